From an optimization exercise on the open Yosys and OpenROAD flow, aimed at small area, a short achievable clock period and few clock cycles per item; shortcuts taken in it are not production practice.
The RTL was checked by simulation tests, not by an equivalence proof against the original design.
Runs are listed by start time; runs that overlapped did not see each other's results, and the first one shown may already differ from the original design.
The series may have gaps, and a smaller design here may also do less where the tests do not look.

==> flow/design.v <==
package chacha_pkg;
  localparam int unsigned NumWords  = 16;
  localparam int unsigned WordW     = 32;
  localparam int unsigned IdxW      = 4;
  localparam int unsigned RoundW    = 5;
  localparam int unsigned CfgIdxW   = 3;
  localparam int unsigned CfgDataW  = 64;
  localparam int unsigned CounterW  = 64;
  localparam logic [RoundW-1:0] RoundsReset = 5'd20;
  localparam logic [CfgIdxW-1:0] CFG_ROUND_COUNT = 3'd0;
  localparam logic [CfgIdxW-1:0] CFG_KEY_01      = 3'd1;
  localparam logic [CfgIdxW-1:0] CFG_KEY_23      = 3'd2;
  localparam logic [CfgIdxW-1:0] CFG_KEY_45      = 3'd3;
  localparam logic [CfgIdxW-1:0] CFG_KEY_67      = 3'd4;
  localparam logic [CfgIdxW-1:0] CFG_NONCE       = 3'd5;
  localparam logic [WordW-1:0] SIGMA0 = 32'h6170_7865;
  localparam logic [WordW-1:0] SIGMA1 = 32'h3320_646E;
  localparam logic [WordW-1:0] SIGMA2 = 32'h7962_2D32;
  localparam logic [WordW-1:0] SIGMA3 = 32'h6B20_6574;
  typedef struct packed {
    logic            load;
    logic            step;
    logic            diag;
    logic            second;
    logic            emit;
    logic [IdxW-1:0] idx;
  } chacha_cmd_t;
  typedef struct packed {
    logic [RoundW-1:0] round_count;
    logic              out_free;
  } chacha_sts_t;
endpackage
import chacha_pkg::*;
module chacha_ctrl (
  input  logic                    clk_i,
  input  logic                    rst_ni,
  input  logic                    in_valid_i,
  output logic                    in_stall_o,
  output chacha_pkg::chacha_cmd_t cmd_o,
  input  chacha_pkg::chacha_sts_t sts_i
);
  localparam logic [1:0] S_IDLE  = 2'd0;
  localparam logic [1:0] S_ROUND = 2'd1;
  localparam logic [1:0] S_EMIT  = 2'd2;
  logic [1:0]        state_q, state_d;
  logic [RoundW-1:0] done_q, done_d;
  logic              half_q, half_d;
  logic [IdxW-1:0]   idx_q, idx_d;
  logic              accept;
  assign in_stall_o = (state_q != S_IDLE);
  assign accept     = in_valid_i && !in_stall_o;
  always_comb begin
    state_d      = state_q;
    done_d       = done_q;
    half_d       = half_q;
    idx_d        = idx_q;
    cmd_o        = '0;
    cmd_o.diag   = done_q[0];
    cmd_o.second = half_q;
    cmd_o.idx    = idx_q;
    case (state_q)
      S_IDLE: begin
        if (accept) begin
          cmd_o.load = 1'b1;
          done_d     = '0;
          half_d     = 1'b0;
          idx_d      = '0;
          state_d    = (sts_i.round_count == '0) ? S_EMIT : S_ROUND;
        end
      end
      S_ROUND: begin
        cmd_o.step = 1'b1;
        half_d     = !half_q;
        if (half_q) begin
          done_d = done_q + 5'd1;
          if (done_d == sts_i.round_count) begin
            state_d = S_EMIT;
          end
        end
      end
      S_EMIT: begin
        if (sts_i.out_free) begin
          cmd_o.emit = 1'b1;
          idx_d      = idx_q + 4'd1;
          if (idx_q == 4'(NumWords - 1)) begin
            state_d = S_IDLE;
          end
        end
      end
      default: state_d = S_IDLE;
    endcase
  end
  always_ff @(posedge clk_i or negedge rst_ni) begin
    if (!rst_ni) begin
      state_q <= S_IDLE;
      done_q  <= '0;
      half_q  <= 1'b0;
      idx_q   <= '0;
    end else begin
      state_q <= state_d;
      done_q  <= done_d;
      half_q  <= half_d;
      idx_q   <= idx_d;
    end
  end
endmodule
import chacha_pkg::*;
module chacha_dp (
  input  logic                           clk_i,
  input  logic                           rst_ni,
  input  chacha_pkg::chacha_cmd_t        cmd_i,
  output chacha_pkg::chacha_sts_t        sts_o,
  input  logic [chacha_pkg::CounterW-1:0] block_counter_i,
  input  logic                           cfg_valid_i,
  output logic                           cfg_ready_o,
  input  logic [chacha_pkg::CfgIdxW-1:0] cfg_index_i,
  input  logic [chacha_pkg::CfgDataW-1:0] cfg_data_i,
  output logic                           out_valid_o,
  input  logic                           out_stall_i,
  output logic [chacha_pkg::WordW-1:0]   keystream_word_o,
  output logic [chacha_pkg::IdxW-1:0]    word_index_o,
  output logic                           last_word_o
);
  logic [RoundW-1:0]   rounds_q;
  logic [CfgDataW-1:0] key01_q, key23_q, key45_q, key67_q, nonce_q;
  logic [CounterW-1:0] cnt_q;
  logic [NumWords-1:0][WordW-1:0] w_q;
  logic [NumWords-1:0][WordW-1:0] w_d;
  logic [NumWords-1:0][WordW-1:0] st;
  logic [4-1:0][WordW-1:0] na;
  logic [4-1:0][WordW-1:0] nb;
  logic [4-1:0][WordW-1:0] nc;
  logic [4-1:0][WordW-1:0] nd;
  logic                out_valid_q;
  logic [WordW-1:0]    out_word_q;
  logic [IdxW-1:0]     out_idx_q;
  logic                out_last_q;
  assign cfg_ready_o = 1'b1;
  always_ff @(posedge clk_i or negedge rst_ni) begin
    if (!rst_ni) begin
      rounds_q <= RoundsReset;
      key01_q  <= '0;
      key23_q  <= '0;
      key45_q  <= '0;
      key67_q  <= '0;
      nonce_q  <= '0;
    end else if (cfg_valid_i && cfg_ready_o) begin
      case (cfg_index_i)
        CFG_ROUND_COUNT: rounds_q <= cfg_data_i[RoundW-1:0];
        CFG_KEY_01:      key01_q  <= cfg_data_i;
        CFG_KEY_23:      key23_q  <= cfg_data_i;
        CFG_KEY_45:      key45_q  <= cfg_data_i;
        CFG_KEY_67:      key67_q  <= cfg_data_i;
        CFG_NONCE:       nonce_q  <= cfg_data_i;
        default: ;
      endcase
    end
  end
  always_comb begin
    st[0]  = SIGMA0;
    st[1]  = SIGMA1;
    st[2]  = SIGMA2;
    st[3]  = SIGMA3;
    st[4]  = key01_q[31:0];
    st[5]  = key01_q[63:32];
    st[6]  = key23_q[31:0];
    st[7]  = key23_q[63:32];
    st[8]  = key45_q[31:0];
    st[9]  = key45_q[63:32];
    st[10] = key67_q[31:0];
    st[11] = key67_q[63:32];
    st[12] = cnt_q[31:0];
    st[13] = cnt_q[63:32];
    st[14] = nonce_q[31:0];
    st[15] = nonce_q[63:32];
  end
  for (genvar g = 0; g < 4; g++) begin : g_lane
    localparam logic [IdxW-1:0] AI = 4'(g);
    localparam logic [IdxW-1:0] BC = 4'(4 + g);
    localparam logic [IdxW-1:0] CC = 4'(8 + g);
    localparam logic [IdxW-1:0] DC = 4'(12 + g);
    localparam logic [IdxW-1:0] BD = 4'(4 + ((g + 1) % 4));
    localparam logic [IdxW-1:0] CD = 4'(8 + ((g + 2) % 4));
    localparam logic [IdxW-1:0] DD = 4'(12 + ((g + 3) % 4));
    logic [WordW-1:0] b_op, c_op, d_op, x1, x2;
    always_comb begin
      b_op  = cmd_i.diag ? w_q[BD] : w_q[BC];
      c_op  = cmd_i.diag ? w_q[CD] : w_q[CC];
      d_op  = cmd_i.diag ? w_q[DD] : w_q[DC];
      na[g] = w_q[AI] + b_op;
      x1    = d_op ^ na[g];
      nd[g] = cmd_i.second ? {x1[23:0], x1[31:24]} : {x1[15:0], x1[31:16]};
      nc[g] = c_op + nd[g];
      x2    = b_op ^ nc[g];
      nb[g] = cmd_i.second ? {x2[24:0], x2[31:25]} : {x2[19:0], x2[31:20]};
    end
  end
  always_comb begin
    w_d = w_q;
    if (cmd_i.load) begin
      w_d     = st;
      w_d[12] = block_counter_i[31:0];
      w_d[13] = block_counter_i[63:32];
    end else if (cmd_i.step) begin
      w_d[0]  = na[0];
      w_d[1]  = na[1];
      w_d[2]  = na[2];
      w_d[3]  = na[3];
      w_d[4]  = cmd_i.diag ? nb[3] : nb[0];
      w_d[5]  = cmd_i.diag ? nb[0] : nb[1];
      w_d[6]  = cmd_i.diag ? nb[1] : nb[2];
      w_d[7]  = cmd_i.diag ? nb[2] : nb[3];
      w_d[8]  = cmd_i.diag ? nc[2] : nc[0];
      w_d[9]  = cmd_i.diag ? nc[3] : nc[1];
      w_d[10] = cmd_i.diag ? nc[0] : nc[2];
      w_d[11] = cmd_i.diag ? nc[1] : nc[3];
      w_d[12] = cmd_i.diag ? nd[1] : nd[0];
      w_d[13] = cmd_i.diag ? nd[2] : nd[1];
      w_d[14] = cmd_i.diag ? nd[3] : nd[2];
      w_d[15] = cmd_i.diag ? nd[0] : nd[3];
    end
  end
  always_ff @(posedge clk_i) begin
    w_q <= w_d;
    if (cmd_i.load) begin
      cnt_q <= block_counter_i;
    end
    if (cmd_i.emit) begin
      out_word_q <= w_q[cmd_i.idx] + st[cmd_i.idx];
      out_idx_q  <= cmd_i.idx;
      out_last_q <= (cmd_i.idx == 4'(NumWords - 1));
    end
  end
  always_ff @(posedge clk_i or negedge rst_ni) begin
    if (!rst_ni) begin
      out_valid_q <= 1'b0;
    end else if (cmd_i.emit) begin
      out_valid_q <= 1'b1;
    end else if (!out_stall_i) begin
      out_valid_q <= 1'b0;
    end
  end
  assign sts_o.round_count = rounds_q;
  assign sts_o.out_free    = !out_valid_q || !out_stall_i;
  assign out_valid_o      = out_valid_q;
  assign keystream_word_o = out_word_q;
  assign word_index_o     = out_idx_q;
  assign last_word_o      = out_last_q;
endmodule
import chacha_pkg::*;
module chacha_keystream_block_core (
  input  logic                            clk_i,
  input  logic                            rst_ni,
  input  logic                            in_valid_i,
  output logic                            in_stall_o,
  input  logic [chacha_pkg::CounterW-1:0] block_counter_i,
  output logic                            out_valid_o,
  input  logic                            out_stall_i,
  output logic [chacha_pkg::WordW-1:0]    keystream_word_o,
  output logic [chacha_pkg::IdxW-1:0]     word_index_o,
  output logic                            last_word_o,
  input  logic                            cfg_valid_i,
  output logic                            cfg_ready_o,
  input  logic [chacha_pkg::CfgIdxW-1:0]  cfg_index_i,
  input  logic [chacha_pkg::CfgDataW-1:0] cfg_data_i
);
  chacha_pkg::chacha_cmd_t cmd;
  chacha_pkg::chacha_sts_t sts;
  chacha_ctrl u_ctrl (
    .clk_i      (clk_i),
    .rst_ni     (rst_ni),
    .in_valid_i (in_valid_i),
    .in_stall_o (in_stall_o),
    .cmd_o      (cmd),
    .sts_i      (sts)
  );
  chacha_dp u_dp (
    .clk_i            (clk_i),
    .rst_ni           (rst_ni),
    .cmd_i            (cmd),
    .sts_o            (sts),
    .block_counter_i  (block_counter_i),
    .cfg_valid_i      (cfg_valid_i),
    .cfg_ready_o      (cfg_ready_o),
    .cfg_index_i      (cfg_index_i),
    .cfg_data_i       (cfg_data_i),
    .out_valid_o      (out_valid_o),
    .out_stall_i      (out_stall_i),
    .keystream_word_o (keystream_word_o),
    .word_index_o     (word_index_o),
    .last_word_o      (last_word_o)
  );
endmodule
==> flow/run.sh <==
#!/bin/bash
# synth_recipe.tcl (not shown) runs the flow's synth.tcl, then flattens the netlist and writes it again
# the make line also repeats each setting of config.mk as NAME=value (left out here)
make -C /OpenROAD-flow-scripts/flow DESIGN_CONFIG=/design/flow/config.mk WORK_HOME=/design/flow/orfs CLKGATE_MAP_FILE= SYNTH_SCRIPT=/design/flow/synth_recipe.tcl finish
==> flow/config.mk <==
export PLATFORM = sky130hd
export DESIGN_NAME = chacha_keystream_block_core
export DESIGN_NICKNAME = chacha_keystream_block_core
export VERILOG_FILES = /design/flow/design.v
export SDC_FILE = /design/flow/constraint.sdc
export NUM_CORES = 4
export LEC_CHECK = 0
export CAP_MARGIN = 35
export CORE_MARGIN = 2
export CORE_UTILIZATION = 40
export SETUP_SLACK_MARGIN = 0.4
export SLEW_MARGIN = 35
==> flow/constraint.sdc <==
create_clock -name core_clock -period 10.0 [get_ports {clk_i}]
set_input_delay 2.0000 -clock core_clock [delete_from_list [all_inputs] [get_ports {clk_i}]]
set_output_delay 2.0000 -clock core_clock [all_outputs]
set_load 0.01 [all_outputs]
==> impl_results.md, run 1 <==
- Outcome: finished clean
- Number of nets in the layout: 8103
- Post-detailed-route count of antenna-violating nets: 0
- Max Root-Sink Buffers: 3
- Worst Path Class, Setup: reg -> reg
- Combined global-route utilization of all metal layers: 0.4622
- Root Buffer Master: sky130_fd_sc_hd__clkbuf_16
- DRC errors left: 0
- Overflow left after global routing: 0
- Number of enable-type register cells in the synthesized netlist: 485
- Via count of the first global-routing pass: 62.15k
- Clock latency on the worst-skew pair: 0.84 ns
- Initial Utilization: 0.4019
- Routed wire length: 431500 um
- Post-synthesis register bit count: 951
- Top cells by count, synth: 594 x sky130_fd_sc_hd__nor2_1, 580 x sky130_fd_sc_hd__nand2_1, 560 x sky130_fd_sc_hd__mux2_2, 532 x sky130_fd_sc_hd__a21oi_1, 485 x sky130_fd_sc_hd__edfxtp_1
- Register-to-Register Path Depth: 36
- Most instantiated flip-flop cell in the synthesis netlist: sky130_fd_sc_hd__edfxtp_1
- Global-route wire length before repair: 562900 um
- Synth Net Count: 7362
- Leading area contributor after synthesis: sky130_fd_sc_hd__edfxtp_1
- Slew @ Worst Pin: 1.083 ns
- Data arrival time of the critical path: 10.04 ns
- Worst clock skew: 0.04790 ns
- Beginning of the worst register-to-register path: u_ctrl.done_q[0]$_DFFE_PN0P_
- Number of sinks handled by clock tree synthesis: 951
- Post-synth cell types: 128
- Count of H-tree levels built during CTS: 3
- Slowest cell delay on critical path: 0.54 ns
- Tcrit/Tclk final: 0.9448
- Shortest period the worst path allows: 9.448 ns
- Number of buffers added by the clock tree synthesis step: 115
- Highest attainable clock frequency: 105.8 MHz
- Headroom to the max-slew limit: 0.2576
- Worst Hold Class: reg -> reg
- Instance count of the mapped netlist: 6941
- Most area-consuming cells after synthesis: sky130_fd_sc_hd__edfxtp_1 20%, sky130_fd_sc_hd__dfrtp_1 12%, sky130_fd_sc_hd__mux2_2 8.8%
- Worst hold endpoint: u_dp.w_q[64]$_SDFFE_PP0P_
- Final-layout fill cell count: 16.72k
- Reg-to-reg critical path endpoint: u_dp.w_q[230]$_DFFE_PP_
- Sequential-to-total area share from yosys stat: 0.3572
- Required time worst endpoint: 10.59 ns
- Most numerous cell in the Yosys netlist: sky130_fd_sc_hd__nor2_1
- Clock tree from TritonCTS: built
- First-pass iteration count of the detailed router: 9
- Area occupied by multi-input gates: 44320 um2
- Instance count along the most critical hold path: 2
- Area fraction of the dominant cell type after synthesis: 0.2033
- Violation count after the first detailed-route iteration: 10.23k
- Floorplan core area: 178200 um2
- Detailed Place HPWL: 348900 um
- Maximum Capacitance Violations: 0
- Crit Path Max Fanout: 14
- Number of endpoints with negative hold slack in the final report: 0
- Average cell area after synthesis: 10.32 um2
- Row cnt: 155
- Synth-to-layout area growth: 20.39%
- Chip Width: 427.2 um
- CP endpoint kind: flop
- Largest net degree at the start of global routing: 150
- Routed via count divided by cell count: 6.573
- Cell area after synthesis: 71620 um2
- Buffers added on ports: 174
- WL/cell: 42.44 um
- Cell seen most often among critical-path stages: sky130_fd_sc_hd__buf_4
- Share of final-layout standard cells stronger than drive strength 1: 0.2753
- Seq. cell area: 25610 um2
- Final setup violating endpoints: 0
- Routability congestion estimate from global placement: 1.143
- Die boundary height: 427.2 um
- Final Max Tran Viols: 0
- Antenna violations before repair: 58
- Flop2flop setup slack: 0.55 ns
- Total number of vias: 66.82k
- Worst min-delay path startpoint: u_dp.w_q[64]$_SDFFE_PP0P_
- Hold slack: 0.4916 ns
- Worst setup SP type: flop
- Cell type of the slowest stage on the worst timing path: sky130_fd_sc_hd__a2111oi_4
- Async SR Flop Fraction: 0.3554
- Ports: 176
- Setup repair after global routing missed its margin: no
- Total of warnings raised by yosys: 2
- Clock transition at the register clock pins on the worst setup and hold paths after CTS: 0.06 ns
- Die area: 182500 um2
## worst max-delay path: cells and delay by family (launching register included)
family	cells	cell delay, ns
AO/OA/AOI/OAI	17	4.29
XOR/XNOR	4	1.08
adder cells (fa/ha/maj)	2	0.70
buffers and inverters	10	1.92
flip-flops	1	0.50
multiplexers	1	0.49
AND/OR/NAND/NOR	2	0.15
## stage by stage
stage          std cells  utilization   TNS (ns)  worst slack, ns  instance area, um2
2_1_floorplan       6941            -          0           0.4006               71680
3_3_place_gp        9902       0.4566   -0.01609         -0.01609               81380
5_1_grt            10150       0.4836          0           0.3877               86190
3_5_place_dp        9902       0.4579  -0.006568        -0.006568               81600
6_report           10170       0.4838          0           0.5522               86230
4_1_cts            10130       0.4806          0           0.4094               85660
## registers in the layout, indices dropped and copies added (netlist names)
name,cells
u_dp.key01_q,64
u_dp.cnt_q,64
u_dp.out_valid_q,1
u_ctrl.half_q,1
u_dp.key45_q,64
u_ctrl.state_q,2
u_dp.nonce_q,64
u_dp.out_idx_q,4
u_ctrl.done_q,5
u_dp.key67_q,64
u_dp.w_q,512
u_dp.rounds_q,5
u_dp.key23_q,64
u_dp.out_word_q,32
u_ctrl.idx_q,4
u_dp.out_last_q,1
## what timing repair did
item | 4_1_cts | 5_1_grt
hold buffers | 0 | 0
pin swaps | 1 | 12
endpoints found under the setup margin | 24 | 74
setup buffers | 4 | 8
gates cloned | 1 | 3
hold endpoints to repair | 0 | 0
resized for setup | 11 | 44
## cell type report
cell class                 count  area share
sequential                   951      0.2970
clock buffer                 161     0.03762
antenna                       26   0.0007545
timing repair buffer        1048      0.1012
tap                         2355     0.03417
clock inverter                59    0.008067
multi-input combinational   5408      0.5140
inverter                     158    0.007255
## worst max-delay path by stage
stage	from	to	slack (ns)	cells after the start
2_1_floorplan	u_ctrl.done_q[0]$_DFFE_PN0P_	u_dp.w_q[165]$_DFFE_PP_	0.40	49
3_3_place_gp	u_ctrl.done_q[0]$_DFFE_PN0P_	u_dp.w_q[202]$_DFFE_PP_	-0.02	44
3_5_place_dp	u_ctrl.done_q[0]$_DFFE_PN0P_	u_dp.w_q[202]$_DFFE_PP_	-0.007	44
4_1_cts	u_ctrl.done_q[0]$_DFFE_PN0P_	u_dp.w_q[202]$_DFFE_PP_	0.41	43
5_1_grt	u_ctrl.done_q[0]$_DFFE_PN0P_	u_dp.w_q[198]$_DFFE_PP_	0.39	47
6_report	u_ctrl.done_q[0]$_DFFE_PN0P_	u_dp.w_q[230]$_DFFE_PP_	0.55	36
## placed cells by master (no fill, tap or decap), types with 36 or more instances in the layout
master | Yosys | final
sky130_fd_sc_hd__a211oi_1 | 42 | 41
sky130_fd_sc_hd__a21o_1 | 108 | 108
sky130_fd_sc_hd__a21oi_1 | 532 | 524
sky130_fd_sc_hd__a22o_1 | 60 | 60
sky130_fd_sc_hd__a31oi_1 | 57 | 54
sky130_fd_sc_hd__and2_1 | 36 | 36
sky130_fd_sc_hd__buf_4 | 9 | 838
sky130_fd_sc_hd__clkbuf_16 | 0 | 121
sky130_fd_sc_hd__clkdlybuf4s50_1 | 0 | 173
sky130_fd_sc_hd__dfrtp_1 | 336 | 330
sky130_fd_sc_hd__dfxtp_1 | 128 | 128
sky130_fd_sc_hd__edfxtp_1 | 485 | 485
sky130_fd_sc_hd__ha_1 | 276 | 272
sky130_fd_sc_hd__inv_1 | 154 | 152
sky130_fd_sc_hd__mux2_2 | 560 | 560
sky130_fd_sc_hd__mux2i_1 | 447 | 415
sky130_fd_sc_hd__mux4_2 | 266 | 266
sky130_fd_sc_hd__nand2_1 | 580 | 578
sky130_fd_sc_hd__nand2b_1 | 40 | 39
sky130_fd_sc_hd__nand3_1 | 91 | 90
sky130_fd_sc_hd__nor2_1 | 594 | 581
sky130_fd_sc_hd__nor2b_1 | 38 | 37
sky130_fd_sc_hd__nor3_1 | 69 | 67
sky130_fd_sc_hd__o211ai_1 | 38 | 38
sky130_fd_sc_hd__o21a_1 | 42 | 42
sky130_fd_sc_hd__o21ai_0 | 410 | 395
sky130_fd_sc_hd__o21bai_1 | 38 | 37
sky130_fd_sc_hd__xnor2_1 | 335 | 315
sky130_fd_sc_hd__xor2_1 | 225 | 216
## metal layers
| metal | vias to the layer above | routed length (um) | GRT usage |
|---|---|---|---|
| met5 | - | 211 | 0 |
| met4 | 30 | 49110 | 0.4175 |
| met3 | 1223 | 45460 | 0.1303 |
| met2 | 4585 | 178500 | 0.6643 |
| met1 | 33700 | 158200 | 0.5612 |
| li1 | 27290 | - | - |
## cell families after synthesis
family / after synthesis / synth area share
compound gates: 1646 / 0.1476
simple gates: 1611 / 0.09844
mux: 1276 / 0.2349
flops: 951 / 0.3572
xor+xnor: 584 / 0.07546
buf+inv: 582 / 0.03487
fa+ha+maj: 290 / 0.05143
other cells: 1 / 0.00005236
Testbench counts, summed over its fixed seeds: cycles 21,920, blocks 384.
Power of run 1 is left out: the tool's default activity adds up to more than one toggle a clock period on the data nets, which glitch-free logic cannot reach.
==> run 2: changes to the inputs <==
==> flow/design.v (replaced) <==
package chacha_pkg;
  localparam int unsigned NumWords  = 16;
  localparam int unsigned WordW     = 32;
  localparam int unsigned IdxW      = 4;
  localparam int unsigned RoundW    = 5;
  localparam int unsigned CfgIdxW   = 3;
  localparam int unsigned CfgDataW  = 64;
  localparam int unsigned CounterW  = 64;
  localparam logic [RoundW-1:0] RoundsReset = 5'd20;
  localparam logic [CfgIdxW-1:0] CFG_ROUND_COUNT = 3'd0;
  localparam logic [CfgIdxW-1:0] CFG_KEY_01      = 3'd1;
  localparam logic [CfgIdxW-1:0] CFG_KEY_23      = 3'd2;
  localparam logic [CfgIdxW-1:0] CFG_KEY_45      = 3'd3;
  localparam logic [CfgIdxW-1:0] CFG_KEY_67      = 3'd4;
  localparam logic [CfgIdxW-1:0] CFG_NONCE       = 3'd5;
  localparam logic [WordW-1:0] SIGMA0 = 32'h6170_7865;
  localparam logic [WordW-1:0] SIGMA1 = 32'h3320_646E;
  localparam logic [WordW-1:0] SIGMA2 = 32'h7962_2D32;
  localparam logic [WordW-1:0] SIGMA3 = 32'h6B20_6574;
  localparam int unsigned Slots   = 4;
  localparam int unsigned SeqW    = 2;
  localparam int unsigned GapW    = 5;
  localparam logic [GapW-1:0] MinGap = 5'd16;
  typedef struct packed {
    logic            load;
    logic            renew;
    logic            take;
    logic            read;
    logic            advance;
    logic [IdxW-1:0] idx;
  } chacha_cmd_t;
  typedef struct packed {
    logic [RoundW-1:0] round_count;
  } chacha_sts_t;
endpackage
import chacha_pkg::*;
module chacha_ctrl (
  input  logic                    clk_i,
  input  logic                    rst_ni,
  input  logic                    in_valid_i,
  output logic                    in_stall_o,
  input  logic                    out_stall_i,
  output logic                    out_valid_o,
  output chacha_pkg::chacha_cmd_t cmd_o,
  input  chacha_pkg::chacha_sts_t sts_i
);
  logic [Slots-1:0]             vld_q;
  logic [Slots-1:0][RoundW-1:0] left_q;
  logic [Slots-1:0][SeqW-1:0]   seq_q;
  logic [SeqW-1:0] in_seq_q, out_seq_q;
  logic [GapW-1:0] gap_q, gap_d;
  logic            buf_busy_q, buf_busy_d;
  logic [IdxW-1:0] idx_q, idx_d;
  logic            pv_q, pv_d;
  logic            ov_q, ov_d;
  logic            stall_q, stall_d;
  logic fin, take, slot_free, accept, restart;
  logic out_free, p_free, read;
  logic fin_n, take_n;
  logic [SeqW-1:0] out_seq_d;
  assign fin       = vld_q[3] && (left_q[3] <= 5'd1);
  assign take      = fin && (seq_q[3] == out_seq_q) && !buf_busy_q;
  assign restart   = fin && !take;
  assign slot_free = !vld_q[3] || take;
  assign accept    = in_valid_i && !stall_q;
  assign out_free = !ov_q || !out_stall_i;
  assign p_free   = !pv_q || out_free;
  assign read     = buf_busy_q && p_free;
  always_comb begin
    buf_busy_d = buf_busy_q;
    idx_d      = idx_q;
    if (read) begin
      idx_d = idx_q + 4'd1;
      if (idx_q == 4'(NumWords - 1)) buf_busy_d = 1'b0;
    end
    if (take) begin
      buf_busy_d = 1'b1;
      idx_d      = '0;
    end
    pv_d = read ? 1'b1 : (out_free ? 1'b0 : pv_q);
    ov_d = out_free ? pv_q : ov_q;
    gap_d     = accept ? '0 : ((gap_q == '1) ? gap_q : gap_q + 1'b1);
    out_seq_d = out_seq_q + SeqW'(take);
    fin_n   = vld_q[2] && (left_q[2] <= 5'd1);
    take_n  = fin_n && (seq_q[2] == out_seq_d) && !buf_busy_d;
    stall_d = !((!vld_q[2] || take_n) && (gap_d >= MinGap));
  end
  always_ff @(posedge clk_i or negedge rst_ni) begin
    if (!rst_ni) begin
      vld_q      <= '0;
      in_seq_q   <= '0;
      out_seq_q  <= '0;
      gap_q      <= '1;
      buf_busy_q <= 1'b0;
      idx_q      <= '0;
      pv_q       <= 1'b0;
      ov_q       <= 1'b0;
      stall_q    <= 1'b0;
    end else begin
      vld_q[3:1] <= vld_q[2:0];
      vld_q[0]   <= accept || restart || (vld_q[3] && !fin);
      in_seq_q   <= in_seq_q + SeqW'(accept);
      out_seq_q  <= out_seq_d;
      gap_q      <= gap_d;
      buf_busy_q <= buf_busy_d;
      idx_q      <= idx_d;
      pv_q       <= pv_d;
      ov_q       <= ov_d;
      stall_q    <= stall_d;
    end
  end
  always_ff @(posedge clk_i) begin
    left_q[3:1] <= left_q[2:0];
    seq_q[3:1]  <= seq_q[2:0];
    if (slot_free) begin
      left_q[0] <= sts_i.round_count;
      seq_q[0]  <= in_seq_q;
    end else if (restart) begin
      left_q[0] <= sts_i.round_count;
      seq_q[0]  <= seq_q[3];
    end else begin
      left_q[0] <= left_q[3] - 5'd1;
      seq_q[0]  <= seq_q[3];
    end
  end
  assign in_stall_o  = stall_q;
  assign out_valid_o = ov_q;
  assign cmd_o.load    = slot_free || restart;
  assign cmd_o.renew   = slot_free;
  assign cmd_o.take    = take;
  assign cmd_o.read    = read;
  assign cmd_o.advance = out_free;
  assign cmd_o.idx     = idx_q;
endmodule
import chacha_pkg::*;
module chacha_dp (
  input  logic                           clk_i,
  input  logic                           rst_ni,
  input  chacha_pkg::chacha_cmd_t        cmd_i,
  output chacha_pkg::chacha_sts_t        sts_o,
  input  logic [chacha_pkg::CounterW-1:0] block_counter_i,
  input  logic                           cfg_valid_i,
  output logic                           cfg_ready_o,
  input  logic [chacha_pkg::CfgIdxW-1:0] cfg_index_i,
  input  logic [chacha_pkg::CfgDataW-1:0] cfg_data_i,
  output logic [chacha_pkg::WordW-1:0]   keystream_word_o,
  output logic [chacha_pkg::IdxW-1:0]    word_index_o,
  output logic                           last_word_o
);
  logic [RoundW-1:0]   rounds_q;
  logic [CfgDataW-1:0] key01_q, key23_q, key45_q, key67_q, nonce_q;
  logic [Slots-1:0][3:0][WordW-1:0] ra_q;
  logic [Slots-1:0][3:0][WordW-1:0] rb_q;
  logic [Slots-1:0][3:0][WordW-1:0] rc_q;
  logic [Slots-1:0][3:0][WordW-1:0] rd_q;
  logic [Slots-1:0][CounterW-1:0] rcnt_q;
  logic [3:0][WordW-1:0] ba_q, bb_q, bc_q, bd_q;
  logic [CounterW-1:0] bcnt_q;
  logic [WordW-1:0]    p_word_q, p_st_q;
  logic [IdxW-1:0]     p_idx_q;
  logic [WordW-1:0]    out_word_q;
  logic [IdxW-1:0]     out_idx_q;
  logic                out_last_q;
  assign cfg_ready_o = 1'b1;
  always_ff @(posedge clk_i or negedge rst_ni) begin
    if (!rst_ni) begin
      rounds_q <= RoundsReset;
      key01_q  <= '0;
      key23_q  <= '0;
      key45_q  <= '0;
      key67_q  <= '0;
      nonce_q  <= '0;
    end else if (cfg_valid_i && cfg_ready_o) begin
      case (cfg_index_i)
        CFG_ROUND_COUNT: rounds_q <= cfg_data_i[RoundW-1:0];
        CFG_KEY_01:      key01_q  <= cfg_data_i;
        CFG_KEY_23:      key23_q  <= cfg_data_i;
        CFG_KEY_45:      key45_q  <= cfg_data_i;
        CFG_KEY_67:      key67_q  <= cfg_data_i;
        CFG_NONCE:       nonce_q  <= cfg_data_i;
        default: ;
      endcase
    end
  end
  logic [Slots-1:0][3:0][WordW-1:0] sa;
  logic [Slots-1:0][3:0][WordW-1:0] sb;
  logic [Slots-1:0][3:0][WordW-1:0] sc;
  logic [Slots-1:0][3:0][WordW-1:0] sd;
  for (genvar k = 0; k < 4; k++) begin : g_stage
    localparam int Rot = (k == 0) ? 16 : (k == 1) ? 12 : (k == 2) ? 8 : 7;
    for (genvar g = 0; g < 4; g++) begin : g_lane
      logic [WordW-1:0] x;
      if (k % 2 == 0) begin : g_abd
        assign sa[k][g] = ra_q[k][g] + rb_q[k][g];
        assign x        = rd_q[k][g] ^ sa[k][g];
        assign sd[k][g] = {x[WordW-1-Rot:0], x[WordW-1:WordW-Rot]};
        assign sb[k][g] = rb_q[k][g];
        assign sc[k][g] = rc_q[k][g];
      end else begin : g_cdb
        assign sc[k][g] = rc_q[k][g] + rd_q[k][g];
        assign x        = rb_q[k][g] ^ sc[k][g];
        assign sb[k][g] = {x[WordW-1-Rot:0], x[WordW-1:WordW-Rot]};
        assign sa[k][g] = ra_q[k][g];
        assign sd[k][g] = rd_q[k][g];
      end
    end
  end
  logic [3:0][WordW-1:0] fa, fb, fc, fd;
  for (genvar g = 0; g < 4; g++) begin : g_regroup
    assign fa[g] = sa[3][(4 - g) % 4];
    assign fb[g] = sb[3][(5 - g) % 4];
    assign fc[g] = sc[3][(6 - g) % 4];
    assign fd[g] = sd[3][(7 - g) % 4];
  end
  logic [CounterW-1:0] ctr;
  logic [3:0][WordW-1:0] ia, ib, ic, id;
  assign ctr = cmd_i.renew ? block_counter_i : rcnt_q[3];
  assign ia  = {SIGMA3, SIGMA2, SIGMA1, SIGMA0};
  assign ib  = {key23_q, key01_q};
  assign ic  = {key67_q, key45_q};
  assign id  = {nonce_q, ctr};
  always_ff @(posedge clk_i) begin
    for (int k = 1; k < 4; k++) begin
      ra_q[k]   <= sa[k-1];
      rb_q[k]   <= sb[k-1];
      rc_q[k]   <= sc[k-1];
      rd_q[k]   <= sd[k-1];
      rcnt_q[k] <= rcnt_q[k-1];
    end
    if (cmd_i.load) begin
      ra_q[0] <= ia;
      rb_q[0] <= ib;
      rc_q[0] <= ic;
      rd_q[0] <= id;
    end else begin
      ra_q[0] <= fa;
      rb_q[0] <= fb;
      rc_q[0] <= fc;
      rd_q[0] <= fd;
    end
    rcnt_q[0] <= ctr;
  end
  always_ff @(posedge clk_i) begin
    if (cmd_i.take) begin
      ba_q   <= fa;
      bb_q   <= fb;
      bc_q   <= fc;
      bd_q   <= fd;
      bcnt_q <= rcnt_q[3];
    end
  end
  logic [NumWords-1:0][WordW-1:0] st;
  assign st = {nonce_q, bcnt_q, key67_q, key45_q, key23_q, key01_q,
               SIGMA3, SIGMA2, SIGMA1, SIGMA0};
  logic [1:0]       rd_row, rd_lane;
  logic [WordW-1:0] rd_word;
  always_comb begin
    rd_row  = cmd_i.idx[3:2];
    rd_lane = rounds_q[0] ? (rd_row - cmd_i.idx[1:0]) : cmd_i.idx[1:0];
    case (rd_row)
      2'd0:    rd_word = ba_q[rd_lane];
      2'd1:    rd_word = bb_q[rd_lane];
      2'd2:    rd_word = bc_q[rd_lane];
      default: rd_word = bd_q[rd_lane];
    endcase
    if (rounds_q == '0) rd_word = st[cmd_i.idx];
  end
  always_ff @(posedge clk_i) begin
    if (cmd_i.read) begin
      p_word_q <= rd_word;
      p_st_q   <= st[cmd_i.idx];
      p_idx_q  <= cmd_i.idx;
    end
    if (cmd_i.advance) begin
      out_word_q <= p_word_q + p_st_q;
      out_idx_q  <= p_idx_q;
      out_last_q <= (p_idx_q == 4'(NumWords - 1));
    end
  end
  assign sts_o.round_count = rounds_q;
  assign keystream_word_o = out_word_q;
  assign word_index_o     = out_idx_q;
  assign last_word_o      = out_last_q;
endmodule
import chacha_pkg::*;
module chacha_keystream_block_core (
  input  logic                            clk_i,
  input  logic                            rst_ni,
  input  logic                            in_valid_i,
  output logic                            in_stall_o,
  input  logic [chacha_pkg::CounterW-1:0] block_counter_i,
  output logic                            out_valid_o,
  input  logic                            out_stall_i,
  output logic [chacha_pkg::WordW-1:0]    keystream_word_o,
  output logic [chacha_pkg::IdxW-1:0]     word_index_o,
  output logic                            last_word_o,
  input  logic                            cfg_valid_i,
  output logic                            cfg_ready_o,
  input  logic [chacha_pkg::CfgIdxW-1:0]  cfg_index_i,
  input  logic [chacha_pkg::CfgDataW-1:0] cfg_data_i
);
  chacha_pkg::chacha_cmd_t cmd;
  chacha_pkg::chacha_sts_t sts;
  chacha_ctrl u_ctrl (
    .clk_i       (clk_i),
    .rst_ni      (rst_ni),
    .in_valid_i  (in_valid_i),
    .in_stall_o  (in_stall_o),
    .out_stall_i (out_stall_i),
    .out_valid_o (out_valid_o),
    .cmd_o       (cmd),
    .sts_i       (sts)
  );
  chacha_dp u_dp (
    .clk_i            (clk_i),
    .rst_ni           (rst_ni),
    .cmd_i            (cmd),
    .sts_o            (sts),
    .block_counter_i  (block_counter_i),
    .cfg_valid_i      (cfg_valid_i),
    .cfg_ready_o      (cfg_ready_o),
    .cfg_index_i      (cfg_index_i),
    .cfg_data_i       (cfg_data_i),
    .keystream_word_o (keystream_word_o),
    .word_index_o     (word_index_o),
    .last_word_o      (last_word_o)
  );
endmodule
--- a/flow/config.mk
+++ b/flow/config.mk
@@ -8,5 +8,5 @@
 export CAP_MARGIN = 35
 export CORE_MARGIN = 2
-export CORE_UTILIZATION = 40
-export SETUP_SLACK_MARGIN = 0.4
+export CORE_UTILIZATION = 50
+export SETUP_SLACK_MARGIN = 5
 export SLEW_MARGIN = 35
==> impl_results.md, run 2 <==
- Headroom to the max-slew limit: 0.1961
- Worst Path Class, Setup: reg -> reg
- Required time worst endpoint: 10.80 ns
- Global-route wire length before repair: 794800 um
- Beginning of the worst register-to-register path: u_dp.rb_q[262]$_DFF_P_
- Post-detailed-route count of antenna-violating nets: 0
- Routed wire length: 621400 um
- Total instance count after detailed placement: 13.57k
- Flop2flop setup slack: 5.14 ns
- Crit Path Max Fanout: 5
- Number of sinks handled by clock tree synthesis: 3359
- Worst hold endpoint: u_dp.rc_q[227]$_DFF_P_
- Number of endpoints with negative hold slack in the final report: 0
- Top delay family on crit path: compound AO/OA/AOI/OAI gates
- Synth Net Count: 10.96k
- Tcrit/Tclk final: 0.4863
- Clock latency on the worst-skew pair: 1.00 ns
- Total of warnings raised by yosys: 2
- DRC errors left: 0
- Post-synth cell types: 101
- Antenna violations before repair: 205
- Buffers added on ports: 174
- Routability congestion estimate from global placement: 1.136
- Floorplan core area: 250900 um2
- Largest net degree at the start of global routing: 122
- Die area: 256100 um2
- Worst Hold Class: reg -> reg
- Top cells by count, synth: 2332 x sky130_fd_sc_hd__dfxtp_1, 1102 x sky130_fd_sc_hd__nand2_1, 681 x sky130_fd_sc_hd__edfxtp_1, 627 x sky130_fd_sc_hd__xor2_1, 543 x sky130_fd_sc_hd__nor2_1
- Worst clock skew: 0.07580 ns
- Worst setup SP type: flop
- Number of buffers added by the clock tree synthesis step: 354
- Worst path setup slack after routing: 5.137 ns
- Post-synthesis register bit count: 3359
- Chip Width: 506.0 um
- Register-to-Register Path Depth: 9
- Initial Utilization: 0.5022
- Number of nets in the layout: 11.27k
- Cell type of the slowest stage on the worst timing path: sky130_fd_sc_hd__xor2_1
- Combined global-route utilization of all metal layers: 0.4741
- Cell chain of the critical path: ha_1 > a2111o_1 > o22ai_1 > a21oi_1 > o211ai_1 > a21boi_1 > a31oi_1 > o211ai_1 > xor2_1
- Average cell area after synthesis: 12.27 um2
- Setup slack after placement: 5.018 ns
- Leading cell type in the layout, fill and taps excluded: sky130_fd_sc_hd__dfxtp_1
- Sequential-to-total area share from yosys stat: 0.6015
- Worst min-delay path startpoint: u_dp.rc_q[99]$_DFF_P_
- Instance count along the most critical hold path: 0
- Final Non-Filler Cells: 14.38k
- WL/cell: 43.23 um
- Most used cells in the layout excluding fill and tap cells: 2330 x sky130_fd_sc_hd__dfxtp_1, 1099 x sky130_fd_sc_hd__nand2_1, 681 x sky130_fd_sc_hd__edfxtp_1
- Shortest period the worst path allows: 4.863 ns
- Area fraction of the dominant cell type after synthesis: 0.3705
- Clock tree from TritonCTS: built
- Via count of the first global-routing pass: 83.61k
- # hold bufs at CTS: 0
- Outcome: finished clean
- Cell count along the critical path: 9
- Final-layout fill cell count: 20.63k
- Synth-to-layout area growth: 15.26%
- Cell area after synthesis: 126000 um2
- Reg-to-reg critical path endpoint: u_dp.rd_q[389]$_DFF_P_
- Clock transition at the register clock pins on the worst setup and hold paths after CTS: 0.07 ns
- Ports: 176
- Violation count after the first detailed-route iteration: 15.74k
- Setup TNS: 0 ns
- Row cnt: 184
- Slew @ Worst Pin: 1.202 ns
- Leading area contributor after synthesis: sky130_fd_sc_hd__dfxtp_1
- Overflow left after global routing: 0
- Final Max Tran Viols: 0
- Cell seen most often among critical-path stages: sky130_fd_sc_hd__o211ai_1
- Setup repair after global routing missed its margin: no
- Final setup violating endpoints: 0
- Number of enable-type register cells in the synthesized netlist: 681
- Most instantiated flip-flop cell in the synthesis netlist: sky130_fd_sc_hd__dfxtp_1
- Most numerous cell in the Yosys netlist: sky130_fd_sc_hd__dfxtp_1
- Post-CTS setup buffer count: 0
- Maximum Capacitance Violations: 0
- Most area-consuming cells after synthesis: sky130_fd_sc_hd__dfxtp_1 37%, sky130_fd_sc_hd__edfxtp_1 16%, sky130_fd_sc_hd__dfrtp_1 6.7%
- Count of H-tree levels built during CTS: 5
- Data arrival time of the critical path: 5.67 ns
- Total number of vias: 92.96k
- Slowest cell delay on critical path: 0.86 ns
- Root Buffer Master: sky130_fd_sc_hd__clkbuf_16
- Share of final-layout standard cells stronger than drive strength 1: 0.1385
- Max Root-Sink Buffers: 4
- Number of instances resized during post-cts repair: 0
- Async SR Flop Fraction: 0.1030
- CP endpoint kind: flop
- Routed via count divided by cell count: 6.467
- Instance count of the mapped netlist: 10.27k
- Die boundary height: 506.0 um
- First-pass iteration count of the detailed router: 8
- Hold slack: 0.2922 ns
- Highest attainable clock frequency: 205.6 MHz
- Detailed Place HPWL: 503600 um
- Crit path buf inv count: 0
run 2: cell types whose count changed after synthesis, sizes merged, moves of 88 or more:
cell	delta
a21o	+196
and3	+88
dfxtp	+2204
edfxtp	+196
ha	+264
mux2	-88
mux2i	-404
nand2	+521
xor2	+396
run 2: layout make-up:
| type | count | area (um2) | area share |
|---|---|---|---|
| inverter | 169 | 634.4 | 0.004368 |
| antenna | 168 | 420.4 | 0.002894 |
| timing repair buffer | 287 | 2884 | 0.01986 |
| multi-input combinational | 6407 | 49300 | 0.3394 |
| clock buffer | 498 | 10370 | 0.07138 |
| sequential | 3359 | 75820 | 0.5220 |
| tap | 3348 | 4189 | 0.02884 |
| clock inverter | 140 | 1629 | 0.01122 |
run 2: stage by stage:
| stage | instance area (um2) | util |
|---|---|---|
| finish | 145200 | 0.5788 |
| global route | 145000 | 0.5779 |
| CTS | 144600 | 0.5761 |
| detailed placement | 132600 | 0.5283 |
| global placement | 131900 | 0.5257 |
| floorplan | 126300 | - |
run 2: worst max path at each step:
stage	startpoint	to	slack (ns)
after detailed placement	cfg_valid_i	u_dp.key23_q[7]$_DFFE_PN0P_	5.02
final	u_dp.rb_q[262]$_DFF_P_	u_dp.rd_q[389]$_DFF_P_	5.14
after floorplan	u_ctrl.out_seq_q[0]$_DFF_PN0_	u_ctrl.stall_q$_DFF_PN0_	-6.17
after global placement	cfg_valid_i	u_dp.key23_q[4]$_DFFE_PN0P_	4.80
after global routing	u_ctrl.left_q[17]$_DFF_P_	u_dp.bd_q[21]$_DFFE_PP_	5.18
after CTS	u_ctrl.vld_q[3]$_DFF_PN0_	u_dp.bd_q[21]$_DFFE_PP_	5.12
run 2: cells by family after synthesis:
group | share of synthesized area
flip-flops | 0.6015
AND/OR/NAND/NOR | 0.08041
AO/OA/AOI/OAI | 0.09222
XOR/XNOR | 0.07493
multiplexers | 0.07944
adder cells (fa/ha/maj) | 0.05632
buffers and inverters | 0.01510
other | 0.00002976
run 2: metal layers:
metal / GRT usage / vias up / wire (um) / part of all wire
met2: 0.6374 / 7611 / 244300 / 0.39
met5: 0.003889 / - / 616 / 0.00099
met1: 0.5969 / 46400 / 226100 / 0.36
li1: - / 37040 / - / -
met3: 0.1924 / 1835 / 88950 / 0.14
met4: 0.3812 / 80 / 61490 / 0.099
Testbench counts for the RTL of run 2, summed over its fixed seeds: cycles 9,920, blocks 384.
Power of run 2 is left out for the same reason.
==> run 3: changes to the inputs <==
--- a/flow/config.mk
+++ b/flow/config.mk
@@ -8,5 +8,5 @@
 export CAP_MARGIN = 35
 export CORE_MARGIN = 2
-export CORE_UTILIZATION = 50
-export SETUP_SLACK_MARGIN = 5
+export CORE_UTILIZATION = 40
+export SETUP_SLACK_MARGIN = 0.4
 export SLEW_MARGIN = 35
==> impl_results.md, run 3 <==
- Outcome: finished clean
- Area fraction of the dominant cell type after synthesis: 0.3705
- Most numerous cell in the Yosys netlist: sky130_fd_sc_hd__dfxtp_1
- Clock tree from TritonCTS: built
- Data arrival time of the critical path: 5.90 ns
- Maximum Capacitance Violations: 0
- Worst clock skew: 0.07037 ns
- Worst min-delay path startpoint: u_dp.rcnt_q[11]$_DFF_P_
- Clock latency on the worst-skew pair: 1.00 ns
- Hold slack: 0.2864 ns
- Via count of the first global-routing pass: 83.92k
- Worst path setup slack after routing: 5.002 ns
- Overflow left after global routing: 0
- Combined global-route utilization of all metal layers: 0.4014
- Start point of the critical path: u_dp.rd_q[480]$_DFF_P_
- Post-CTS setup buffer count: 0
- Total of warnings raised by yosys: 2
- Slew @ Worst Pin: 1.190 ns
- Most area-consuming cells after synthesis: sky130_fd_sc_hd__dfxtp_1 37%, sky130_fd_sc_hd__edfxtp_1 16%, sky130_fd_sc_hd__dfrtp_1 6.7%
- Global-route wire length before repair: 831500 um
- Die area: 319500 um2
- Setup repair after global routing missed its margin: no
- Headroom to the max-slew limit: 0.2010
- Top cells by count, synth: 2332 x sky130_fd_sc_hd__dfxtp_1, 1102 x sky130_fd_sc_hd__nand2_1, 681 x sky130_fd_sc_hd__edfxtp_1, 627 x sky130_fd_sc_hd__xor2_1, 543 x sky130_fd_sc_hd__nor2_1
- Leading area contributor after synthesis: sky130_fd_sc_hd__dfxtp_1
- Most used cells in the layout excluding fill and tap cells: 2326 x sky130_fd_sc_hd__dfxtp_1, 1099 x sky130_fd_sc_hd__nand2_1, 681 x sky130_fd_sc_hd__edfxtp_1
- Synth Net Count: 10.96k
- Max Root-Sink Buffers: 4
- Antenna violations before repair: 206
- DRC errors left: 0
- Highest attainable clock frequency: 200.1 MHz
- Ports: 176
- First-pass iteration count of the detailed router: 10
- Shortest period the worst path allows: 4.998 ns
- Leading cell type in the layout, fill and taps excluded: sky130_fd_sc_hd__dfxtp_1
- Synth-to-layout area growth: 16.37%
- # hold bufs at CTS: 0
- Post-detailed-route count of antenna-violating nets: 0
- Routed via count divided by cell count: 5.956
- Sequential-to-total area share from yosys stat: 0.6015
- Total number of vias: 90.52k
- Routability congestion estimate from global placement: 1.065
- Share of final-layout standard cells stronger than drive strength 1: 0.1415
- Final Max Tran Viols: 0
- Final setup violating endpoints: 0
- Routed wire length: 654000 um
- Buffers added on ports: 174
- Number of instances resized during post-cts repair: 0
- Number of buffers added by the clock tree synthesis step: 359
- Layout Utilization: 0.4667
- Worst Path Class, Setup: reg -> reg
- Worst setup SP type: flop
- Post-synth cell types: 101
- Worst Hold Class: reg -> reg
- Cell area after synthesis: 126000 um2
- Setup slack after placement: 5.012 ns
- Die boundary height: 565.3 um
- Async SR Flop Fraction: 0.1030
- Required time worst endpoint: 10.91 ns
- Detailed Place HPWL: 536900 um
- Initial Utilization: 0.4011
- WL/cell: 43.03 um
- Beginning of the worst register-to-register path: u_dp.rd_q[480]$_DFF_P_
- Instance count of the mapped netlist: 10.27k
- Number of endpoints with negative hold slack in the final report: 0
- Post-synthesis register bit count: 3359
- Row cnt: 206
- Count of H-tree levels built during CTS: 5
- Most instantiated flip-flop cell in the synthesis netlist: sky130_fd_sc_hd__dfxtp_1
- Root Buffer Master: sky130_fd_sc_hd__clkbuf_16
- Number of enable-type register cells in the synthesized netlist: 681
- Average cell area after synthesis: 12.27 um2
- CP endpoint kind: flop
- Tcrit/Tclk final: 0.4998
- Number of sinks handled by clock tree synthesis: 3359
- Largest net degree at the start of global routing: 133
- Violation count after the first detailed-route iteration: 13.11k
- Clock transition at the register clock pins on the worst setup and hold paths after CTS: 0.06 ns
- Floorplan core area: 314200 um2
- Chip Width: 565.3 um
- Number of nets in the layout: 11.29k
- Crit Path Max Fanout: 6
run 3: cell counts after synthesis:
Identical to the previous run, type by type.
run 3: worst max-delay path, stage by stage (launching register included):
cell	delay, ns
sky130_fd_sc_hd__dfxtp_1	0.37
sky130_fd_sc_hd__ha_1	0.24
sky130_fd_sc_hd__inv_1	0.07
sky130_fd_sc_hd__fa_1	0.40
sky130_fd_sc_hd__nand2b_1	0.20
sky130_fd_sc_hd__a21oi_1	0.29
sky130_fd_sc_hd__o2111ai_1	0.29
sky130_fd_sc_hd__o21ai_0	0.90
sky130_fd_sc_hd__o21ai_1	0.17
sky130_fd_sc_hd__buf_4	0.21
sky130_fd_sc_hd__and4_1	0.17
sky130_fd_sc_hd__nor3_1	0.70
sky130_fd_sc_hd__xor2_1	0.63
sky130_fd_sc_hd__mux2_2	0.28
run 3: path summary, 6_finish.rpt:
check,slack [ns],endpoint,cells after the start
setup / recovery,5.00,u_dp.rb_q[69]$_DFF_P_,13
hold / removal,0.29,u_dp.rcnt_q[75]$_DFF_P_,0
setup reg to reg,5.00,u_dp.rb_q[69]$_DFF_P_,13
hold reg to reg,0.29,u_dp.rcnt_q[75]$_DFF_P_,0
max in group asynchronous,7.01,u_dp.nonce_q[30]$_DFFE_PN0P_,3
min in group asynchronous,1.03,u_dp.key01_q[7]$_DFFE_PN0P_,1
run 3: per-layer routing:
metal  global-route usage  part of all wire  vias to the layer above
met5             0.001637            0.0013                        -
met4               0.2929             0.085                       90
met3               0.1061              0.10                     1396
met2               0.5757              0.42                     5653
met1               0.5211              0.40                    46270
li1                     -                 -                    37110
run 3: through the flow:
step	area [um2]	setup TNS, ns	cells
2_1_floorplan	126300	-3585.58	10270
3_3_place_gp	133300	0	14390
3_5_place_dp	133800	0	14390
4_1_cts	146100	0	15060
5_1_grt	146400	0	15100
6_report	146600	0	15200
run 3: kinds of logic after synthesis:
| family | synth area share |
|---|---|
| multiplexers | 0.07944 |
| other | 0.00002976 |
| buffers and inverters | 0.01510 |
| AND/OR/NAND/NOR | 0.08041 |
| flip-flops | 0.6015 |
| adder cells (fa/ha/maj) | 0.05632 |
| XOR/XNOR | 0.07493 |
| AO/OA/AOI/OAI | 0.09222 |
run 3: final cells by class:
type | instances | area (um2)
diodes | 138 | 345.3
clock buffers | 495 | 10430
clock inverters | 172 | 1957
fillers | 28360 | 167600
inverters | 169 | 636.9
multi-input cells | 6407 | 49310
flip-flops and latches | 3359 | 75830
well taps | 4160 | 5205
repair buffers | 299 | 2925
Power of run 3 is left out for the same reason.
==> run 4: changes to the inputs <==
--- a/flow/design.v
+++ b/flow/design.v
@@ -55,13 +55,10 @@
   logic            ov_q, ov_d;
   logic            stall_q, stall_d;
-  logic fin, take, slot_free, accept, restart;
+  logic            take_q, load_q, renew_q;
+  logic accept;
   logic out_free, p_free, read;
-  logic fin_n, take_n;
+  logic fin_n, take_n, free_n;
   logic [SeqW-1:0] out_seq_d;
-  assign fin       = vld_q[3] && (left_q[3] <= 5'd1);
-  assign take      = fin && (seq_q[3] == out_seq_q) && !buf_busy_q;
-  assign restart   = fin && !take;
-  assign slot_free = !vld_q[3] || take;
-  assign accept    = in_valid_i && !stall_q;
+  assign accept = in_valid_i && !stall_q;
   assign out_free = !ov_q || !out_stall_i;
   assign p_free   = !pv_q || out_free;
@@ -74,5 +71,5 @@
       if (idx_q == 4'(NumWords - 1)) buf_busy_d = 1'b0;
     end
-    if (take) begin
+    if (take_q) begin
       buf_busy_d = 1'b1;
       idx_d      = '0;
@@ -81,8 +78,9 @@
     ov_d = out_free ? pv_q : ov_q;
     gap_d     = accept ? '0 : ((gap_q == '1) ? gap_q : gap_q + 1'b1);
-    out_seq_d = out_seq_q + SeqW'(take);
+    out_seq_d = out_seq_q + SeqW'(take_q);
     fin_n   = vld_q[2] && (left_q[2] <= 5'd1);
     take_n  = fin_n && (seq_q[2] == out_seq_d) && !buf_busy_d;
-    stall_d = !((!vld_q[2] || take_n) && (gap_d >= MinGap));
+    free_n  = !vld_q[2] || take_n;
+    stall_d = !(free_n && (gap_d >= MinGap));
   end
   always_ff @(posedge clk_i or negedge rst_ni) begin
@@ -97,7 +95,10 @@
       ov_q       <= 1'b0;
       stall_q    <= 1'b0;
+      take_q     <= 1'b0;
+      load_q     <= 1'b1;
+      renew_q    <= 1'b1;
     end else begin
       vld_q[3:1] <= vld_q[2:0];
-      vld_q[0]   <= accept || restart || (vld_q[3] && !fin);
+      vld_q[0]   <= accept || (vld_q[3] && !take_q);
       in_seq_q   <= in_seq_q + SeqW'(accept);
       out_seq_q  <= out_seq_d;
@@ -108,4 +109,7 @@
       ov_q       <= ov_d;
       stall_q    <= stall_d;
+      take_q     <= take_n;
+      load_q     <= !vld_q[2] || fin_n;
+      renew_q    <= free_n;
     end
   end
@@ -113,20 +117,12 @@
     left_q[3:1] <= left_q[2:0];
     seq_q[3:1]  <= seq_q[2:0];
-    if (slot_free) begin
-      left_q[0] <= sts_i.round_count;
-      seq_q[0]  <= in_seq_q;
-    end else if (restart) begin
-      left_q[0] <= sts_i.round_count;
-      seq_q[0]  <= seq_q[3];
-    end else begin
-      left_q[0] <= left_q[3] - 5'd1;
-      seq_q[0]  <= seq_q[3];
-    end
+    left_q[0] <= load_q ? sts_i.round_count : left_q[3] - 5'd1;
+    seq_q[0]  <= renew_q ? in_seq_q : seq_q[3];
   end
   assign in_stall_o  = stall_q;
   assign out_valid_o = ov_q;
-  assign cmd_o.load    = slot_free || restart;
-  assign cmd_o.renew   = slot_free;
-  assign cmd_o.take    = take;
+  assign cmd_o.load    = load_q;
+  assign cmd_o.renew   = renew_q;
+  assign cmd_o.take    = take_q;
   assign cmd_o.read    = read;
   assign cmd_o.advance = out_free;
--- a/flow/config.mk
+++ b/flow/config.mk
@@ -8,5 +8,5 @@
 export CAP_MARGIN = 35
 export CORE_MARGIN = 2
-export CORE_UTILIZATION = 40
-export SETUP_SLACK_MARGIN = 0.4
+export CORE_UTILIZATION = 45
+export SETUP_SLACK_MARGIN = 5
 export SLEW_MARGIN = 35
==> impl_results.md, run 4 <==
- Headroom to the max-slew limit: 0.1942
- Worst setup SP type: flop
- Row cnt: 191
- Buffers added on ports: 174
- Post-CTS setup buffer count: 0
- Number of nets in the layout: 10.08k
- Number of sinks handled by clock tree synthesis: 3362
- Required time worst endpoint: 10.86 ns
- Setup TNS: 0 ns
- Average cell area after synthesis: 13.65 um2
- Number of buffers added by the clock tree synthesis step: 352
- Setup repair after global routing missed its margin: no
- Initial Utilization: 0.4530
- Maximum Capacitance Violations: 0
- Max Root-Sink Buffers: 4
- Post-synth cell types: 92
- Count of H-tree levels built during CTS: 5
- CP endpoint kind: flop
- Highest attainable clock frequency: 199.0 MHz
- Routed wire length: 551000 um
- Share of final-layout standard cells stronger than drive strength 1: 0.1955
- Synth Net Count: 9685
- First-pass iteration count of the detailed router: 6
- Top cells by count, synth: 2332 x sky130_fd_sc_hd__dfxtp_1, 798 x sky130_fd_sc_hd__mux2_2, 681 x sky130_fd_sc_hd__edfxtp_1, 634 x sky130_fd_sc_hd__xor2_1, 539 x sky130_fd_sc_hd__ha_1
- Area fraction of the dominant cell type after synthesis: 0.3803
- Antenna violations before repair: 168
- Worst Hold Class: reg -> reg
- Number of endpoints with negative hold slack in the final report: 0
- Via count of the first global-routing pass: 75.26k
- Final Max Tran Viols: 0
- # hold bufs at CTS: 0
- Final setup violating endpoints: 0
- Most used cells in the layout excluding fill and tap cells: 2327 x sky130_fd_sc_hd__dfxtp_1, 798 x sky130_fd_sc_hd__mux2_2, 681 x sky130_fd_sc_hd__edfxtp_1
- Most instantiated flip-flop cell in the synthesis netlist: sky130_fd_sc_hd__dfxtp_1
- Routability congestion estimate from global placement: 1.027
- DRC errors left: 0
- Die area: 277000 um2
- Synth-to-layout area growth: 16.62%
- Chip Width: 526.3 um
- Overflow left after global routing: 0
- Outcome: finished clean
- Routed via count divided by cell count: 5.807
- Ports: 176
- Post-detailed-route count of antenna-violating nets: 0
- Clock transition at the register clock pins on the worst setup and hold paths after CTS: 0.07 ns
- Number of enable-type register cells in the synthesized netlist: 681
- Violation count after the first detailed-route iteration: 10.42k
- Sequential-to-total area share from yosys stat: 0.6182
- Combined global-route utilization of all metal layers: 0.3890
- Leading area contributor after synthesis: sky130_fd_sc_hd__dfxtp_1
- Most numerous cell in the Yosys netlist: sky130_fd_sc_hd__dfxtp_1
- Most area-consuming cells after synthesis: sky130_fd_sc_hd__dfxtp_1 38%, sky130_fd_sc_hd__edfxtp_1 17%, sky130_fd_sc_hd__mux2_2 7.3%
- Root Buffer Master: sky130_fd_sc_hd__clkbuf_16
- Instance count of the mapped netlist: 8993
- Crit Path Max Fanout: 3
- Shortest period the worst path allows: 5.024 ns
- Total number of vias: 79.00k
- Total of warnings raised by yosys: 2
- Post-synthesis register bit count: 3362
- Leading cell type in the layout, fill and taps excluded: sky130_fd_sc_hd__dfxtp_1
- WL/cell: 40.50 um
- Clock tree from TritonCTS: built
- Worst Path Class, Setup: reg -> reg
- Worst clock skew: 0.05941 ns
- Async SR Flop Fraction: 0.1038
- Cell area after synthesis: 122800 um2
- Detailed Place HPWL: 448300 um
- Clock latency on the worst-skew pair: 0.96 ns
- Global-route wire length before repair: 707300 um
- Floorplan core area: 271000 um2
- Data arrival time of the critical path: 5.89 ns
- Largest net degree at the start of global routing: 151
- Slew @ Worst Pin: 1.205 ns
- Die boundary height: 526.3 um
- Tcrit/Tclk final: 0.5024
[run 4: cell count changes after synthesis, moves of 90 or more]
cell	change
sky130_fd_sc_hd__nand2_1	-774
sky130_fd_sc_hd__mux2_2	+325
sky130_fd_sc_hd__nor2_1	-262
sky130_fd_sc_hd__o21ai_0	-127
sky130_fd_sc_hd__nor2b_1	+104
sky130_fd_sc_hd__and3_1	-91
sky130_fd_sc_hd__clkbuf_1	-90
[run 4: routing by layer]
metal	share of wire	vias up	routed length (um)	global-route usage
li1	-	33380	-	-
met1	0.40	40550	219900	0.5077
met2	0.43	4220	236900	0.5780
met3	0.10	823	56410	0.1111
met4	0.068	28	37440	0.2223
met5	0.00059	-	323	0
[run 4: final timing paths]
check	start	endpoint	slack [ns]	cells past startpoint
max in group asynchronous	rst_ni	u_dp.nonce_q[62]$_DFFE_PN0P_	6.71	5
worst min register to register	u_dp.rcnt_q[153]$_DFF_P_	u_dp.rcnt_q[217]$_DFF_P_	0.31	0
worst max-delay path	u_dp.rd_q[483]$_DFF_P_	u_dp.rb_q[68]$_DFF_P_	4.98	11
min in group asynchronous	rst_ni	u_dp.key23_q[3]$_DFFE_PN0P_	1.00	1
worst min-delay path	u_dp.rcnt_q[153]$_DFF_P_	u_dp.rcnt_q[217]$_DFF_P_	0.31	0
worst max register to register	u_dp.rd_q[483]$_DFF_P_	u_dp.rb_q[68]$_DFF_P_	4.98	11
[run 4: kinds of logic after synthesis]
family	share of synthesized area
buf+inv	0.01044
other cells	0.00003055
mux	0.1150
xor+xnor	0.07387
flops	0.6182
fa+ha+maj	0.05771
compound gates	0.07852
simple gates	0.04633
[run 4: worst max-delay path: stages, from the launching register on]
cell and delay [ns]:
sky130_fd_sc_hd__dfxtp_1 0.82, sky130_fd_sc_hd__ha_1 0.32, sky130_fd_sc_hd__inv_1 0.07, sky130_fd_sc_hd__o211ai_1 0.40
sky130_fd_sc_hd__nand3_1 0.34, sky130_fd_sc_hd__a31oi_1 0.55, sky130_fd_sc_hd__o21ai_1 0.36, sky130_fd_sc_hd__o21ai_0 0.47
sky130_fd_sc_hd__o31ai_1 0.17, sky130_fd_sc_hd__xnor2_2 0.45, sky130_fd_sc_hd__xor2_4 0.56, sky130_fd_sc_hd__mux2_2 0.44
[run 4: what timing repair did]
item                                    in CTS  in global routing
resized for setup                           18                  2
endpoints found under the setup margin      22                  2
endpoints found under the hold margin        0                  0
[run 4: per-stage QoR]
stage / setup WS, ns / cells / utilization / hold WS, ns / cell area [um2]
3_5_place_dp: 4.439 / 12600 / 0.4792 / 0.3121 / 129900
3_3_place_gp: 3.770 / 12600 / 0.4760 / 0.3096 / 129000
4_1_cts: 5.010 / 13260 / 0.5246 / 0.3142 / 142200
5_1_grt: 4.979 / 13540 / 0.5277 / 0.3211 / 143000
2_1_floorplan: 4.421 / 8993 / - / 0.3096 / 122800
6_report: 4.976 / 13610 / 0.5282 / 0.3125 / 143200
[run 4: cell type report]
class	count	area, um2
fill	23000	127800
sequential	3362	75910
multi-input combinational	5292	46630
clock buffer	513	10290
tap	3570	4467
timing repair buffer	268	2686
clock inverter	147	1898
antenna	342	855.8
inverter	111	416.7
Testbench counts for the RTL of run 4, summed over its fixed seeds: cycles 9,920, blocks 384.
Power of run 4 is left out for the same reason.
==> run 5: changes to the inputs <==
==> flow/flow/run.sh (new file) <==
#!/bin/bash
set -euo pipefail
bash standard.sh SETUP_SLACK_MARGIN=6.0 finish > flow_make.log 2>&1
==> flow/standard.sh (new file) <==
#!/bin/bash
# synth_recipe.tcl (not shown) runs the flow's synth.tcl, then flattens the netlist and writes it again
# the make line also repeats each setting of config.mk as NAME=value (left out here)
make -C /OpenROAD-flow-scripts/flow DESIGN_CONFIG=/design/flow/config.mk WORK_HOME=/design/flow/orfs CLKGATE_MAP_FILE= SYNTH_SCRIPT=/design/flow/synth_recipe.tcl "${@:-finish}"
--- a/flow/config.mk
+++ b/flow/config.mk
@@ -9,4 +9,3 @@
 export CORE_MARGIN = 2
 export CORE_UTILIZATION = 45
-export SETUP_SLACK_MARGIN = 5
 export SLEW_MARGIN = 35
removed: flow/run.sh
==> impl_results.md, run 5 <==
- Cell area after synthesis: 122800 um2
- Maximum Capacitance Violations: 0
- Reg-to-reg critical path endpoint: u_dp.rb_q[359]$_DFF_P_
- Post-detailed-route count of antenna-violating nets: 0
- DRC errors left: 0
- Total number of vias: 79.63k
- Setup TNS: 0 ns
- Clock tree from TritonCTS: built
- Slew @ Worst Pin: 1.085 ns
- Overflow left after global routing: 0
- Final Max Tran Viols: 0
- WL/cell: 39.99 um
- Routability congestion estimate from global placement: 1.039
- Share of final-layout standard cells stronger than drive strength 1: 0.2180
- Area fraction of the dominant cell type after synthesis: 0.3803
- Row cnt: 191
- Chip Width: 526.3 um
- Final Non-Filler Cells: 13.51k
- First-pass iteration count of the detailed router: 7
- Worst Hold Class: reg -> reg
- CP endpoint kind: flop
- Beginning of the worst register-to-register path: u_dp.rd_q[227]$_DFF_P_
- Post-synth cell types: 92
- Max Root-Sink Buffers: 4
- Async SR Flop Fraction: 0.1038
- Total of warnings raised by yosys: 2
- Routed wire length: 540200 um
- Antenna violations before repair: 148
- Number of nets in the layout: 10.12k
- Flop2flop setup slack: 5.88 ns
- Combined global-route utilization of all metal layers: 0.3811
- Via count of the first global-routing pass: 75.52k
- Ports: 176
- Number of endpoints with negative hold slack in the final report: 0
- Count of H-tree levels built during CTS: 5
- Top cells by count, synth: 2332 x sky130_fd_sc_hd__dfxtp_1, 798 x sky130_fd_sc_hd__mux2_2, 681 x sky130_fd_sc_hd__edfxtp_1, 634 x sky130_fd_sc_hd__xor2_1, 539 x sky130_fd_sc_hd__ha_1
- Global-route wire length before repair: 696500 um
- Routed via count divided by cell count: 5.895
- Cell chain of the critical path: ha_1 > a21o_1 > nand2_1 > a311o_1 > a21boi_2 > a221o_2 > a41oi_4 > o21ai_2 > a31oi_1 > xnor2_1 > xor2_2
- Most used cells in the layout excluding fill and tap cells: 2304 x sky130_fd_sc_hd__dfxtp_1, 798 x sky130_fd_sc_hd__mux2_2, 681 x sky130_fd_sc_hd__edfxtp_1
- Worst clock skew: 0.06556 ns
- Worst min-delay path startpoint: u_dp.ra_q[153]$_DFF_P_
- Floorplan core area: 271000 um2
- Required time worst endpoint: 10.73 ns
- Shortest period the worst path allows: 4.124 ns
- Crit Path Max Fanout: 12
- Post-route cell area: 144300 um2
- Outcome: finished clean
- Post-synthesis register bit count: 3362
- Number of sinks handled by clock tree synthesis: 3362
- Final setup violating endpoints: 0
- Clock latency on the worst-skew pair: 0.96 ns
- Setup repair after global routing missed its margin: yes
- Worst setup SP type: flop
- Number of enable-type register cells in the synthesized netlist: 681
- Synth Net Count: 9685
- Total instance count after detailed placement: 12.59k
- Slowest cell delay on critical path: 0.79 ns
- Cell type of the slowest stage on the worst timing path: sky130_fd_sc_hd__xor2_2
- Die area: 277000 um2
- Most instantiated flip-flop cell in the synthesis netlist: sky130_fd_sc_hd__dfxtp_1
- Average cell area after synthesis: 13.65 um2
- Synth-to-layout area growth: 17.55%
- Number of buffers added by the clock tree synthesis step: 350
- Instance count of the mapped netlist: 8993
- Leading area contributor after synthesis: sky130_fd_sc_hd__dfxtp_1
- Leading cell type in the layout, fill and taps excluded: sky130_fd_sc_hd__dfxtp_1
- Placed cell areas: 129500 um2
- Detailed Place HPWL: 436200 um
- Data arrival time of the critical path: 4.86 ns
- Violation count after the first detailed-route iteration: 10.55k
- Buffers added on ports: 174
- Tcrit/Tclk final: 0.4124
- Clock transition at the register clock pins on the worst setup and hold paths after CTS: 0.06 ns
- Die boundary height: 526.3 um
- Root Buffer Master: sky130_fd_sc_hd__clkbuf_16
- Highest attainable clock frequency: 242.5 MHz
- Most numerous cell in the Yosys netlist: sky130_fd_sc_hd__dfxtp_1
- Headroom to the max-slew limit: 0.2740
- Register-to-Register Path Depth: 11
- Worst Path Class, Setup: reg -> reg
- Initial Utilization: 0.4530
- Worst hold endpoint: u_dp.ra_q[281]$_DFF_P_
- Sequential-to-total area share from yosys stat: 0.6182
- # hold bufs at CTS: 0
- Largest net degree at the start of global routing: 143
- Instance count along the most critical hold path: 0
- Most area-consuming cells after synthesis: sky130_fd_sc_hd__dfxtp_1 38%, sky130_fd_sc_hd__edfxtp_1 17%, sky130_fd_sc_hd__mux2_2 7.3%
run 5: cell families (layout without fill, tap and decap cells):
kind of cell               count (synthesis)  count (layout)  share of synthesized area
adders and majority gates                556             556                    0.05771
muxes                                   1040            1040                     0.1150
AOI/OAI and AO/OA                       1496            1496                    0.07852
xor gates and xnor gates                1019            1019                    0.07387
DFF                                     3362            3362                     0.6182
other                                      1             207                 0.00003055
buffers and inverters                    339            1078                    0.01044
and+or+nand+nor                         1180            1180                    0.04633
run 5: routing by layer:
metal | vias to the layer above | track usage | part of all wire
met5 | - | 0 | 0.00044
met4 | 34 | 0.2124 | 0.064
met3 | 916 | 0.1215 | 0.11
met1 | 40620 | 0.4968 | 0.39
li1 | 33350 | - | -
met2 | 4712 | 0.5601 | 0.43
run 5: how the worst max path moves through the flow:
stage / end / from / slack (ns)
finish: u_dp.rb_q[359]$_DFF_P_ / u_dp.rd_q[227]$_DFF_P_ / 5.88
global route: u_dp.rb_q[359]$_DFF_P_ / u_dp.rd_q[227]$_DFF_P_ / 5.82
CTS: u_dp.rb_q[65]$_DFF_P_ / u_dp.rd_q[480]$_DFF_P_ / 5.92
detailed placement: u_dp.rb_q[36]$_DFF_P_ / u_dp.rd_q[385]$_DFF_P_ / 4.71
global placement: u_dp.rb_q[99]$_DFF_P_ / u_dp.rd_q[448]$_DFF_P_ / 4.12
floorplan: u_ctrl.stall_q$_DFF_PN0_ / u_ctrl.take_q$_DFF_PN0_ / 4.42
run 5: final cells by class:
| type | instances | area, um2 |
|---|---|---|
| well taps | 3570 | 4467 |
| fillers | 22590 | 126700 |
| diodes | 206 | 515.5 |
| inverters | 111 | 416.7 |
| flip-flops and latches | 3362 | 75950 |
| repair buffers | 315 | 3151 |
| clock buffers | 511 | 10410 |
| clock inverters | 141 | 1496 |
| multi-input cells | 5292 | 47890 |
run 5: metrics by stage:
step                      worst slack [ns]  utilization  hold WS, ns
after global placement               4.118       0.4759       0.3096
after detailed placement             4.709       0.4779       0.3121
final                                5.876       0.5324       0.3031
after floorplan                      4.421            -       0.3096
after CTS                            5.922       0.5278       0.3034
after global routing                 5.824       0.5320       0.3147
run 5: critical path, delay by kind of cell (launching register included):
kind,cells,cell delay (ns)
compound gates,7,1.89
xor+xnor,2,1.12
fa+ha+maj,1,0.41
flops,1,0.38
simple gates,1,0.11
run 5: timing repair:
action / 4_1_cts / 5_1_grt
cloned: 0 / 0
gates resized for setup: 205 / 81
setup buffers: 37 / 17
endpoints found under the setup margin: 295 / 152
pin swaps: 37 / 31
Power of run 5 is left out for the same reason.
==> run 6: changes to the inputs <==
==> flow/run.sh (new file) <==
#!/bin/bash
# synth_recipe.tcl (not shown) runs the flow's synth.tcl, then flattens the netlist and writes it again
# the make line also repeats each setting of config.mk as NAME=value (left out here)
make -C /OpenROAD-flow-scripts/flow DESIGN_CONFIG=/design/flow/config.mk WORK_HOME=/design/flow/orfs CLKGATE_MAP_FILE= SYNTH_SCRIPT=/design/flow/synth_recipe.tcl finish
--- a/flow/config.mk
+++ b/flow/config.mk
@@ -9,3 +9,5 @@
 export CORE_MARGIN = 2
 export CORE_UTILIZATION = 45
+export CTS_BUF_LIST = sky130_fd_sc_hd__clkbuf_4 sky130_fd_sc_hd__clkbuf_8
+export SETUP_SLACK_MARGIN = 5
 export SLEW_MARGIN = 35
removed: flow/flow/run.sh
removed: flow/standard.sh
==> impl_results.md, run 6 <==
- Outcome: finished clean
- Floorplan core area: 271000 um2
- Global-route wire length before repair: 711800 um
- Routed via count divided by cell count: 5.781
- Clock latency on the worst-skew pair: 1.24 ns
- Max Root-Sink Buffers: 4
- Area occupied by multi-input gates: 46630 um2
- Total of warnings raised by yosys: 2
- Most used cells in the layout excluding fill and tap cells: 2326 x sky130_fd_sc_hd__dfxtp_1, 798 x sky130_fd_sc_hd__mux2_2, 693 x sky130_fd_sc_hd__clkbuf_8
- Setup TNS: 0 ns
- Routed wire length: 553700 um
- Number of sinks handled by clock tree synthesis: 3362
- Cell area after synthesis: 122800 um2
- Setup repair after global routing missed its margin: no
- Tcrit/Tclk final: 0.5061
- Worst Hold Class: reg -> reg
- Count of H-tree levels built during CTS: 6
- Seq. cell area: 75910 um2
- Number of nets in the layout: 10.29k
- Detailed Place HPWL: 448300 um
- Chip Width: 526.3 um
- Area fraction of the dominant cell type after synthesis: 0.3803
- Clock tree from TritonCTS: built
- Highest attainable clock frequency: 197.6 MHz
- DRC errors left: 0
- WL/cell: 39.68 um
- Average cell area after synthesis: 13.65 um2
- Die boundary height: 526.3 um
- Instance count of the mapped netlist: 8993
- Data arrival time of the critical path: 6.23 ns
- Largest net degree at the start of global routing: 151
- Antenna violations before repair: 161
- Combined global-route utilization of all metal layers: 0.3910
- Final setup violating endpoints: 0
- CP endpoint kind: flop
- Buffers added on ports: 174
- Final-layout fill cell count: 23.17k
- Worst Path Class, Setup: reg -> reg
- Maximum Capacitance Violations: 0
- Ports: 176
- Share of final-layout standard cells stronger than drive strength 1: 0.2347
- Post-synthesis register bit count: 3362
- Top cells by count, synth: 2332 x sky130_fd_sc_hd__dfxtp_1, 798 x sky130_fd_sc_hd__mux2_2, 681 x sky130_fd_sc_hd__edfxtp_1, 634 x sky130_fd_sc_hd__xor2_1, 539 x sky130_fd_sc_hd__ha_1
- Post-detailed-route count of antenna-violating nets: 0
- Leading cell type in the layout, fill and taps excluded: sky130_fd_sc_hd__dfxtp_1
- Most numerous cell in the Yosys netlist: sky130_fd_sc_hd__dfxtp_1
- Sequential-to-total area share from yosys stat: 0.6182
- Number of endpoints with negative hold slack in the final report: 0
- First-pass iteration count of the detailed router: 6
- Number of buffers added by the clock tree synthesis step: 563
- Required time worst endpoint: 11.16 ns
- Synth Net Count: 9685
- Most area-consuming cells after synthesis: sky130_fd_sc_hd__dfxtp_1 38%, sky130_fd_sc_hd__edfxtp_1 17%, sky130_fd_sc_hd__mux2_2 7.3%
- Synth-to-layout area growth: 16.83%
- Crit Path Max Fanout: 4
- Slew @ Worst Pin: 1.207 ns
- Headroom to the max-slew limit: 0.1927
- Async SR Flop Fraction: 0.1038
- Overflow left after global routing: 0
- Violation count after the first detailed-route iteration: 10.32k
- Most instantiated flip-flop cell in the synthesis netlist: sky130_fd_sc_hd__dfxtp_1
- Final Max Tran Viols: 0
- Via count of the first global-routing pass: 77.32k
- Number of enable-type register cells in the synthesized netlist: 681
- Worst clock skew: 0.05816 ns
- Post-synth cell types: 92
- Initial Utilization: 0.4530
- Shortest period the worst path allows: 5.061 ns
- Clock transition at the register clock pins on the worst setup and hold paths after CTS: 0.06 ns
- Routability congestion estimate from global placement: 1.027
- Leading area contributor after synthesis: sky130_fd_sc_hd__dfxtp_1
- Root Buffer Master: sky130_fd_sc_hd__clkbuf_8
- Row cnt: 191
- Die area: 277000 um2
- Worst setup SP type: flop
- Total number of vias: 80.66k
## run 6: area by class of cell
| type | instances | area share |
|---|---|---|
| sequential | 3362 | 0.5293 |
| multi-input combinational | 5292 | 0.3251 |
| clock buffer | 896 | 0.07713 |
| tap | 3570 | 0.03115 |
| timing repair buffer | 269 | 0.01890 |
| clock inverter | 145 | 0.01008 |
| antenna | 308 | 0.005374 |
| inverter | 111 | 0.002905 |
## run 6: metal layers
| metal | vias up | wire (um) | track usage |
|---|---|---|---|
| met4 | 22 | 35750 | 0.2290 |
| met5 | - | 137 | 0 |
| met1 | 41350 | 221500 | 0.5091 |
| met3 | 876 | 56690 | 0.1144 |
| met2 | 4513 | 239600 | 0.5779 |
| li1 | 33900 | - | - |
## run 6: worst paths after layout
path                                   startpoint                           end  slack (ns)  cells past startpoint
min                         u_dp.rc_q[48]$_DFF_P_        u_dp.rc_q[176]$_DFF_P_        0.29                      0
max in group asynchronous                  rst_ni  u_dp.key45_q[24]$_DFFE_PN0P_        7.00                      5
max                        u_dp.rd_q[451]$_DFF_P_        u_dp.rb_q[101]$_DFF_P_        4.94                     11
max reg2reg                u_dp.rd_q[451]$_DFF_P_        u_dp.rb_q[101]$_DFF_P_        4.94                     11
min reg2reg                 u_dp.rc_q[48]$_DFF_P_        u_dp.rc_q[176]$_DFF_P_        0.29                      0
min in group asynchronous                  rst_ni   u_dp.key23_q[3]$_DFFE_PN0P_        0.72                      1
## run 6: worst max-delay path, cell delays in order (launching register included)
cell                       delay, ns
sky130_fd_sc_hd__dfxtp_1        0.82
sky130_fd_sc_hd__ha_1           0.36
sky130_fd_sc_hd__a21oi_1        0.17
sky130_fd_sc_hd__o21a_1         0.30
sky130_fd_sc_hd__nor3_1         0.54
sky130_fd_sc_hd__or3_1          0.32
sky130_fd_sc_hd__nand2_1        0.16
sky130_fd_sc_hd__o21ai_1        0.45
sky130_fd_sc_hd__o221ai_1       0.27
sky130_fd_sc_hd__xnor2_2        0.63
sky130_fd_sc_hd__xor2_2         0.62
sky130_fd_sc_hd__mux2_2         0.32
## run 6: logic make-up (layout without fill, tap and decap cells)
kind of cell	Yosys count	after routing	synth area share
muxes	1040	1040	0.1150
and+or+nand+nor	1180	1180	0.04633
AOI/OAI and AO/OA	1496	1496	0.07852
adders and majority gates	556	556	0.05771
other	1	309	0.00003055
DFF	3362	3362	0.6182
xor gates and xnor gates	1019	1019	0.07387
buffers and inverters	339	1421	0.01044
## run 6: what timing repair did
action / 4_1_cts / 5_1_grt
hold buffers: 0 / 0
setup endpoints to repair: 22 / 4
pin swaps: 0 / 1
gates resized for setup: 19 / 2
setup buffers: 0 / 0
## run 6: metrics by stage
stage          area (um2)  hold WS [ns]  setup WS (ns)  std cells    util
2_1_floorplan      122800        0.3096          4.421       8993       -
3_3_place_gp       129000        0.3096          3.770      12600  0.4760
3_5_place_dp       129900        0.3121          4.439      12600  0.4792
4_1_cts            142500        0.2914          5.032      13640  0.5258
5_1_grt            143300        0.3061          4.983      13890  0.5286
6_report           143400        0.2924          4.939      13950  0.5292
Power of run 6 is left out for the same reason.
==> run 7: changes to the inputs <==
--- a/flow/design.v
+++ b/flow/design.v
@@ -26,4 +26,5 @@
     logic            renew;
     logic            take;
+    logic            emit0;
     logic            read;
     logic            advance;
@@ -57,5 +58,5 @@
   logic            take_q, load_q, renew_q;
   logic accept;
-  logic out_free, p_free, read;
+  logic out_free, p_free, read, emit0;
   logic fin_n, take_n, free_n;
   logic [SeqW-1:0] out_seq_d;
@@ -64,4 +65,5 @@
   assign p_free   = !pv_q || out_free;
   assign read     = buf_busy_q && p_free;
+  assign emit0    = take_q && p_free;
   always_comb begin
     buf_busy_d = buf_busy_q;
@@ -73,7 +75,7 @@
     if (take_q) begin
       buf_busy_d = 1'b1;
-      idx_d      = '0;
+      idx_d      = emit0 ? 4'd1 : 4'd0;
     end
-    pv_d = read ? 1'b1 : (out_free ? 1'b0 : pv_q);
+    pv_d = (read || emit0) ? 1'b1 : (out_free ? 1'b0 : pv_q);
     ov_d = out_free ? pv_q : ov_q;
     gap_d     = accept ? '0 : ((gap_q == '1) ? gap_q : gap_q + 1'b1);
@@ -125,4 +127,5 @@
   assign cmd_o.renew   = renew_q;
   assign cmd_o.take    = take_q;
+  assign cmd_o.emit0   = emit0;
   assign cmd_o.read    = read;
   assign cmd_o.advance = out_free;
@@ -260,8 +263,9 @@
       default: rd_word = bd_q[rd_lane];
     endcase
+    if (cmd_i.emit0)    rd_word = ra_q[3][0];
     if (rounds_q == '0) rd_word = st[cmd_i.idx];
   end
   always_ff @(posedge clk_i) begin
-    if (cmd_i.read) begin
+    if (cmd_i.read || cmd_i.emit0) begin
       p_word_q <= rd_word;
       p_st_q   <= st[cmd_i.idx];
==> flow/flow/run.sh (new file) <==
#!/bin/bash
set -euo pipefail
bash standard.sh SETUP_SLACK_MARGIN=6.0 finish > flow_make.log 2>&1
==> flow/standard.sh (new file) <==
#!/bin/bash
# synth_recipe.tcl (not shown) runs the flow's synth.tcl, then flattens the netlist and writes it again
# the make line also repeats each setting of config.mk as NAME=value (left out here)
make -C /OpenROAD-flow-scripts/flow DESIGN_CONFIG=/design/flow/config.mk WORK_HOME=/design/flow/orfs CLKGATE_MAP_FILE= SYNTH_SCRIPT=/design/flow/synth_recipe.tcl "${@:-finish}"
--- a/flow/config.mk
+++ b/flow/config.mk
@@ -9,5 +9,3 @@
 export CORE_MARGIN = 2
 export CORE_UTILIZATION = 45
-export CTS_BUF_LIST = sky130_fd_sc_hd__clkbuf_4 sky130_fd_sc_hd__clkbuf_8
-export SETUP_SLACK_MARGIN = 5
 export SLEW_MARGIN = 35
removed: flow/run.sh
==> impl_results.md, run 7 <==
- Outcome: finished clean
- Most used cells in the layout excluding fill and tap cells: 2324 x sky130_fd_sc_hd__dfxtp_1, 820 x sky130_fd_sc_hd__mux2_2, 681 x sky130_fd_sc_hd__edfxtp_1
- Slowest cell delay on critical path: 0.68 ns
- Post-synth cell types: 90
- Combined global-route utilization of all metal layers: 0.4011
- Crit path buf inv count: 0
- Final Max Tran Viols: 0
- Root Buffer Master: sky130_fd_sc_hd__clkbuf_16
- Leading cell type in the layout, fill and taps excluded: sky130_fd_sc_hd__dfxtp_1
- Total of warnings raised by yosys: 2
- Synth Net Count: 10.29k
- Violation count after the first detailed-route iteration: 12.06k
- Largest net degree at the start of global routing: 123
- Highest attainable clock frequency: 241.0 MHz
- Overflow left after global routing: 0
- Setup repair after global routing missed its margin: yes
- Data arrival time of the critical path: 5.01 ns
- Clock tree from TritonCTS: built
- Initial Utilization: 0.4511
- Leading area contributor after synthesis: sky130_fd_sc_hd__dfxtp_1
- Top cells by count, synth: 2332 x sky130_fd_sc_hd__dfxtp_1, 820 x sky130_fd_sc_hd__mux2_2, 681 x sky130_fd_sc_hd__edfxtp_1, 626 x sky130_fd_sc_hd__xor2_1, 539 x sky130_fd_sc_hd__ha_1
- Max Root-Sink Buffers: 4
- Routed via count divided by cell count: 6.074
- Number of enable-type register cells in the synthesized netlist: 681
- Most numerous cell in the Yosys netlist: sky130_fd_sc_hd__dfxtp_1
- Headroom to the max-slew limit: 0.2605
- Start point of the critical path: u_dp.rd_q[480]$_DFF_P_
- Antenna violations before repair: 160
- Number of nets in the layout: 10.62k
- Cell type of the slowest stage on the worst timing path: sky130_fd_sc_hd__xor2_1
- Final setup violating endpoints: 0
- Die boundary height: 532.5 um
- Cell chain of the critical path: ha_1 > fa_1 > a21oi_1 > nand4b_1 > a21oi_1 > o2111ai_1 > nand2_2 > xor2_1 > xor2_1 > mux2_2
- Routed wire length: 583300 um
- Via count of the first global-routing pass: 80.09k
- Worst path setup slack after routing: 5.851 ns
- Global-route wire length before repair: 751300 um
- Top delay family on crit path: XOR/XNOR gates
- Tcrit/Tclk final: 0.4149
- Synth-to-layout area growth: 16.25%
- Instance count of the mapped netlist: 9597
- Worst Path Class, Setup: reg -> reg
- Setup TNS: 0 ns
- Shortest period the worst path allows: 4.149 ns
- Async SR Flop Fraction: 0.1038
- Layout Utilization: 0.5244
- First-pass iteration count of the detailed router: 9
- Detailed Place HPWL: 476100 um
- Count of H-tree levels built during CTS: 5
- Average cell area after synthesis: 13.10 um2
- Sequential-to-total area share from yosys stat: 0.6037
- Total number of vias: 85.86k
- Setup slack after placement: 4.724 ns
- Instance count along the most critical hold path: 0
- Clock latency on the worst-skew pair: 0.98 ns
- Number of endpoints with negative hold slack in the final report: 0
- Beginning of the worst register-to-register path: u_dp.rd_q[480]$_DFF_P_
- Reg-to-reg critical path endpoint: u_dp.rb_q[91]$_DFF_P_
- Worst min-delay path startpoint: u_dp.ra_q[241]$_DFF_P_
- Die area: 283600 um2
- Worst Hold Class: reg -> reg
- Post-detailed-route count of antenna-violating nets: 0
- Maximum Capacitance Violations: 0
- CP endpoint kind: flop
- Area fraction of the dominant cell type after synthesis: 0.3714
- Worst setup SP type: flop
- Most area-consuming cells after synthesis: sky130_fd_sc_hd__dfxtp_1 37%, sky130_fd_sc_hd__edfxtp_1 16%, sky130_fd_sc_hd__mux2_2 7.3%
- Slew @ Worst Pin: 1.101 ns
- DRC errors left: 0
- Most instantiated flip-flop cell in the synthesis netlist: sky130_fd_sc_hd__dfxtp_1
- Worst hold endpoint: u_dp.ra_q[369]$_DFF_P_
- Buffers added on ports: 174
- Crit Path Max Fanout: 6
- Ports: 176
- Post-synthesis register bit count: 3362
- Chip Width: 532.5 um
- Floorplan core area: 278700 um2
- Share of final-layout standard cells stronger than drive strength 1: 0.1958
- Routability congestion estimate from global placement: 1.086
- Cell area after synthesis: 125700 um2
- Row cnt: 194
- Number of sinks handled by clock tree synthesis: 3362
- Required time worst endpoint: 10.86 ns
- Worst clock skew: 0.06096 ns
- WL/cell: 41.27 um
- Clock transition at the register clock pins on the worst setup and hold paths after CTS: 0.07 ns
- Flop2flop setup slack: 5.85 ns
- Register-to-Register Path Depth: 10
- Number of buffers added by the clock tree synthesis step: 347
==> run 7: cell count changes after synthesis, moves of 31 or more <==
cell	before	now
sky130_fd_sc_hd__nand2_1	328	411
sky130_fd_sc_hd__a211oi_1	32	101
sky130_fd_sc_hd__mux4_2	216	156
sky130_fd_sc_hd__o21ai_0	259	318
sky130_fd_sc_hd__clkbuf_1	190	272
sky130_fd_sc_hd__a21oi_1	463	518
sky130_fd_sc_hd__a31oi_1	66	97
sky130_fd_sc_hd__o221ai_1	8	47
sky130_fd_sc_hd__nand3_1	83	127
==> run 7: layout make-up <==
cell class,instances,area [um2]
fill,23870,132500
sequential,3362,75920
multi-input combinational,5799,49850
clock buffer,520,10480
tap,3724,4659
timing repair buffer,293,2893
clock inverter,127,1390
inverter,128,480.5
antenna,183,457.9
==> run 7: repair_timing <==
item                       in CTS  in global routing
cloned                          1                  0
setup endpoints to repair     168                 82
pin swaps                      11                 13
gates resized for setup        99                 57
hold buffers                    0                  0
setup buffers                  12                  9
==> run 7: routing by layer <==
metal	track usage	routed length, um	vias to the layer above
met5	0	266	-
met4	0.2547	44390	40
met3	0.1168	65470	1093
met2	0.5916	249400	5583
met1	0.5155	223800	43730
li1	-	-	35420
==> run 7: kinds of logic (layout without fill, tap and decap cells) <==
| family | after synthesis | after routing | synth area share |
|---|---|---|---|
| flops | 3362 | 3362 | 0.6037 |
| compound gates | 1841 | 1841 | 0.09532 |
| simple gates | 1353 | 1353 | 0.05224 |
| xor+xnor | 1029 | 1029 | 0.07431 |
| mux | 1019 | 1019 | 0.1048 |
| fa+ha+maj | 556 | 556 | 0.05636 |
| buf+inv | 436 | 1068 | 0.01324 |
| other cells | 1 | 184 | 0.00002983 |
==> run 7: worst max path at each step <==
stage / end / slack [ns] / depth (start not counted)
3_3_place_gp: u_dp.key23_q[63]$_DFFE_PN0P_ / 4.84 / 6
2_1_floorplan: u_dp.p_idx_q[0]$_DFFE_PP_ / 3.95 / 2
6_report: u_dp.rb_q[91]$_DFF_P_ / 5.85 / 10
3_5_place_dp: u_dp.rb_q[5]$_DFF_P_ / 4.72 / 9
4_1_cts: u_dp.rb_q[5]$_DFF_P_ / 5.95 / 10
5_1_grt: u_dp.rb_q[91]$_DFF_P_ / 5.95 / 9
==> run 7: metrics by stage <==
step | cells | cell area [um2] | hold slack [ns]
2_1_floorplan | 9597 | 125900 | 0.3096
5_1_grt | 14070 | 145900 | 0.3092
4_1_cts | 13940 | 145100 | 0.3085
3_5_place_dp | 13280 | 132500 | 0.3121
3_3_place_gp | 13280 | 131900 | 0.3096
6_report | 14140 | 146100 | 0.3021
==> run 7: worst reg2reg max path, delay by kind of cell (launching register included) <==
family / cells / cell delay (ns)
AO/OA/AOI/OAI: 3 / 0.79
XOR/XNOR: 2 / 1.35
adder cells (fa/ha/maj): 2 / 0.66
flip-flops: 1 / 0.34
multiplexers: 1 / 0.43
AND/OR/NAND/NOR: 2 / 0.50
Testbench counts for the RTL of run 7, summed over its fixed seeds: cycles 9,888, blocks 384.
Power of run 7 is left out for the same reason.
==> run 8: changes to the inputs <==
==> flow/flow/run.sh (replaced) <==
#!/bin/bash
set -euo pipefail
bash standard.sh SETUP_SLACK_MARGIN=6.4 finish > flow_make.log 2>&1
--- a/flow/config.mk
+++ b/flow/config.mk
@@ -8,4 +8,4 @@
 export CAP_MARGIN = 35
 export CORE_MARGIN = 2
-export CORE_UTILIZATION = 45
+export CORE_UTILIZATION = 55
 export SLEW_MARGIN = 35
==> impl_results.md, run 8 <==
- Tcrit/Tclk final: 0.3740
- Worst clock skew: 0.07924 ns
- Shortest period the worst path allows: 3.740 ns
- Clock latency on the worst-skew pair: 0.99 ns
- Placed cell areas: 131400 um2
- Post-synthesis register bit count: 3362
- Setup repair after global routing missed its margin: yes
- Synth-to-layout area growth: 16.78%
- Maximum Capacitance Violations: 0
- Setup TNS: 0 ns
- Area fraction of the dominant cell type after synthesis: 0.3714
- Async SR Flop Fraction: 0.1038
- Count of H-tree levels built during CTS: 5
- Crit Path Max Fanout: 3
- Most area-consuming cells after synthesis: sky130_fd_sc_hd__dfxtp_1 37%, sky130_fd_sc_hd__edfxtp_1 16%, sky130_fd_sc_hd__mux2_2 7.3%
- Buffers added on ports: 174
- Number of sinks handled by clock tree synthesis: 3362
- Chip Width: 482.1 um
- Number of buffers added by the clock tree synthesis step: 348
- Antenna violations before repair: 163
- Sequential-to-total area share from yosys stat: 0.6037
- Max Root-Sink Buffers: 4
- Number of nets in the layout: 10.68k
- Floorplan core area: 227300 um2
- Final setup violating endpoints: 0
- Post-route cell area: 146800 um2
- Clock tree from TritonCTS: built
- Most numerous cell in the Yosys netlist: sky130_fd_sc_hd__dfxtp_1
- Seq. cell area: 75950 um2
- Die area: 232400 um2
- Number of endpoints with negative hold slack in the final report: 0
- Number of enable-type register cells in the synthesized netlist: 681
- Highest attainable clock frequency: 267.4 MHz
- Worst setup SP type: flop
- Post-detailed-route count of antenna-violating nets: 0
- Layout Utilization: 0.6458
- Total of warnings raised by yosys: 2
- Post-synth cell types: 90
- Total number of vias: 87.69k
- Top cells by count, synth: 2332 x sky130_fd_sc_hd__dfxtp_1, 820 x sky130_fd_sc_hd__mux2_2, 681 x sky130_fd_sc_hd__edfxtp_1, 626 x sky130_fd_sc_hd__xor2_1, 539 x sky130_fd_sc_hd__ha_1
- Row cnt: 175
- Final-layout fill cell count: 17.07k
- Area occupied by multi-input gates: 51100 um2
- Routability congestion estimate from global placement: 1.123
- WL/cell: 41.83 um
- Worst Path Class, Setup: reg -> reg
- Share of final-layout standard cells stronger than drive strength 1: 0.2171
- First-pass iteration count of the detailed router: 8
- Ports: 176
- Overflow left after global routing: 0
- Clock transition at the register clock pins on the worst setup and hold paths after CTS: 0.07 ns
- Most used cells in the layout excluding fill and tap cells: 2305 x sky130_fd_sc_hd__dfxtp_1, 815 x sky130_fd_sc_hd__mux2_2, 681 x sky130_fd_sc_hd__edfxtp_1
- Combined global-route utilization of all metal layers: 0.4744
- Violation count after the first detailed-route iteration: 13.09k
- Largest net degree at the start of global routing: 146
- Worst Hold Class: reg -> reg
- Via count of the first global-routing pass: 81.34k
- Slew @ Worst Pin: 1.140 ns
- CP endpoint kind: flop
- Leading area contributor after synthesis: sky130_fd_sc_hd__dfxtp_1
- DRC errors left: 0
- Initial Utilization: 0.5530
- Most instantiated flip-flop cell in the synthesis netlist: sky130_fd_sc_hd__dfxtp_1
- Root Buffer Master: sky130_fd_sc_hd__clkbuf_16
- Outcome: finished clean
- Die boundary height: 482.1 um
- Average cell area after synthesis: 13.10 um2
- Global-route wire length before repair: 726000 um
- Instance count of the mapped netlist: 9597
- Cell area after synthesis: 125700 um2
- Headroom to the max-slew limit: 0.2343
- Detailed Place HPWL: 451400 um
- Routed via count divided by cell count: 6.513
- Routed wire length: 563200 um
- Synth Net Count: 10.29k
- Required time worst endpoint: 10.79 ns
- Data arrival time of the critical path: 4.53 ns
- Leading cell type in the layout, fill and taps excluded: sky130_fd_sc_hd__dfxtp_1
- Final Max Tran Viols: 0
run 8: worst paths after layout:
path | from | endpoint | slack [ns] | cells past startpoint
max | u_dp.rb_q[1]$_DFF_P_ | u_dp.ra_q[157]$_DFF_P_ | 6.26 | 10
min | u_dp.rc_q[362]$_DFF_P_ | u_dp.rc_q[490]$_DFF_P_ | 0.28 | 0
max reg2reg | u_dp.rb_q[1]$_DFF_P_ | u_dp.ra_q[157]$_DFF_P_ | 6.26 | 10
min reg2reg | u_dp.rc_q[362]$_DFF_P_ | u_dp.rc_q[490]$_DFF_P_ | 0.28 | 0
max in group asynchronous | rst_ni | u_dp.nonce_q[62]$_DFFE_PN0P_ | 7.30 | 3
min in group asynchronous | rst_ni | u_ctrl.in_seq_q[0]$_DFF_PN0_ | 0.86 | 1
run 8: metrics by stage:
| step | setup WS (ns) | cells | hold WS (ns) |
|---|---|---|---|
| after global routing | 6.328 | 13370 | 0.2913 |
| after floorplan | 3.946 | 9597 | 0.3096 |
| after CTS | 6.191 | 13240 | 0.2585 |
| after detailed placement | 5.048 | 12550 | 0.3121 |
| final | 6.260 | 13460 | 0.2836 |
| after global placement | 5.090 | 12550 | 0.3095 |
run 8: cells by family after synthesis:
group	count (synthesis)	share of synthesized area
flops	3362	0.6037
compound gates	1841	0.09532
simple gates	1353	0.05224
xor+xnor	1029	0.07431
mux	1019	0.1048
fa+ha+maj	556	0.05636
buf+inv	436	0.01324
other cells	1	0.00002983
run 8: repair_timing:
item / 4_1_cts / 5_1_grt
endpoints found under the setup margin: 678 / 358
hold buffers: 0 / 0
resized for setup: 409 / 164
pin swaps: 55 / 46
gates cloned: 1 / 1
setup buffers: 56 / 28
run 8: metal layers:
layer	GRT usage	routed length (um)	part of all wire	vias to the layer above
met5	0	184	0.00033	-
met1	0.5829	200800	0.36	43840
met4	0.3726	54540	0.097	28
met3	0.1978	80740	0.14	1571
li1	-	-	-	35520
met2	0.6562	226900	0.40	6732
run 8: layout make-up:
type                       instances  share of cell area
sequential                      3362              0.5174
multi-input combinational       5799              0.3482
clock buffer                     489             0.06905
tap                             3009             0.02565
timing repair buffer             345             0.02325
clock inverter                   138            0.009888
antenna                          194            0.003307
inverter                         128            0.003273
run 8: critical path, cell delays in order, from the launching register on:
cell and delay [ns]:
sky130_fd_sc_hd__dfxtp_1 0.62, sky130_fd_sc_hd__ha_1 0.22, sky130_fd_sc_hd__a21o_1 0.13, sky130_fd_sc_hd__a21oi_1 0.12
sky130_fd_sc_hd__o211ai_1 0.29, sky130_fd_sc_hd__and3_1 0.29, sky130_fd_sc_hd__o21ai_2 0.18, sky130_fd_sc_hd__o41ai_1 0.81
sky130_fd_sc_hd__a31o_2 0.25, sky130_fd_sc_hd__a21o_1 0.15, sky130_fd_sc_hd__xor2_1 0.50
Power of run 8 is left out for the same reason.
==> run 9: changes to the inputs <==
--- a/flow/config.mk
+++ b/flow/config.mk
@@ -9,3 +9,5 @@
 export CORE_MARGIN = 2
 export CORE_UTILIZATION = 55
+export CTS_CLUSTER_DIAMETER = 70
+export CTS_CLUSTER_SIZE = 20
 export SLEW_MARGIN = 35
==> impl_results.md, run 9 <==
- Die area: 232400 um2
- Largest net degree at the start of global routing: 146
- Floorplan core area: 227300 um2
- Ports: 176
- Overflow left after global routing: 0
- Violation count after the first detailed-route iteration: 12.94k
- CP endpoint kind: flop
- Tcrit/Tclk final: 0.3791
- Antenna violations before repair: 154
- Routed via count divided by cell count: 6.562
- Most numerous cell in the Yosys netlist: sky130_fd_sc_hd__dfxtp_1
- Cell chain of the critical path: ha_1 > fa_1 > a21o_1 > a21oi_2 > o21ai_0 > buf_4 > a21oi_2 > o31a_1 > xnor2_1 > xor2_2
- Slowest cell delay on critical path: 0.83 ns
- Cell seen most often among critical-path stages: sky130_fd_sc_hd__a21oi_2
- Clock transition at the register clock pins on the worst setup and hold paths after CTS: 0.09 ns
- WL/cell: 42.30 um
- Post-detailed-route count of antenna-violating nets: 0
- Outcome: finished clean
- Instance count along the most critical hold path: 0
- Cell type of the slowest stage on the worst timing path: sky130_fd_sc_hd__xnor2_1
- Leading cell type in the layout, fill and taps excluded: sky130_fd_sc_hd__dfxtp_1
- Area fraction of the dominant cell type after synthesis: 0.3714
- Maximum Capacitance Violations: 0
- Initial Utilization: 0.5530
- Combined global-route utilization of all metal layers: 0.4708
- Worst setup SP type: flop
- Global-route wire length before repair: 718200 um
- Number of nets in the layout: 10.52k
- Worst clock skew: 0.05066 ns
- Slew @ Worst Pin: 1.059 ns
- Synth Net Count: 10.29k
- Worst Hold Class: reg -> reg
- Detailed Place HPWL: 451400 um
- Cell area after synthesis: 125700 um2
- Root Buffer Master: sky130_fd_sc_hd__clkbuf_16
- Number of sinks handled by clock tree synthesis: 3362
- Number of enable-type register cells in the synthesized netlist: 681
- Worst Path Class, Setup: reg -> reg
- Number of buffers added by the clock tree synthesis step: 199
- Row cnt: 175
- Crit Path Max Fanout: 4
- Most instantiated flip-flop cell in the synthesis netlist: sky130_fd_sc_hd__dfxtp_1
- Buffers added on ports: 174
- Flop2flop setup slack: 6.21 ns
- Shortest period the worst path allows: 3.791 ns
- Final setup violating endpoints: 0
- Setup TNS: 0 ns
- Crit path buf inv count: 1
- DRC errors left: 0
- Max Root-Sink Buffers: 3
- Total number of vias: 86.37k
- Most area-consuming cells after synthesis: sky130_fd_sc_hd__dfxtp_1 37%, sky130_fd_sc_hd__edfxtp_1 16%, sky130_fd_sc_hd__mux2_2 7.3%
- Required time worst endpoint: 10.72 ns
- Chip Width: 482.1 um
- Via count of the first global-routing pass: 79.33k
- Share of final-layout standard cells stronger than drive strength 1: 0.1942
- Headroom to the max-slew limit: 0.2889
- Data arrival time of the critical path: 4.51 ns
- Number of endpoints with negative hold slack in the final report: 0
- Hold slack: 0.3040 ns
- Clock tree from TritonCTS: built
- Post-synth cell types: 90
- Routability congestion estimate from global placement: 1.123
- Most used cells in the layout excluding fill and tap cells: 2303 x sky130_fd_sc_hd__dfxtp_1, 816 x sky130_fd_sc_hd__mux2_2, 681 x sky130_fd_sc_hd__edfxtp_1
- Average cell area after synthesis: 13.10 um2
- Clock latency on the worst-skew pair: 0.95 ns
- Sequential-to-total area share from yosys stat: 0.6037
- Leading area contributor after synthesis: sky130_fd_sc_hd__dfxtp_1
- Synth-to-layout area growth: 12.49%
- Routed wire length: 556700 um
- Cell count along the critical path: 10
- Layout Utilization: 0.6221
- Register-to-Register Path Depth: 10
- Async SR Flop Fraction: 0.1038
- Highest attainable clock frequency: 263.8 MHz
- Count of H-tree levels built during CTS: 4
- Top delay family on crit path: XOR/XNOR gates
- Post-synthesis register bit count: 3362
- Top cells by count, synth: 2332 x sky130_fd_sc_hd__dfxtp_1, 820 x sky130_fd_sc_hd__mux2_2, 681 x sky130_fd_sc_hd__edfxtp_1, 626 x sky130_fd_sc_hd__xor2_1, 539 x sky130_fd_sc_hd__ha_1
- Final Max Tran Viols: 0
- Total of warnings raised by yosys: 2
- Final-layout fill cell count: 17.54k
- Setup repair after global routing missed its margin: yes
- Instance count of the mapped netlist: 9597
- First-pass iteration count of the detailed router: 8
- Die boundary height: 482.1 um
## run 9: cell counts after synthesis
No cell type changed its count.
## run 9: worst paths after layout
check	from	to
worst min register to register	u_dp.rc_q[362]$_DFF_P_	u_dp.rc_q[490]$_DFF_P_
worst max register to register	u_dp.rb_q[32]$_DFF_P_	u_dp.rd_q[160]$_DFF_P_
min in group asynchronous	rst_ni	u_ctrl.in_seq_q[0]$_DFF_PN0_
worst max-delay path	u_dp.rb_q[32]$_DFF_P_	u_dp.rd_q[160]$_DFF_P_
max in group asynchronous	rst_ni	u_dp.key45_q[30]$_DFFE_PN0P_
worst min-delay path	u_dp.rc_q[362]$_DFF_P_	u_dp.rc_q[490]$_DFF_P_
## run 9: cell families (layout without fill, tap and decap cells)
family,count (synthesis),count (layout),synth area share
flops,3362,3362,0.6037
compound gates,1841,1841,0.09532
simple gates,1353,1353,0.05224
xor+xnor,1029,1029,0.07431
mux,1019,1019,0.1048
fa+ha+maj,556,556,0.05636
buf+inv,436,835,0.01324
other cells,1,158,0.00002983
## run 9: area by class of cell
cell class              instances  area [um2]  share of cell area
flip-flops and latches       3362       75950              0.5372
multi-input cells            5799       51060              0.3612
clock buffers                 316        5595             0.03957
well taps                    3009        3765             0.02663
repair buffers                338        3395             0.02401
clock inverters                53       747.0            0.005283
inverters                     128       480.5            0.003398
diodes                        157       392.9            0.002779
## run 9: layer usage
metal | share of wire | global-route usage
met2 | 0.40 | 0.6557
met1 | 0.36 | 0.5865
met4 | 0.095 | 0.3571
met5 | 0.00061 | 0
met3 | 0.14 | 0.1860
## run 9: what timing repair did
action / 4_1_cts / 5_1_grt
hold buffers: 0 / 0
gates resized for setup: 407 / 150
setup buffers: 54 / 25
pin swaps: 54 / 51
gates cloned: 1 / 0
setup endpoints to repair: 679 / 346
## run 9: stage by stage
stage	cells	area, um2	worst slack (ns)
finish	13160	141400	6.209
global route	13090	141200	6.311
CTS	12980	140000	6.297
detailed placement	12550	131400	5.048
global placement	12550	130900	5.090
floorplan	9597	125900	3.946
## run 9: worst register-to-register path, cell delays in order (launching register included)
cell and delay (ns):
sky130_fd_sc_hd__dfxtp_1 0.55, sky130_fd_sc_hd__ha_1 0.26, sky130_fd_sc_hd__fa_1 0.26, sky130_fd_sc_hd__a21o_1 0.25, sky130_fd_sc_hd__a21oi_2 0.11, sky130_fd_sc_hd__o21ai_0 0.23, sky130_fd_sc_hd__buf_4 0.23, sky130_fd_sc_hd__a21oi_2 0.13
sky130_fd_sc_hd__o31a_1 0.35, sky130_fd_sc_hd__xnor2_1 0.83, sky130_fd_sc_hd__xor2_2 0.37
Power of run 9 is left out for the same reason.
==> run 10: changes to the inputs <==
--- a/flow/config.mk
+++ b/flow/config.mk
@@ -9,5 +9,5 @@
 export CORE_MARGIN = 2
 export CORE_UTILIZATION = 55
-export CTS_CLUSTER_DIAMETER = 70
-export CTS_CLUSTER_SIZE = 20
+export CTS_CLUSTER_DIAMETER = 55
+export CTS_CLUSTER_SIZE = 15
 export SLEW_MARGIN = 35
==> impl_results.md, run 10 <==
- Outcome: finished clean
- Shortest period the worst path allows: 3.710 ns
- Worst Path Class, Setup: reg -> reg
- Die boundary height: 482.1 um
- Share of final-layout standard cells stronger than drive strength 1: 0.2067
- Slew @ Worst Pin: 1.078 ns
- Clock latency on the worst-skew pair: 0.98 ns
- Combined global-route utilization of all metal layers: 0.4736
- Root Buffer Master: sky130_fd_sc_hd__clkbuf_16
- Required time worst endpoint: 10.78 ns
- Instance count of the mapped netlist: 9597
- Violation count after the first detailed-route iteration: 13.38k
- Worst setup SP type: flop
- Number of buffers added by the clock tree synthesis step: 306
- DRC errors left: 0
- Ports: 176
- Worst clock skew: 0.06840 ns
- Setup TNS: 0 ns
- Number of enable-type register cells in the synthesized netlist: 681
- Most area-consuming cells after synthesis: sky130_fd_sc_hd__dfxtp_1 37%, sky130_fd_sc_hd__edfxtp_1 16%, sky130_fd_sc_hd__mux2_2 7.3%
- Buffers added on ports: 174
- Sum of met3 wire segment lengths after detailed routing: 78590 um
- Worst Hold Class: reg -> reg
- Leading area contributor after synthesis: sky130_fd_sc_hd__dfxtp_1
- Total instance count after detailed placement: 12.55k
- Data arrival time of the critical path: 4.49 ns
- Post-detailed-route count of antenna-violating nets: 0
- Average cell area after synthesis: 13.10 um2
- Uppermost routed layer: met5
- Most instantiated flip-flop cell in the synthesis netlist: sky130_fd_sc_hd__dfxtp_1
- Final Non-Filler Cells: 13.32k
- Max Root-Sink Buffers: 4
- Highest attainable clock frequency: 269.6 MHz
- Cell area after synthesis: 125700 um2
- Global-route wire length before repair: 724100 um
- Synth-to-layout area growth: 14.88%
- Largest net degree at the start of global routing: 146
- Post-synth cell types: 90
- Clock tree from TritonCTS: built
- Most used cells in the layout excluding fill and tap cells: 2303 x sky130_fd_sc_hd__dfxtp_1, 817 x sky130_fd_sc_hd__mux2_2, 681 x sky130_fd_sc_hd__edfxtp_1
- Final setup violating endpoints: 0
- WL/cell: 42.12 um
- Maximum Capacitance Violations: 0
- Worst path setup slack after routing: 6.290 ns
- Die area: 232400 um2
- Routability congestion estimate from global placement: 1.123
- Routed wire length: 560900 um
- Most numerous cell in the Yosys netlist: sky130_fd_sc_hd__dfxtp_1
- Synth Net Count: 10.29k
- Antenna violations before repair: 179
- Total length of routed met2 wires: 227000 um
- Count of H-tree levels built during CTS: 5
- Number of sinks handled by clock tree synthesis: 3362
- Headroom to the max-slew limit: 0.2812
- Overflow left after global routing: 0
- Sequential-to-total area share from yosys stat: 0.6037
- Detailed Place HPWL: 451400 um
- Total number of vias: 87.15k
- Hold slack: 0.3045 ns
- Chip Width: 482.1 um
- Row cnt: 175
- Initial Utilization: 0.5530
- Tcrit/Tclk final: 0.3710
- Leading cell type in the layout, fill and taps excluded: sky130_fd_sc_hd__dfxtp_1
- Number of endpoints with negative hold slack in the final report: 0
- Met1 wire length: 202000 um
- Area fraction of the dominant cell type after synthesis: 0.3714
- Post-synthesis register bit count: 3362
- Final Max Tran Viols: 0
- Top cells by count, synth: 2332 x sky130_fd_sc_hd__dfxtp_1, 820 x sky130_fd_sc_hd__mux2_2, 681 x sky130_fd_sc_hd__edfxtp_1, 626 x sky130_fd_sc_hd__xor2_1, 539 x sky130_fd_sc_hd__ha_1
- # hold bufs at CTS: 0
- First-pass iteration count of the detailed router: 8
- Clock transition at the register clock pins on the worst setup and hold paths after CTS: 0.08 ns
- Crit Path Max Fanout: 4
- Total of warnings raised by yosys: 2
- Via count of the first global-routing pass: 80.53k
- Routed via count divided by cell count: 6.544
- Number of nets in the layout: 10.64k
- Setup repair after global routing missed its margin: yes
- Floorplan core area: 227300 um2
- Setup slack after placement: 5.048 ns
- CP endpoint kind: flop
- Async SR Flop Fraction: 0.1038
-- run 10: cell counts after synthesis --
No cell type changed its count.
-- run 10: final cells by class --
type                    count  area (um2)
fillers                 17300       82880
flip-flops and latches   3362       75950
multi-input cells        5799       51070
clock buffers             439        8478
well taps                3009        3765
repair buffers            346        3415
clock inverters            83       863.3
inverters                 128       480.5
diodes                    151       377.9
-- run 10: cells by family after synthesis --
family,count (synthesis),share of synthesized area
flops,3362,0.6037
mux,1019,0.1048
other cells,1,0.00002983
compound gates,1841,0.09532
buf+inv,436,0.01324
fa+ha+maj,556,0.05636
xor+xnor,1029,0.07431
simple gates,1353,0.05224
-- run 10: worst max-delay path, stage by stage (launching register included) --
cell and delay [ns]:
sky130_fd_sc_hd__dfxtp_1 0.40, sky130_fd_sc_hd__ha_1 0.40, sky130_fd_sc_hd__o21ai_0 0.14, sky130_fd_sc_hd__o21ai_0 0.32, sky130_fd_sc_hd__a31oi_4 0.24, sky130_fd_sc_hd__o211ai_1 0.45, sky130_fd_sc_hd__a21oi_1 0.26, sky130_fd_sc_hd__o311a_1 0.46
sky130_fd_sc_hd__xnor2_1 0.38, sky130_fd_sc_hd__xor2_2 0.49
-- run 10: timing repair --
| action | 4_1_cts | 5_1_grt |
|---|---|---|
| pin swaps | 51 | 58 |
| endpoints found under the setup margin | 670 | 349 |
| resized for setup | 407 | 152 |
| setup buffers | 51 | 34 |
| gates cloned | 1 | 1 |
-- run 10: layer usage --
metal | up-vias | track usage
met5 | - | 0
met4 | 56 | 0.3545
met3 | 1513 | 0.1923
met2 | 6504 | 0.6612
met1 | 43750 | 0.5873
li1 | 35330 | -
-- run 10: metrics by stage --
| step | utilization | instance area [um2] |
|---|---|---|
| final | 0.6353 | 144400 |
| after global routing | 0.6345 | 144200 |
| after CTS | 0.6289 | 142900 |
| after detailed placement | 0.5781 | 131400 |
| after global placement | 0.5760 | 130900 |
| after floorplan | - | 125900 |
-- run 10: path summary, 6_finish.rpt --
check / startpoint / endpoint / slack [ns] / cells past startpoint
max: u_dp.rd_q[163]$_DFF_P_ / u_dp.rb_q[291]$_DFF_P_ / 6.29 / 9
max in group asynchronous: rst_ni / u_dp.key45_q[30]$_DFFE_PN0P_ / 7.25 / 3
min reg2reg: u_dp.ra_q[235]$_DFF_P_ / u_dp.ra_q[363]$_DFF_P_ / 0.30 / 0
min in group asynchronous: rst_ni / u_ctrl.in_seq_q[0]$_DFF_PN0_ / 0.87 / 1
min: u_dp.ra_q[235]$_DFF_P_ / u_dp.ra_q[363]$_DFF_P_ / 0.30 / 0
max reg2reg: u_dp.rd_q[163]$_DFF_P_ / u_dp.rb_q[291]$_DFF_P_ / 6.29 / 9
Power of run 10 is left out for the same reason.

[static timing again, ports no longer ideal]
The results above use ideal ports. As a check the final layouts listed here were re-extracted and re-timed, cells and wires unchanged. Step 1 sets driving cells, clkbuf_16 on the clock port and buf_2 on the other inputs (assumed; they add their load-dependent delay and slew). Step 2, shift: input delay + t, output delay - t, t = (earliest + latest rising clock arrival at the registers) / 2. This alone moves slack from input paths to output paths. a / b / c = ideal ports / drivers / drivers and shift; a / b = the first two.
run | t (ns) | setup slack, ns | worst hold slack (ns)
run 1 | 0.917 | 0.552 / 0.552 / 0.552 | 0.492 / 0.492 / 0.492
run 2 | 1.073 | 5.137 / 5.137 / 4.873 | 0.292 / 0.292 / 0.292
run 3 | 1.083 | 5.002 / 5.002 / 4.877 | 0.286 / 0.286 / 0.286
run 4 | 1.049 | 4.976 / 4.976 / 4.862 | 0.313 / 0.313 / 0.313
run 5 | 1.038 | 5.876 / 5.876 / 5.169 | 0.303 / 0.303 / 0.303
run 6 | 1.309 | 4.939 / 4.939 / 4.837 | 0.292 / 0.292 / 0.292
run 7 | 1.059 | 5.851 / 5.851 / 5.094 | 0.302 / 0.302 / 0.302
run 8 | 1.067 | 6.260 / 6.260 / 5.474 | 0.284 / 0.284 / 0.284
run 9 | 1.027 | 6.209 / 6.209 / 5.475 | 0.304 / 0.304 / 0.304
run 10 | 1.063 | 6.290 / 6.290 / 5.506 | 0.304 / 0.304 / 0.304
After both steps setup and hold are still met in every run listed. For run 8, which loses most, drivers alone change the setup slack by 0.000 ns; drivers and shift together by -0.786 ns.
